Background: an optimization exercise with open tools, aiming at a short achievable clock period and few clock cycles per item. Do not read the settings as production practice.
Function was checked by simulation only, so behaviour that the tests miss may differ from the original.
The runs stand in the order in which they began. Some may have run side by side, so a run need not build on the results above it, and the first need not be the original design.
The series may have gaps, and a smaller design here may also do less where the tests do not look.
No activity file was given, so power comes from the tool's default toggle rates.

[flow/run.sh]
#!/bin/bash
# synth_recipe.tcl (not shown) runs the flow's synth.tcl, then flattens the netlist and writes it again
# the make line also repeats each setting of config.mk as NAME=value (left out here)
make -C /OpenROAD-flow-scripts/flow DESIGN_CONFIG=/design/flow/config.mk WORK_HOME=/design/flow/orfs CLKGATE_MAP_FILE= SYNTH_SCRIPT=/design/flow/synth_recipe.tcl finish
[flow/config.mk]
export PLATFORM = sky130hd
export DESIGN_NAME = ooo_core
export DESIGN_NICKNAME = ooo_core
export VERILOG_FILES = /design/flow/design.v
export SDC_FILE = /design/flow/constraint.sdc
export NUM_CORES = 4
export LEC_CHECK = 0
export ABC_CLOCK_PERIOD_IN_PS = 2500
export CAP_MARGIN = 20
export CORE_MARGIN = 2
export CORE_UTILIZATION = 40
export SETUP_SLACK_MARGIN = 3.8
export SLEW_MARGIN = 20
[flow/constraint.sdc]
create_clock -name core_clock -period 7.0 [get_ports {clk_in}]
set_input_delay 1.4000 -clock core_clock [delete_from_list [all_inputs] [get_ports {clk_in}]]
set_output_delay 1.4000 -clock core_clock [all_outputs]
set_load 0.01 [all_outputs]
[flow/design.v]
`timescale 1ns/10ps
module reg_rename_file
(
    input  logic        clk_in,
    input  logic        rst_in,
    input  logic [31:0] rd1_oh,
    input  logic [31:0] rd2_oh,
    output logic [31:0] rd1_value,
    output logic [31:0] rd2_value,
    input  logic        wr_en,
    input  logic [4:0]  wr_rd,
    input  logic [31:0] wr_value
);
    logic [31:0] reg_value [1:31];
    logic [31:1] reg_live;          
    always_comb
    begin
        rd1_value = '0;
        rd2_value = '0;
        for (int i = 1; i < 32; i++)
        begin
            rd1_value = rd1_value | ({32{rd1_oh[i] & reg_live[i]}} & reg_value[i]);
            rd2_value = rd2_value | ({32{rd2_oh[i] & reg_live[i]}} & reg_value[i]);
        end
    end
    always_ff @(posedge clk_in)
    begin
        if (rst_in)
        begin
            reg_live <= '0;
        end
        else
        begin
            for (int i = 1; i < 32; i++)
            begin
                if (wr_en && (wr_rd == 5'(i)))
                    reg_live[i] <= 1'b1;
            end
        end
    end
    always_ff @(posedge clk_in)
    begin
        for (int i = 1; i < 32; i++)
        begin
            if (wr_en && (wr_rd == 5'(i)))
                reg_value[i] <= wr_value;
        end
    end
endmodule
`timescale 1ns/10ps
module reorder_buffer
(
    input  logic        clk_in,
    input  logic        rst_in,
    input  logic        rdy_in,
    input  logic        in_valid,
    input  logic [4:0]  in_rd,
    input  logic [31:0] in_value,
    output logic        commit_valid,
    output logic [4:0]  commit_rd,
    output logic [31:0] commit_value
);
    logic pending;    
    assign commit_valid = pending & rdy_in;    
    always_ff @(posedge clk_in)
    begin
        if (rst_in)
            pending <= 1'b0;
        else if (rdy_in)
            pending <= in_valid;
    end
    always_ff @(posedge clk_in)
    begin
        if (rdy_in)
        begin
            commit_rd    <= in_rd;
            commit_value <= in_value;
        end
    end
endmodule
`timescale 1ns/10ps
module reservation_station
(
    input  logic [9:0]  op_oh,      
    input  logic [31:0] a,
    input  logic [31:0] b,
    output logic [31:0] result
);
    logic [31:0] r_add, r_sub, r_sll, r_srl, r_sra;
    logic        lt_s, lt_u;
    assign r_add = a + b;
    assign r_sub = a - b;
    assign r_sll = a << b[4:0];
    assign r_srl = a >> b[4:0];
    assign r_sra = $signed(a) >>> b[4:0];
    assign lt_s  = $signed(a) < $signed(b);
    assign lt_u  = a < b;
    assign result = ({32{op_oh[0]}} & r_add)
                  | ({32{op_oh[1]}} & r_sub)
                  | ({32{op_oh[2]}} & r_sll)
                  | {31'b0, op_oh[3] & lt_s}
                  | {31'b0, op_oh[4] & lt_u}
                  | ({32{op_oh[5]}} & (a ^ b))
                  | ({32{op_oh[6]}} & r_srl)
                  | ({32{op_oh[7]}} & r_sra)
                  | ({32{op_oh[8]}} & (a | b))
                  | ({32{op_oh[9]}} & (a & b));
endmodule
`timescale 1ns/10ps
module dispatch_unit
(
    input  logic [3:0]  issue_op,
    input  logic [4:0]  issue_rs1,
    input  logic [4:0]  issue_rs2,
    input  logic        issue_use_imm,
    input  logic        ahead_valid,    
    input  logic [4:0]  ahead_rd,
    output logic [9:0]  op_oh,          
    output logic [31:0] rs1_oh,
    output logic [31:0] rs2_oh,
    output logic        fwd1,
    output logic        fwd2
);
    always_comb
    begin
        op_oh = '0;
        if (issue_op > 4'd9)
            op_oh[0] = 1'b1;            
        else
            op_oh[issue_op] = 1'b1;
        rs1_oh = '0;
        rs2_oh = '0;
        for (int i = 1; i < 32; i++)    
        begin
            rs1_oh[i] = (issue_rs1 == 5'(i));
            rs2_oh[i] = (issue_rs2 == 5'(i));
        end
    end
    assign fwd1 = ahead_valid && (ahead_rd != '0) && (issue_rs1 == ahead_rd);
    assign fwd2 = ahead_valid && (ahead_rd != '0) && (issue_rs2 == ahead_rd) && !issue_use_imm;
endmodule
`timescale 1ns/10ps
module ooo_core
(
    input  logic     clk_in,
    input  logic     rst_in,
    input  logic     rdy_in,         
    input  logic     issue_valid,
    input  logic     issue_use_imm,
    input  logic [3:0]  issue_op,
    input  logic [4:0] issue_rs1,
    input  logic [4:0] issue_rs2,
    input  logic [4:0] issue_rd,
    input  logic [31:0]    issue_imm,
    output logic     issue_ready,
    output logic     commit_valid,
    output logic [4:0] commit_rd,
    output logic [31:0]    commit_value
);
    logic        accept;
    logic        ready_q;           
    logic        d_valid;
    logic [9:0]  d_op_oh;           
    logic [4:0]  d_rd;
    logic [31:0] d_rs1_oh;          
    logic [31:0] d_rs2_oh;
    logic        d_fwd1;            
    logic        d_fwd2;
    logic        d_use_imm;
    logic [31:0] d_imm;
    logic        e_valid;
    logic [9:0]  e_op_oh;
    logic [4:0]  e_rd;
    logic [31:0] e_a;
    logic [31:0] e_b;
    logic [31:0] e_result;
    logic [31:0] rd1_value, rd2_value;
    logic [31:0] op_a, op_b;
    logic [9:0]  issue_op_oh;
    logic [31:0] issue_rs1_oh, issue_rs2_oh;
    logic        issue_fwd1, issue_fwd2;
    assign issue_ready = ready_q;
    assign accept      = issue_valid && rdy_in;
    dispatch_unit u_dispatch (
        .issue_op, .issue_rs1, .issue_rs2, .issue_use_imm,
        .ahead_valid(d_valid), .ahead_rd(d_rd),
        .op_oh(issue_op_oh), .rs1_oh(issue_rs1_oh), .rs2_oh(issue_rs2_oh),
        .fwd1(issue_fwd1), .fwd2(issue_fwd2)
    );
    reg_rename_file u_regs (
        .clk_in, .rst_in,
        .rd1_oh(d_rs1_oh), .rd2_oh(d_rs2_oh),
        .rd1_value, .rd2_value,
        .wr_en(e_valid), .wr_rd(e_rd), .wr_value(e_result)
    );
    reservation_station u_alu (
        .op_oh(e_op_oh), .a(e_a), .b(e_b), .result(e_result)
    );
    reorder_buffer u_commit (
        .clk_in, .rst_in, .rdy_in,
        .in_valid(e_valid), .in_rd(e_rd), .in_value(e_result),
        .commit_valid, .commit_rd, .commit_value
    );
    assign op_a = d_fwd1 ? e_result : rd1_value;
    assign op_b = d_fwd2 ? e_result : (d_use_imm ? d_imm : rd2_value);
    always_ff @(posedge clk_in)
    begin
        if (rst_in)
        begin
            ready_q <= 1'b1;
            d_valid <= 1'b0;
            e_valid <= 1'b0;
        end
        else if (rdy_in)
        begin
            d_valid <= accept;
            e_valid <= d_valid;
        end
    end
    always_ff @(posedge clk_in)
    begin
        if (rdy_in)
        begin
            d_op_oh   <= issue_op_oh;
            d_rd      <= issue_rd;
            d_rs1_oh  <= issue_rs1_oh;
            d_rs2_oh  <= issue_rs2_oh;
            d_fwd1    <= issue_fwd1;
            d_fwd2    <= issue_fwd2;
            d_use_imm <= issue_use_imm;
            d_imm     <= issue_imm;
            e_op_oh   <= d_op_oh;
            e_rd      <= d_rd;
            e_a       <= op_a;
            e_b       <= op_b;
        end
    end
endmodule
==> metrics.md, run 1 <==
| Metric | Value |
|---|---|
| Status | `complete, no violations` |
| RSZ-0062 raised after global routing | `true` |
| DRT Pass-1 Iters | `11` |
| Pwr dens | `between 200 and 300 nW/µm²` |
| Flop2flop setup slack | `between 3000 and 4000 ps` |
| Mapped Cells | `4567` |
| Die Height | `389.5 µm` |
| Syn Area/Cell | `approximately 13 µm²` |
| PnR Total Power | `approximately 20 mW` |
| Hold WS | `around 420 ps` |
| # fillers | `~12000` |
| Top delay family on crit path | `compound AO/OA/AOI/OAI gates` |
| Syn_nets | `about 4700` |
| RR Startpoint | `e_b[0]` |
| H-tree levels | `4` |
| Critical path fanouts, max | `10` |
| Layout Nets | `between 5000 and 6000` |
| Worst IR drop on VDD | `roughly 0.00019 V` |
| CP required | `approximately 7500 ps` |
| Core ar. | `147700 µm²` |
| CP cell instances | `buf_6 -> ha_4 -> fa_2 -> o21bai_4 -> a311oi_4 -> nor3_2 -> o21ai_2 -> a311oi_2 -> buf_4 -> o311ai_4 -> a221oi_4 -> buf_12 -> buf_8 -> o221ai_4 -> buf_12` |
| Hold path startpoint | `d_op_oh[6]` |
| GP Congestion | `just over 1` |
| Worst Tran Pin Value | `~1300 ps` |
| Max-Cap Viols | `0` |
| Setup WS pre-CTS | `2084 ps` |
| Netlist cell types | `100` |
| Fmax | `263.1 MHz` |
| DR DRC count | `0` |
| Clock sink total | `1254` |
| Die width | `between 300 and 400 µm` |
| Largest net degree at the start of global routing | `69` |
| Vias after detailed routing | `about 54000` |
| All-Layer GR Usage | `about two fifths` |
| Lkg Pwr | `24.40 nW` |
| First-pass GRT wire length | `417.2 mm` |
| Worst setup SP type | `flip-flop` |
| CTS tree | `done` |
| WS Path Type | `reg -> reg` |
| Buf+Inv Stages, Crit Path | `5` |
| Clk root buf | `clkbuf_16` |
| WHS Path Cells | `0` |
| CP max stage cell | `edfxtp_1` |
| Drt wl/cell | `about 46 µm` |
| Worst skew pair latency | `roughly 820 ps` |
| CTS buffer count | `between 100 and 150` |
| Initial antenna violation count | `14` |
| Die area | `151700 µm²` |
| Part of the cycle the worst path needs | `54.29%` |
| DRT antenna net count | `0` |
| Hpwl dp | `around 160 mm` |
| FF-to-FF path depth | `15` |
| Pins Over Slew Limit | `0` |
| FFs w/ async S/R, synth | `0%` |
| Layout Skew | `~42 ps` |
| Synth Register Bits | `1254` |
| GRT overflow | `0` |
| CP arrival | `around 4300 ps` |
| R2r endpoint | `u_commit.commit_value[24]` |
| Worst path most repeated cell | `buf_12` |
| Post-synth EDFFs | `~1200` |
| Final setup viols | `0` |
| Crit path largest cell delay | `~470 ps` |
| Critical Path End Type | `flip-flop` |
| Normalized max-slew margin | `between 10% and 20%` |
| Hold Violations, Final | `0` |
| Hold Path Class | `reg -> reg` |
| Share of cells above drive strength 1 | `23.17%` |
| Io pins | `95` |
| Tmin final | `3800 ps` |
| FP Rows | `approximately 140` |
| Seq/Total Area, Yosys | `62.79%` |
| Post-placement cell count | `approximately 6400` |
| Port bufs | `93` |
| Worst hold endpoint | `e_op_oh[6]` |
| Setup ws final | `approximately 3200 ps` |
| Vias in the first global route | `49750` |
| CTS Hold Bufs | `0` |
| Clock Tree Buf Depth | `3` |
| Synthesized area | `approximately 60000 µm²` |
| Area delta synth->final | `23.89%` |
| Clock Pin Slew Worst Setup and Hold Paths | `~60 ps` |
| Initial DRC Count | `12930` |
| Initial Util | `between 40% and 50%` |
| Via density | `~7.8` |
| Post-route insts no fill | `about 6900` |
| Drt total wl | `about 320 mm` |
| Total negative slack | `0 ps` |
| Synth Flop Type | `edfxtp_1` |
| Yosys warns | `5` |
how the worst max path moves through the flow:
stage                  from                   endpoint  depth (start not counted)
global placement     e_b[0]  u_commit.commit_value[26]                         11
finish               e_b[0]  u_commit.commit_value[24]                         15
detailed placement   e_b[0]    u_regs.reg_value[3][26]                         11
CTS                  e_b[0]                    e_a[24]                         15
global route        e_a[21]                    e_b[28]                         13
floorplan            e_b[1]                    e_a[27]                         15
cells in the final DEF (no fill, tap or decap), drive strengths merged, types with 39 or more instances in the layout:
| cell | instances |
|---|---|
| a21o | 39 |
| a21oi | 203 |
| a221oi | 283 |
| a22o | 274 |
| a22oi | 416 |
| and2 | 73 |
| buf | 429 |
| clkbuf | 170 |
| clkdlybuf4s50 | 81 |
| clkinv | 61 |
| edfxtp | 1220 |
| ha | 101 |
| inv | 113 |
| mux2i | 78 |
| nand2 | 168 |
| nand3 | 108 |
| nand4 | 141 |
| nor2 | 288 |
| nor3 | 52 |
| o21ai | 123 |
logic make-up after synthesis:
family,count (synthesis),synth area share [%]
buffers and inverters,498,3.404
muxes,131,2.773
adders and majority gates,103,2.194
AOI/OAI and AO/OA,1598,20.47
xor gates and xnor gates,30,0.4421
DFF,1254,62.79
and+or+nand+nor,952,7.926
other,1,0.006310
registers in the layout, indices dropped and copies added, names as in the netlist, 10 cells and up:
register               cells
u_regs.reg_value         992
u_regs.reg_live           31
d_rs1_oh                  31
e_a                       32
d_imm                     32
d_rs2_oh                  31
d_op_oh                   10
e_b                       32
u_commit.commit_value     32
e_op_oh                   10
timing repair:
action | in CTS | in global routing
setup buffers | 177 | 88
pin swaps | 85 | 97
gates resized for setup | 354 | 189
cloned | 50 | 15
endpoints found under the hold margin | 0 | 0
setup endpoints to repair | 1097 | 1011
routing by layer:
metal | up-vias | part of all wire (%) | global-route usage [%]
li1 | 19460 | - | -
met1 | 26160 | 33 | 49.36
met2 | 6556 | 38 | 53.77
met3 | 1924 | 20 | 22.36
met4 | 16 | 8.8 | 25.23
met5 | - | 0.092 | 0.9888
cell usage after synthesis (all sizes together) (29+ instances only):
| library cell | n | area share [%] |
|---|---|---|
| clkbuf | 307 | 2.0 |
| nor2 | 288 | 1.8 |
| o21ai | 118 | 0.99 |
| a22o | 274 | 4.0 |
| o32ai | 31 | 0.46 |
| a22oi | 416 | 5.3 |
| nand3 | 108 | 0.91 |
| dfxtp | 34 | 1.1 |
| nand2 | 162 | 1.0 |
| edfxtp | 1220 | 62 |
| buf | 77 | 0.66 |
| nor3 | 52 | 0.46 |
| mux2i | 78 | 1.3 |
| a21o | 33 | 0.42 |
| ha | 101 | 2.1 |
| and2 | 73 | 0.77 |
| inv | 109 | 0.69 |
| mux2 | 29 | 0.55 |
| a221oi | 283 | 4.2 |
| a21oi | 203 | 1.7 |
| nand4 | 141 | 1.5 |
cell type report:
| class | count | area [µm²] | share of cell area, % |
|---|---|---|---|
| sequential | 1254 | 37320 | 50.68 |
| multi-input combinational | 2848 | 23090 | 31.36 |
| timing repair buffer | 534 | 5573 | 7.568 |
| clock buffer | 162 | 3712 | 5.042 |
| tap | 1930 | 2415 | 3.280 |
| clock inverter | 88 | 912.1 | 1.239 |
| inverter | 113 | 504.2 | 0.6848 |
| timing repair inverter | 11 | 87.58 | 0.1189 |
| antenna | 9 | 22.52 | 0.03059 |
per-stage QoR:
step                util [%]  cell area (µm²)
finish                 49.87            73630
global route           49.86            73620
CTS                    48.56            71700
detailed placement     42.68            63030
global placement       42.67            63010
floorplan                  -            59910
power breakdown:
part	switching, mW	internal, mW
clock network	3.19	4.40
logic	2.22	1.33
registers	0.102	8.61
Testbench counts, summed over its fixed seeds: cycles 4,824, items 4,800.
==> run 2: changes to the inputs <==
==> flow/config.mk (replaced) <==
export PLATFORM = sky130hd
export DESIGN_NAME = ooo_core
export DESIGN_NICKNAME = ooo_core
export VERILOG_FILES = /design/flow/design.v
export SDC_FILE = /design/flow/constraint.sdc
export NUM_CORES = 4
export LEC_CHECK = 0
export CAP_MARGIN = 20
export CORE_MARGIN = 2
export CORE_UTILIZATION = 40
export SLEW_MARGIN = 20
==> run 2 against run 1 <==
Still clean on timing, DRC and antenna; clock power decreased by 2.6%; clock skew decreased by 4.8 ps; sequential power about the same; clock-buffer cell count decreased by 8; non-clock buffer count decreased by 275; cell count decreased by 4.7%; synthesized cell count unchanged; maximum frequency decreased by 30%.
==> metrics.md, run 2 <==
| Metric | Value |
|---|---|
| RR Startpoint | `e_a[16] (was e_b[0])` |
| H-tree levels | `4 (unchanged)` |
| CTS tree | `done (unchanged)` |
| Max FFs per register | `992 (unchanged)` |
| Die width | `389.5 µm (unchanged)` |
| Drt total wl | `290.6 mm (was 316.5 mm)` |
| Top post-synthesis cells by area | `edfxtp_1 (62%), a22oi_1 (5.3%), a221oi_1 (4.2%) (unchanged)` |
| Commonest non-fill, non-tap cell in the layout | `edfxtp_1 (unchanged)` |
| Post-CTS setup buffers | `0 (was 177)` |
| Cell with the most instances after synthesis | `edfxtp_1 (unchanged)` |
| PnR Total Power | `18.22 mW (was 19.84 mW)` |
| CP required | `7340 ps (was 7530 ps)` |
| Clk root buf | `clkbuf_16 (unchanged)` |
| Lkg Pwr | `21.98 nW (was 24.40 nW)` |
| FP Rows | `141 (unchanged)` |
| Setup crit end | `u_regs.reg_value[3][0] (was u_commit.commit_value[24])` |
| Worst skew pair latency | `820 ps (about the same)` |
| Post-synth top area cell | `edfxtp_1 (unchanged)` |
| CP Launch Point | `e_a[16] (was e_b[0])` |
| Initial DRC Count | `11210 (was 12930)` |
| Flop2flop setup slack | `1570 ps (was 3200 ps)` |
| Worst Tran Pin Value | `1298 ps (was 1314 ps)` |
| Setup ws final | `1572 ps (was 3200 ps)` |
| Netlist cell types | `100 (unchanged)` |
| Top cells by count, synth | `edfxtp_1 (1220), a22oi_1 (416), clkbuf_1 (301), nor2_1 (288), a221oi_1 (282) (unchanged)` |
| Normalized max-slew margin | `13.46% (was 12.41%)` |
| Port bufs | `93 (unchanged)` |
| GRT overflow | `0 (unchanged)` |
| Vias in the first global route | `46560 (was 49750)` |
| Io pins | `95 (unchanged)` |
| Hpwl dp | `164.3 mm (was 164.9 mm)` |
| DR DRC count | `0 (unchanged)` |
| RSZ-0062 raised after global routing | `false (was true)` |
| Vias after detailed routing | `51130 (was 54120)` |
| Syn_nets | `4726 (unchanged)` |
| Hold Violations, Final | `0 (unchanged)` |
| Synthesized area | `59430 µm² (unchanged)` |
| Yosys warns | `5 (unchanged)` |
| Synth Register Bits | `1254 (unchanged)` |
| Clock Tree Buf Depth | `3 (unchanged)` |
| Reg with most FFs | `u_regs.reg_value (unchanged)` |
| Hold Path Class | `reg -> reg (unchanged)` |
| Total negative slack | `0 ps (unchanged)` |
| Clock sink total | `1254 (unchanged)` |
| Core ar. | `147700 µm² (unchanged)` |
| Initial antenna violation count | `16 (was 14)` |
| FFs w/ async S/R, synth | `0% (unchanged)` |
| All-Layer GR Usage | `36.98% (was 40.10%)` |
| Die area | `151700 µm² (unchanged)` |
| Largest net degree at the start of global routing | `67 (was 69)` |
| Share of cells above drive strength 1 | `12.22% (was 23.17%)` |
| Part of the cycle the worst path needs | `77.55% (was 54.29%)` |
| Layout Skew | `36.81 ps (was 41.63 ps)` |
| Seq/Total Area, Yosys | `62.79% (unchanged)` |
| Critical path fanouts, max | `32 (was 10)` |
| Drt wl/cell | `43.88 µm (was 45.55 µm)` |
| Resized Gates After CTS | `0 (was 354)` |
| Setup WS pre-CTS | `1976 ps (was 2084 ps)` |
| Area delta synth->final | `13.21% (was 23.89%)` |
| R2r endpoint | `u_regs.reg_value[3][0] (was u_commit.commit_value[24])` |
| Initial Util | `40.25% (unchanged)` |
| DRT antenna net count | `0 (unchanged)` |
| Critical Path End Type | `flip-flop (unchanged)` |
| Pins Over Slew Limit | `0 (unchanged)` |
| Top-area cell type share of the netlist area | `61.64% (unchanged)` |
| Fmax | `184.2 MHz (was 263.1 MHz)` |
| Via density | `7.720 (was 7.788)` |
| Post-synth EDFFs | `1220 (unchanged)` |
| Status | `complete, no violations (unchanged)` |
| Worst IR drop on VDD | `0.0002422 V (was 0.0001918 V)` |
| Final setup viols | `0 (unchanged)` |
| Tmin final | `5428 ps (was 3800 ps)` |
| FF-to-FF path depth | `11 (was 15)` |
| WS Path Type | `reg -> reg (unchanged)` |
| Max-Cap Viols | `0 (unchanged)` |
| First-pass GRT wire length | `386.7 mm (was 417.2 mm)` |
| CTS buffer count | `133 (was 136)` |
| Syn Area/Cell | `13.01 µm² (unchanged)` |
| Synth Flop Type | `edfxtp_1 (unchanged)` |
| Die Height | `389.5 µm (unchanged)` |
| Mapped Cells | `4567 (unchanged)` |
| Most frequent cells in the layout | `edfxtp_1 (1220), a22oi_1 (416), a221oi_1 (282) (was edfxtp_1 (1220), a22oi_1 (416), buf_4 (289))` |
| CP arrival | `5770 ps (was 4330 ps)` |
| # fillers | `12950 (was 12470)` |
| Worst setup SP type | `flip-flop (unchanged)` |
| Clock Pin Slew Worst Setup and Hold Paths | `70 ps (was 60 ps)` |
| Pwr dens | `270.8 nW/µm² (was 269.5 nW/µm²)` |
| Post-layout util | `45.57% (was 49.87%)` |
| GP Congestion | `1.031 (was 1.008)` |
| Layout Nets | `4735 (was 5057)` |
| CTS Hold Bufs | `0 (unchanged)` |
| DRT Pass-1 Iters | `9 (was 11)` |
## run 2: cell counts after synthesis
Identical to the previous run, type by type.
## run 2: worst min path at each step
stage	slack, ps	to	start	depth (start not counted)
global placement	400	e_op_oh[0]	d_op_oh[0]	0
finish	410	e_op_oh[1]	d_op_oh[1]	0
floorplan	400	e_op_oh[0]	d_op_oh[0]	0
detailed placement	410	e_op_oh[3]	d_op_oh[3]	0
CTS	410	e_op_oh[1]	d_op_oh[1]	0
global route	430	e_op_oh[5]	d_op_oh[5]	0
## run 2: per-layer routing
| metal | wire [µm] | share of wire (%) | track usage [%] | vias up |
|---|---|---|---|---|
| li1 | - | - | - | 18670 |
| met1 | 99930 | 34 | 47.02 | 24800 |
| met2 | 115400 | 40 | 50.59 | 5947 |
| met3 | 51370 | 18 | 17.32 | 1687 |
| met4 | 23510 | 8.1 | 22.71 | 25 |
| met5 | 389 | 0.13 | 1.180 | - |
## run 2: kinds of logic after synthesis
group	share of synthesized area [%]
compound gates	20.47
flops	62.79
fa+ha+maj	2.194
mux	2.773
simple gates	7.926
xor+xnor	0.4421
buf+inv	3.404
other cells	0.006310
## run 2: power by group
part | internal (mW) | total (mW) | leakage, nW | switching (mW)
clock | 4.23 | 7.39 | 2.15 | 3.17
combinational | 0.606 | 2.10 | 8.41 | 1.49
sequential | 8.62 | 8.73 | 11.4 | 0.115
total | 13.5 | 18.2 | 22.0 | 4.77
## run 2: stage by stage
step | instances | hold slack [ps] | area [µm²]
2_1_floorplan | 4567 | 400.3 | 59430
3_3_place_gp | 6370 | 404.4 | 62800
3_5_place_dp | 6371 | 405.4 | 62820
4_1_cts | 6609 | 413.2 | 67240
5_1_grt | 6609 | 426.9 | 67250
6_report | 6623 | 414.4 | 67280
## run 2: critical path, stage by stage, from the launching register on
cell,delay [ps]
edfxtp_1,530
inv_1,90
ha_1,470
or3_2,600
or2_1,300
nor4_1,330
nor3_1,160
buf_4,190
o22ai_1,330
o2111ai_1,220
a31oi_1,970
inv_1,760
## run 2: layout make-up
class / instances / area (µm²) / share of cell area (%)
antenna: 14 / 35.03 / 0.05207
clock buffer: 154 / 3448 / 5.125
clock inverter: 84 / 972.2 / 1.445
inverter: 113 / 424.2 / 0.6304
multi-input combinational: 2815 / 20500 / 30.46
sequential: 1254 / 37320 / 55.46
tap: 1930 / 2415 / 3.589
timing repair buffer: 259 / 2177 / 3.236
==> run 3: changes to the inputs <==
==> flow/design.v (replaced) <==
`timescale 1ns/10ps
module reg_rename_file
(
    input  logic        clk_in,
    input  logic        rst_in,
    input  logic [31:0] rd1_oh,
    input  logic [31:0] rd2_oh,
    output logic [31:0] rd1_value,
    output logic [31:0] rd2_value,
    input  logic        wr_en,
    input  logic [4:0]  wr_rd,
    input  logic [31:0] wr_value
);
    logic [31:0] reg_value [1:31];
    logic [31:1] reg_live;          
    always_comb
    begin
        rd1_value = '0;
        rd2_value = '0;
        for (int i = 1; i < 32; i++)
        begin
            rd1_value = rd1_value | ({32{rd1_oh[i] & reg_live[i]}} & reg_value[i]);
            rd2_value = rd2_value | ({32{rd2_oh[i] & reg_live[i]}} & reg_value[i]);
        end
    end
    always_ff @(posedge clk_in)
    begin
        if (rst_in)
        begin
            reg_live <= '0;
        end
        else
        begin
            for (int i = 1; i < 32; i++)
            begin
                if (wr_en && (wr_rd == 5'(i)))
                    reg_live[i] <= 1'b1;
            end
        end
    end
    always_ff @(posedge clk_in)
    begin
        for (int i = 1; i < 32; i++)
        begin
            if (wr_en && (wr_rd == 5'(i)))
                reg_value[i] <= wr_value;
        end
    end
endmodule
`timescale 1ns/10ps
module reorder_buffer
(
    input  logic        clk_in,
    input  logic        rst_in,
    input  logic        rdy_in,
    input  logic        in_valid,
    input  logic [4:0]  in_rd,
    output logic        pending,        
    output logic        commit_valid,
    output logic [4:0]  commit_rd
);
    assign commit_valid = pending & rdy_in;    
    always_ff @(posedge clk_in)
    begin
        if (rst_in)
            pending <= 1'b0;
        else if (rdy_in)
            pending <= in_valid;
    end
    always_ff @(posedge clk_in)
    begin
        if (rdy_in)
            commit_rd <= in_rd;
    end
endmodule
`timescale 1ns/10ps
module reservation_station
(
    input  logic        clk_in,
    input  logic        rdy_in,
    input  logic [9:0]  d_op_oh,    
    input  logic        fwd_a,      
    input  logic        fwd_b,
    input  logic [31:0] src_a,      
    input  logic [31:0] src_b,
    output logic [31:0] result,     
    output logic [31:0] a_q,        
    output logic [31:0] b_q
);
    logic [9:0]  op;                
    logic [31:0] a_n, b_n, result_n;
    logic [31:0] r_add, r_sub, r_sll, r_sr;
    logic [31:0] c_add, c_sub;
    logic [31:0] x_ab, o_ab, n_ab;
    logic        lt_any;
    logic        fill;
    logic [32:0] sr_wide;
    function automatic logic [31:0] ks_carry(input logic [31:0] x, input logic [31:0] y,
                                             input logic cin);
        logic [31:0] g, p, gn, pn;
        g = x & y;
        p = x | y;
        g[0] = g[0] | (p[0] & cin);
        for (int d = 1; d < 32; d = d * 2)
        begin
            gn = g;
            pn = p;
            for (int i = d; i < 32; i++)
            begin
                gn[i] = g[i] | (p[i] & g[i - d]);
                pn[i] = p[i] & p[i - d];
            end
            g = gn;
            p = pn;
        end
        ks_carry = {g[30:0], cin};
    endfunction
    assign x_ab  = a_q ^ b_q;
    assign o_ab  = a_q | b_q;
    assign n_ab  = a_q & b_q;
    assign c_add = ks_carry(a_q, b_q, 1'b0);
    assign c_sub = ks_carry(a_q, ~b_q, 1'b1);
    assign r_add = x_ab ^ c_add;
    assign r_sub = ~x_ab ^ c_sub;
    assign r_sll = a_q << b_q[4:0];
    assign fill  = op[7] & a_q[31];                         
    assign sr_wide = $signed({fill, a_q}) >>> b_q[4:0];
    assign r_sr  = sr_wide[31:0];
    assign lt_any = (op[3] | op[4]) &
                    (x_ab[31] ? (op[4] ? b_q[31] : a_q[31]) : r_sub[31]);
    function automatic logic [31:0] pick(input logic [9:0] g, input logic [31:0] other,
                                         input logic [31:0] add, input logic [31:0] sub,
                                         input logic [31:0] sll, input logic [31:0] sr,
                                         input logic [31:0] xo, input logic [31:0] oo,
                                         input logic [31:0] ao, input logic lt);
        pick = other
             | ({32{g[0]}} & add)
             | ({32{g[1]}} & sub)
             | ({32{g[2]}} & sll)
             | ({32{g[6] | g[7]}} & sr)
             | ({32{g[5]}} & xo)
             | ({32{g[8]}} & oo)
             | ({32{g[9]}} & ao)
             | {31'b0, lt};
    endfunction
    logic [9:0]  g_a, g_b, g_c;
    logic        go_a, go_b;
    logic [31:0] keep_a, keep_b, keep_c;
    logic [31:0] keep_an, keep_bn, keep_cn;    
    assign go_a   = fwd_a & rdy_in;
    assign go_b   = fwd_b & rdy_in;
    assign g_a    = op & {10{go_a}};
    assign g_b    = op & {10{go_b}};
    assign g_c    = op & {10{rdy_in}};
    assign keep_a = go_a ? '0 : (rdy_in ? src_a : ~a_n);
    assign keep_b = go_b ? '0 : (rdy_in ? src_b : ~b_n);
    assign keep_c = rdy_in ? '0 : ~result_n;
    assign keep_an = go_a ? '0 : (rdy_in ? src_a : a_q);
    assign keep_bn = go_b ? '0 : (rdy_in ? src_b : b_q);
    assign keep_cn = rdy_in ? '0 : result;
    logic [31:0] next_a, next_b, next_c;
    assign next_a = pick(g_a, keep_a, r_add, r_sub, r_sll, r_sr, x_ab, o_ab, n_ab, lt_any & go_a);
    assign next_b = pick(g_b, keep_b, r_add, r_sub, r_sll, r_sr, x_ab, o_ab, n_ab, lt_any & go_b);
    assign next_c = pick(g_c, keep_c, r_add, r_sub, r_sll, r_sr, x_ab, o_ab, n_ab, lt_any & rdy_in);
    always_ff @(posedge clk_in)
    begin
        a_q      <= next_a;
        a_n      <= ~pick(g_a, keep_an, r_add, r_sub, r_sll, r_sr, x_ab, o_ab, n_ab, lt_any & go_a);
        b_q      <= next_b;
        b_n      <= ~pick(g_b, keep_bn, r_add, r_sub, r_sll, r_sr, x_ab, o_ab, n_ab, lt_any & go_b);
        result   <= next_c;
        result_n <= ~pick(g_c, keep_cn, r_add, r_sub, r_sll, r_sr, x_ab, o_ab, n_ab, lt_any & rdy_in);
    end
    always_ff @(posedge clk_in)
    begin
        if (rdy_in)
            op <= d_op_oh;
    end
endmodule
`timescale 1ns/10ps
module dispatch_unit
(
    input  logic [3:0]  issue_op,
    input  logic [4:0]  issue_rs1,
    input  logic [4:0]  issue_rs2,
    input  logic        issue_use_imm,
    input  logic        ahead1_valid,   
    input  logic [4:0]  ahead1_rd,
    input  logic        ahead2_valid,   
    input  logic [4:0]  ahead2_rd,
    output logic [9:0]  op_oh,          
    output logic [31:0] rs1_oh,
    output logic [31:0] rs2_oh,
    output logic        fwd1_e,         
    output logic        fwd2_e,
    output logic        fwd1_c,         
    output logic        fwd2_c
);
    logic hit1_1, hit2_1, hit1_2, hit2_2;
    always_comb
    begin
        op_oh = '0;
        if (issue_op > 4'd9)
            op_oh[0] = 1'b1;            
        else
            op_oh[issue_op] = 1'b1;
        rs1_oh = '0;
        rs2_oh = '0;
        for (int i = 1; i < 32; i++)    
        begin
            rs1_oh[i] = (issue_rs1 == 5'(i));
            rs2_oh[i] = (issue_rs2 == 5'(i));
        end
    end
    assign hit1_1 = ahead1_valid && (ahead1_rd != '0) && (issue_rs1 == ahead1_rd);
    assign hit2_1 = ahead1_valid && (ahead1_rd != '0) && (issue_rs2 == ahead1_rd);
    assign hit1_2 = ahead2_valid && (ahead2_rd != '0) && (issue_rs1 == ahead2_rd);
    assign hit2_2 = ahead2_valid && (ahead2_rd != '0) && (issue_rs2 == ahead2_rd);
    assign fwd1_e = hit1_1;
    assign fwd2_e = hit2_1 && !issue_use_imm;
    assign fwd1_c = hit1_2 && !hit1_1;
    assign fwd2_c = hit2_2 && !hit2_1;
endmodule
`timescale 1ns/10ps
module ooo_core
(
    input  logic     clk_in,
    input  logic     rst_in,
    input  logic     rdy_in,         
    input  logic     issue_valid,
    input  logic     issue_use_imm,
    input  logic [3:0]  issue_op,
    input  logic [4:0] issue_rs1,
    input  logic [4:0] issue_rs2,
    input  logic [4:0] issue_rd,
    input  logic [31:0]    issue_imm,
    output logic     issue_ready,
    output logic     commit_valid,
    output logic [4:0] commit_rd,
    output logic [31:0]    commit_value
);
    logic        ready_q;           
    logic        d_valid;
    logic [9:0]  d_op_oh;           
    logic [4:0]  d_rd;
    logic [31:0] d_rs1_oh;          
    logic [31:0] d_rs2_oh;
    logic        d_fwd1_e;          
    logic        d_fwd2_e;
    logic        d_fwd1_c;          
    logic        d_fwd2_c;
    logic        d_use_imm;
    logic [31:0] d_imm;
    logic        e_valid;
    logic [4:0]  e_rd;
    logic        c_valid;
    logic [31:0] rd1_value, rd2_value;
    logic [31:0] src_a, src_b;
    logic [9:0]  issue_op_oh;
    logic [31:0] issue_rs1_oh, issue_rs2_oh;
    logic        issue_fwd1_e, issue_fwd2_e, issue_fwd1_c, issue_fwd2_c;
    assign issue_ready = ready_q;
    dispatch_unit u_dispatch (
        .issue_op, .issue_rs1, .issue_rs2, .issue_use_imm,
        .ahead1_valid(d_valid), .ahead1_rd(d_rd),
        .ahead2_valid(e_valid), .ahead2_rd(e_rd),
        .op_oh(issue_op_oh), .rs1_oh(issue_rs1_oh), .rs2_oh(issue_rs2_oh),
        .fwd1_e(issue_fwd1_e), .fwd2_e(issue_fwd2_e),
        .fwd1_c(issue_fwd1_c), .fwd2_c(issue_fwd2_c)
    );
    reg_rename_file u_regs (
        .clk_in, .rst_in,
        .rd1_oh(d_rs1_oh), .rd2_oh(d_rs2_oh),
        .rd1_value, .rd2_value,
        .wr_en(c_valid), .wr_rd(commit_rd), .wr_value(commit_value)
    );
    assign src_a = d_fwd1_c ? commit_value : rd1_value;
    assign src_b = d_use_imm ? d_imm : (d_fwd2_c ? commit_value : rd2_value);
    reservation_station u_alu (
        .clk_in, .rdy_in,
        .d_op_oh, .fwd_a(d_fwd1_e), .fwd_b(d_fwd2_e), .src_a, .src_b,
        .result(commit_value), .a_q(), .b_q()
    );
    reorder_buffer u_commit (
        .clk_in, .rst_in, .rdy_in,
        .in_valid(e_valid), .in_rd(e_rd),
        .pending(c_valid),
        .commit_valid, .commit_rd
    );
    always_ff @(posedge clk_in)
    begin
        if (rst_in)
        begin
            ready_q <= 1'b1;
            d_valid <= 1'b0;
            e_valid <= 1'b0;
        end
        else if (rdy_in)
        begin
            d_valid <= issue_valid;    
            e_valid <= d_valid;
        end
    end
    always_ff @(posedge clk_in)
    begin
        if (rdy_in)
        begin
            d_op_oh   <= issue_op_oh;
            d_rd      <= issue_rd;
            d_rs1_oh  <= issue_rs1_oh;
            d_rs2_oh  <= issue_rs2_oh;
            d_fwd1_e  <= issue_fwd1_e;
            d_fwd2_e  <= issue_fwd2_e;
            d_fwd1_c  <= issue_fwd1_c;
            d_fwd2_c  <= issue_fwd2_c;
            d_use_imm <= issue_use_imm;
            d_imm     <= issue_imm;
            e_rd      <= d_rd;
        end
    end
endmodule
--- a/flow/config.mk
+++ b/flow/config.mk
@@ -5,7 +5,9 @@
 export SDC_FILE = /design/flow/constraint.sdc
 export NUM_CORES = 4
 export LEC_CHECK = 0
+export ABC_CLOCK_PERIOD_IN_PS = 2000
 export CAP_MARGIN = 20
 export CORE_MARGIN = 2
 export CORE_UTILIZATION = 40
+export SETUP_SLACK_MARGIN = 3.8
 export SLEW_MARGIN = 20
==> run 3 against run 2 <==
Non-clock buffer count increased by 215; critical path type unchanged; power increased by 70%; synthesized cell count up 12%; clock-buffer cell count rose by 16; flip-flop and latch count grew 98.
==> metrics.md, run 3 <==
| Metric | Value |
|---|---|
| FP Rows | `146 (was 141)` |
| Reg power frac | `34.3% (was 47.9%)` |
| RSZ-0062 raised after global routing | `true (was false)` |
| Hold WS | `388.8 ps (was 414.4 ps)` |
| Vias after detailed routing | `55940 (was 51130)` |
| Clock sink total | `1352 (was 1254)` |
| Finished Cell Area | `77050 µm² (was 67280 µm²)` |
| Flop2flop setup slack | `3430 ps (was 1570 ps)` |
| Simple-gate area share of the yosys netlist | `8.487% (was 7.926%)` |
| Syn Area/Cell | `12.43 µm² (was 13.01 µm²)` |
| Initial antenna violation count | `11 (was 16)` |
| WS Path Type | `reg -> reg (unchanged)` |
| Max FFs per register | `992 (unchanged)` |
| Layout Nets | `5487 (was 4735)` |
| GP Congestion | `0.9923 (was 1.031)` |
| Post-synthesis xor/xnor area fraction | `0.3176% (was 0.4421%)` |
| Io pins | `95 (unchanged)` |
| R2r endpoint | `u_alu.b_q[20] (was u_regs.reg_value[3][0])` |
| Critical path fanouts, max | `6 (was 32)` |
| Post-synth EDFFs | `1126 (was 1220)` |
| Core ar. | `157800 µm² (was 147700 µm²)` |
| Synth Flop Type | `edfxtp_1 (unchanged)` |
| Worst Tran Pin Value | `1234 ps (was 1298 ps)` |
| Complex-gate fraction of the synthesized area | `21.66% (was 20.47%)` |
| Worst IR drop on VDD | `0.0003064 V (was 0.0002422 V)` |
| Mux cell area share after synthesis | `3.058% (was 2.773%)` |
| CTS tree | `done (unchanged)` |
| Top cells by count, synth | `edfxtp_1 (1126), a22oi_1 (370), nor2_1 (360), clkbuf_1 (352), a221oi_1 (341) (was edfxtp_1 (1220), a22oi_1 (416), clkbuf_1 (301), nor2_1 (288), a221oi_1 (282))` |
| Top post-synthesis cells by area | `edfxtp_1 (53%), dfxtp_1 (7.1%), a221oi_1 (4.7%) (was edfxtp_1 (62%), a22oi_1 (5.3%), a221oi_1 (4.2%))` |
| Drt wl/cell | `42.24 µm (was 43.88 µm)` |
| FFs w/ async S/R, synth | `0% (unchanged)` |
| Sw frac | `36.86% (was 26.18%)` |
| Total negative slack | `0 ps (unchanged)` |
| Status | `complete, no violations (unchanged)` |
| Via density | `7.469 (was 7.720)` |
| Cell with the most instances after synthesis | `edfxtp_1 (unchanged)` |
| Pwr dens | `401.9 nW/µm² (was 270.8 nW/µm²)` |
| Clock Tree Buf Depth | `3 (unchanged)` |
| Commonest non-fill, non-tap cell in the layout | `edfxtp_1 (unchanged)` |
| Mapped Cells | `5102 (was 4567)` |
| Vias in the first global route | `52250 (was 46560)` |
| Worst skew pair latency | `800 ps (was 820 ps)` |
| Clock Pin Slew Worst Setup and Hold Paths | `70 ps (about the same)` |
| Normalized max-slew margin | `17.71% (was 13.46%)` |
| DRT antenna net count | `0 (unchanged)` |
| Pins Over Slew Limit | `0 (unchanged)` |
| Post-synth top area cell | `edfxtp_1 (unchanged)` |
| Max-Cap Viols | `0 (unchanged)` |
| Initial DRC Count | `11830 (was 11210)` |
| CP arrival | `4230 ps (was 5770 ps)` |
| Clk root buf | `clkbuf_16 (unchanged)` |
| All-Layer GR Usage | `37.68% (was 36.98%)` |
| Initial Util | `40.18% (was 40.25%)` |
| Area delta synth->final | `21.49% (was 13.21%)` |
| Post-layout util | `48.82% (was 45.57%)` |
| Hold path startpoint | `u_alu.b_n[7] (was d_op_oh[1])` |
| Yosys warns | `6 (was 5)` |
| Switch Pwr | `11.41 mW (was 4.770 mW)` |
| H-tree levels | `4 (unchanged)` |
| Clock share of power | `24.9% (was 40.6%)` |
| Synth Register Bits | `1352 (was 1254)` |
| Hpwl dp | `176.5 mm (was 164.3 mm)` |
| # fillers | `13680 (was 12950)` |
| Hold Violations, Final | `0 (unchanged)` |
| Logic pwr share | `40.8% (was 11.5%)` |
| Die Height | `402.2 µm (was 389.5 µm)` |
| Main combinational cell family by area after synthesis | `compound AO/OA/AOI/OAI gates (unchanged)` |
| Tmin final | `3567 ps (was 5428 ps)` |
| CP required | `7660 ps (was 7340 ps)` |
| Area of the multi-input gates | `25730 µm² (was 20500 µm²)` |
| Seq. cell area | `38490 µm² (was 37320 µm²)` |
| Part of the cycle the worst path needs | `50.95% (was 77.55%)` |
| Final setup viols | `0 (unchanged)` |
| Cell area after placement | `67120 µm² (was 62820 µm²)` |
| Critical Path End Type | `flip-flop (unchanged)` |
| Share of cells above drive strength 1 | `21.46% (was 12.22%)` |
| Syn_nets | `5291 (was 4726)` |
| Die width | `402.2 µm (was 389.5 µm)` |
| GRT overflow | `0 (unchanged)` |
| DRT Pass-1 Iters | `10 (was 9)` |
| Seq/Total Area, Yosys | `60.45% (was 62.79%)` |
| First-pass GRT wire length | `425.3 mm (was 386.7 mm)` |
| Adder-Cell Fraction of Synth Area | `2.648% (was 2.194%)` |
| WHS Path Cells | `1 (was 0)` |
| Top-area cell type share of the netlist area | `53.31% (was 61.64%)` |
| Die area | `161800 µm² (was 151700 µm²)` |
| RR Startpoint | `u_alu.a_q[0] (was e_a[16])` |
| Layout Skew | `39.50 ps (was 36.81 ps)` |
| FF-to-FF path depth | `13 (was 11)` |
| CTS Hold Bufs | `0 (unchanged)` |
| Worst hold endpoint | `u_alu.b_q[7] (was e_op_oh[1])` |
| Synthesized area | `63420 µm² (was 59430 µm²)` |
| Largest net degree at the start of global routing | `79 (was 67)` |
| Fmax | `280.4 MHz (was 184.2 MHz)` |
| Netlist cell types | `89 (was 100)` |
| CTS buffer count | `140 (was 133)` |
| Most frequent cells in the layout | `edfxtp_1 (1126), a22oi_1 (368), a221oi_1 (323) (was edfxtp_1 (1220), a22oi_1 (416), a221oi_1 (282))` |
| Worst setup SP type | `flip-flop (unchanged)` |
| Hold Path Class | `reg -> reg (unchanged)` |
| DR DRC count | `0 (unchanged)` |
| Reg with most FFs | `u_regs.reg_value (unchanged)` |
| Drt total wl | `316.3 mm (was 290.6 mm)` |
| Lkg Pwr | `25.81 nW (was 21.98 nW)` |
| Int Pwr | `19.56 mW (was 13.45 mW)` |
| Port bufs | `93 (unchanged)` |
## run 3: cell types whose count changed in the layout (fill, tap and decap cells not counted), moves of 34 or more
cell / change
dfxtp_4: +35
and2_2: -34
edfxtp_1: -94
buf_6: +64
nor2_1: +59
mux2i_1: -36
dfxtp_1: +142
a221oi_1: +41
o21bai_1: +37
a22oi_1: -48
a22o_1: +34
nor3_1: +41
buf_4: +77
and2_4: +37
## run 3: repair_timing
action | in CTS | in global routing
setup buffers | 113 | 76
gates resized for setup | 532 | 279
hold endpoints to repair | 0 | 0
pin swaps | 94 | 100
cloned | 17 | 1
endpoints found under the setup margin | 228 | 170
## run 3: worst max-delay path by stage
| stage | startpoint | to | slack [ps] | cells past startpoint |
|---|---|---|---|---|
| floorplan | rdy_in | commit_valid | 3330 | 6 |
| global placement | rdy_in | u_alu.b_q[6] | 2370 | 9 |
| detailed placement | rdy_in | u_alu.b_q[6] | 2390 | 9 |
| CTS | u_alu.a_q[0] | u_alu.b_q[20] | 3400 | 13 |
| global route | u_alu.a_q[0] | u_alu.b_q[20] | 3370 | 13 |
| finish | u_alu.a_q[0] | u_alu.b_q[20] | 3430 | 13 |
## run 3: area by class of cell
cell class	instances	share of cell area, %
antenna	7	0.02273
clock buffer	170	4.857
multi-input combinational	3201	33.39
timing repair inverter	1	0.006495
timing repair buffer	474	6.570
sequential	1352	49.95
clock inverter	84	1.169
tap	2072	3.365
inverter	128	0.6707
## run 3: cells by family after synthesis
| logic type | count (synthesis) |
|---|---|
| AO/OA/AOI/OAI | 1817 |
| flip-flops | 1352 |
| AND/OR/NAND/NOR | 1105 |
| buffers and inverters | 549 |
| adder cells (fa/ha/maj) | 133 |
| multiplexers | 122 |
| XOR/XNOR | 23 |
| other | 1 |
## run 3: through the flow
step	setup WS (ps)	total power, mW	instances
global route	3371	31.78	7482
detailed placement	2394	19.22	7021
floorplan	3326	15.99	5102
CTS	3400	29.16	7405
finish	3433	30.97	7489
global placement	2371	19.17	7018
## run 3: layer usage
layer | GRT usage, % | vias to the layer above | wire, µm
li1 | - | 21010 | -
met4 | 25.63 | 14 | 28260
met3 | 15.93 | 1795 | 51360
met5 | 0.9813 | - | 284
met1 | 45.03 | 27160 | 105400
met2 | 54.99 | 5959 | 131000
## run 3: critical path, cell delays in order (launching register included)
cell	delay, ps
dfxtp_4	380
buf_6	130
ha_4	160
fa_2	400
nand2b_4	100
a221oi_4	80
o211ai_1	190
buf_4	200
a31oi_4	90
or2_1	270
a211o_1	310
a221o_1	310
a2111o_1	510
a211o_1	310
## run 3: power by group through the flow
stage,sequential (mW),combinational [mW],clock [mW]
5_1_grt,10.7,13.1,8.00
6_report,10.6,12.6,7.70
4_1_cts,10.6,10.9,7.68
3_3_place_gp,10.8,8.38,0
2_1_floorplan,10.7,5.30,0
3_5_place_dp,10.8,8.41,0
Testbench counts for the RTL of run 3, summed over its fixed seeds: cycles 4,824, items 4,800.
==> run 4: changes to the inputs <==
--- a/flow/design.v
+++ b/flow/design.v
@@ -95,11 +95,11 @@
     logic        lt_any;
     logic        fill;
     logic [32:0] sr_wide;
-    function automatic logic [31:0] ks_carry(input logic [31:0] x, input logic [31:0] y,
+    function automatic logic [31:0] ks_carry(input logic [31:0] g_in, input logic [31:0] t_in,
                                              input logic cin);
         logic [31:0] g, p, gn, pn;
-        g = x & y;
-        p = x | y;
+        g = g_in;
+        p = t_in;
         g[0] = g[0] | (p[0] & cin);
         for (int d = 1; d < 32; d = d * 2)
         begin
@@ -118,11 +118,11 @@
     assign x_ab  = a_q ^ b_q;
     assign o_ab  = a_q | b_q;
     assign n_ab  = a_q & b_q;
-    assign c_add = ks_carry(a_q, b_q, 1'b0);
-    assign c_sub = ks_carry(a_q, ~b_q, 1'b1);
+    assign c_add = ks_carry(~a_n & ~b_n, ~a_n | ~b_n, 1'b0);
+    assign c_sub = ks_carry(~a_n & b_n, ~a_n | b_n, 1'b1);
     assign r_add = x_ab ^ c_add;
     assign r_sub = ~x_ab ^ c_sub;
-    assign r_sll = a_q << b_q[4:0];
+    assign r_sll = a_q << ~b_n[4:0];
     assign fill  = op[7] & a_q[31];                         
     assign sr_wide = $signed({fill, a_q}) >>> b_q[4:0];
     assign r_sr  = sr_wide[31:0];
==> run 4 against run 3 <==
Still clean on timing, DRC and antenna; flip-flop and latch count stayed put; utilization is 1.0 points lower; hold slack better by 11 ps; largest cell class unchanged; highest routed layer unchanged.
==> metrics.md, run 4 <==
| Metric | Value |
|---|---|
| CTS buffer count | `144 (was 140)` |
| R2r endpoint | `u_alu.b_q[29] (was u_alu.b_q[20])` |
| RR Startpoint | `d_rs2_oh[23] (was u_alu.a_q[0])` |
| Mapped Cells | `5004 (was 5102)` |
| Normalized max-slew margin | `17.75% (was 17.71%)` |
| GRT overflow | `0 (unchanged)` |
| RSZ-0062 raised after global routing | `true (unchanged)` |
| Pins Over Slew Limit | `0 (unchanged)` |
| Cell area after placement | `65860 µm² (was 67120 µm²)` |
| Top post-synthesis cells by area | `edfxtp_1 (54%), dfxtp_1 (7.3%), a22oi_1 (5.1%) (was edfxtp_1 (53%), dfxtp_1 (7.1%), a221oi_1 (4.7%))` |
| Post-placement cell count | `6887 (was 7021)` |
| Worst path most repeated cell | `a22o_1 (was a211o_1)` |
| Syn Area/Cell | `12.46 µm² (was 12.43 µm²)` |
| Total negative slack | `0 ps (unchanged)` |
| Yosys warns | `6 (unchanged)` |
| Finished Cell Area | `73820 µm² (was 77050 µm²)` |
| Setup WS pre-CTS | `2600 ps (was 2394 ps)` |
| Worst skew pair latency | `820 ps (was 800 ps)` |
| Clock Pin Slew Worst Setup and Hold Paths | `70 ps (about the same)` |
| Area delta synth->final | `18.39% (was 21.49%)` |
| First-pass GRT wire length | `399.2 mm (was 425.3 mm)` |
| CP arrival | `4070 ps (was 4230 ps)` |
| Initial antenna violation count | `12 (was 11)` |
| WHS Path Cells | `1 (unchanged)` |
| CP cell instances | `and2_2 -> buf_6 -> a22o_1 -> a221oi_1 -> nand4_1 -> o32ai_4 -> o21ai_1 -> a22o_1 -> a21o_1 (was buf_6 -> ha_4 -> fa_2 -> nand2b_4 -> a221oi_4 -> o211ai_1 -> buf_4 -> a31oi_4 -> or2_1 -> a211o_1 -> a221o_1 -> a2111o_1 -> a211o_1)` |
| Post-synth top area cell | `edfxtp_1 (unchanged)` |
| Layout Nets | `5218 (was 5487)` |
| Worst IR drop on VDD | `0.0002725 V (was 0.0003064 V)` |
| Synth Register Bits | `1352 (unchanged)` |
| H-tree levels | `4 (unchanged)` |
| Crit path largest cell delay | `610 ps (was 510 ps)` |
| Synth Flop Type | `edfxtp_1 (unchanged)` |
| Layout Skew | `52.74 ps (was 39.50 ps)` |
| Initial Util | `40.38% (was 40.18%)` |
| Die width | `398.8 µm (was 402.2 µm)` |
| Hold WS | `399.3 ps (was 388.8 ps)` |
| Met2 Wirelength | `120.8 mm (was 131.0 mm)` |
| Critical Path End Type | `flip-flop (unchanged)` |
| Netlist cell types | `92 (was 89)` |
| CP max stage cell | `o32ai_4 (was a2111o_1)` |
| DRT antenna net count | `0 (unchanged)` |
| Pwr dens | `388.8 nW/µm² (was 401.9 nW/µm²)` |
| Syn_nets | `5129 (was 5291)` |
| Hpwl dp | `161.4 mm (was 176.5 mm)` |
| Worst hold endpoint | `u_alu.result[27] (was u_alu.b_q[7])` |
| # fillers | `13530 (was 13680)` |
| Seq/Total Area, Yosys | `61.48% (was 60.45%)` |
| Drt total wl | `295.7 mm (was 316.3 mm)` |
| GP Congestion | `0.9623 (was 0.9923)` |
| Cell with the most instances after synthesis | `edfxtp_1 (unchanged)` |
| DR DRC count | `0 (unchanged)` |
| Top cells by count, synth | `edfxtp_1 (1126), a22oi_1 (426), clkbuf_1 (359), a221oi_1 (310), nor2_1 (289) (was edfxtp_1 (1126), a22oi_1 (370), nor2_1 (360), clkbuf_1 (352), a221oi_1 (341))` |
| FF-to-FF path depth | `9 (was 13)` |
| FFs w/ async S/R, synth | `0% (unchanged)` |
| Vias in the first global route | `50180 (was 52250)` |
| Buf+Inv Stages, Crit Path | `1 (was 2)` |
| Worst setup SP type | `flip-flop (unchanged)` |
| Post-route insts no fill | `7264 (was 7489)` |
| Hold Path Class | `reg -> reg (unchanged)` |
| M1 wire length | `101.0 mm (was 105.4 mm)` |
| Status | `complete, no violations (unchanged)` |
| Topmost layer with routed signal wires | `met5 (unchanged)` |
| Commonest non-fill, non-tap cell in the layout | `edfxtp_1 (unchanged)` |
| Worst Tran Pin Value | `1231 ps (was 1234 ps)` |
| Synthesized area | `62350 µm² (was 63420 µm²)` |
| Max-Cap Viols | `0 (unchanged)` |
| Critical path fanouts, max | `23 (was 6)` |
| Top-area cell type share of the netlist area | `54.23% (was 53.31%)` |
| Tmin final | `3400 ps (was 3567 ps)` |
| Clock Tree Buf Depth | `3 (unchanged)` |
| Setup ws final | `3600 ps (was 3433 ps)` |
| CTS Hold Bufs | `0 (unchanged)` |
| Share of cells above drive strength 1 | `17.69% (was 21.46%)` |
| Vias after detailed routing | `53860 (was 55940)` |
| CP required | `7670 ps (was 7660 ps)` |
| Drt wl/cell | `40.70 µm (was 42.24 µm)` |
| Max FFs per register | `992 (unchanged)` |
| Met3 Wirelength | `50.57 mm (was 51.36 mm)` |
| Via density | `7.414 (was 7.469)` |
| Reg with most FFs | `u_regs.reg_value (unchanged)` |
| Clock sink total | `1352 (unchanged)` |
| Flop2flop setup slack | `3600 ps (was 3430 ps)` |
| DRT Pass-1 Iters | `8 (was 10)` |
| All-Layer GR Usage | `36.01% (was 37.68%)` |
| Most frequent cells in the layout | `edfxtp_1 (1126), a22oi_1 (423), a221oi_1 (298) (was edfxtp_1 (1126), a22oi_1 (368), a221oi_1 (323))` |
| Largest net degree at the start of global routing | `83 (was 79)` |
| Post-synth EDFFs | `1126 (unchanged)` |
| Hold Violations, Final | `0 (unchanged)` |
| Port bufs | `93 (unchanged)` |
| Hold path startpoint | `u_alu.result_n[27] (was u_alu.b_n[7])` |
| Die Height | `398.8 µm (was 402.2 µm)` |
| Top delay family on crit path | `compound AO/OA/AOI/OAI gates (unchanged)` |
| Part of the cycle the worst path needs | `48.57% (was 50.95%)` |
| Initial DRC Count | `11560 (was 11830)` |
| WS Path Type | `reg -> reg (unchanged)` |
| Final setup viols | `0 (unchanged)` |
| Die area | `159100 µm² (was 161800 µm²)` |
| FP Rows | `144 (was 146)` |
| Clk root buf | `clkbuf_16 (unchanged)` |
| Io pins | `95 (unchanged)` |
| Lkg Pwr | `24.58 nW (was 25.81 nW)` |
| Core ar. | `154400 µm² (was 157800 µm²)` |
| Fmax | `294.1 MHz (was 280.4 MHz)` |
| CTS tree | `done (unchanged)` |
run 4: changes by cell type after synthesis, sizes merged, moves of 18 or more:
cell    delta
nor2      -71
ha        -62
a22oi     +57
maj3      +45
nor3      -32
a221oi    -30
nand2     +30
a22o      -21
o21bai    -20
mux2i     +18
run 4: report_power, final:
part	internal (mW)	switching, mW
registers	9.88	1.02
clock network	4.58	3.45
logic	4.06	5.72
run 4: what timing repair did:
item                                    in CTS  in global routing
endpoints found under the setup margin     245                167
gates cloned                                13                  0
pin swaps                                   58                 59
resized for setup                          353                165
endpoints found under the hold margin        0                  0
setup buffers                               65                 26
run 4: layout make-up:
type	instances	area (µm²)	area share (%)
clock buffer	192	3939	5.336
timing repair inverter	1	8.758	0.01186
clock inverter	74	1002	1.358
antenna	7	17.52	0.02373
timing repair buffer	372	3806	5.156
sequential	1352	38430	52.06
inverter	129	504.2	0.6831
multi-input combinational	3093	23560	31.91
tap	2044	2557	3.464
run 4: worst max path at each step:
stage / startpoint / to / depth (start not counted)
final: d_rs2_oh[23] / u_alu.b_q[29] / 9
after global routing: u_alu.b_n[3] / u_alu.a_q[24] / 13
after CTS: u_alu.b_n[0] / u_alu.b_n[30] / 15
after detailed placement: rdy_in / u_alu.b_n[19] / 12
after global placement: rdy_in / u_alu.a_n[19] / 12
after floorplan: rdy_in / commit_valid / 5
run 4: routing by layer:
metal	global-route usage, %	up-vias
met5	1.059	-
met4	20.80	14
met3	15.44	1546
met2	51.58	5711
met1	45.19	26160
li1	-	20430
run 4: cell families after synthesis:
kind of cell             after synthesis  share of synthesized area (%)
buffers and inverters                559                          3.433
other                                  1                       0.006014
adder cells (fa/ha/maj)              114                          2.125
AO/OA/AOI/OAI                       1818                          21.83
multiplexers                         127                          2.875
AND/OR/NAND/NOR                     1003                          7.822
XOR/XNOR                              30                         0.4214
flip-flops                          1352                          61.48
run 4: stage by stage:
stage          utilization (%)  power, mW
2_1_floorplan                -      15.71
3_3_place_gp             42.65      18.35
3_5_place_dp             42.65      18.41
4_1_cts                  47.27      27.76
5_1_grt                  47.80      29.60
6_report                 47.81      28.70
Testbench counts for the RTL of run 4, summed over its fixed seeds: cycles 4,824, items 4,800.
==> run 5: changes to the inputs <==
--- a/flow/design.v
+++ b/flow/design.v
@@ -88,13 +88,9 @@
     output logic [31:0] b_q
 );
     logic [9:0]  op;                
-    logic [31:0] a_n, b_n, result_n;
-    logic [31:0] r_add, r_sub, r_sll, r_sr;
-    logic [31:0] c_add, c_sub;
-    logic [31:0] x_ab, o_ab, n_ab;
-    logic        lt_any;
-    logic        fill;
-    logic [32:0] sr_wide;
+    logic [31:0] a_n, b_n, a_s, result_n;
+    logic [3:0]  sl_lo, sr_lo_n;    
+    logic [7:0]  sl_hi, sr_hi_n;
     function automatic logic [31:0] ks_carry(input logic [31:0] g_in, input logic [31:0] t_in,
                                              input logic cin);
         logic [31:0] g, p, gn, pn;
@@ -115,6 +111,14 @@
         end
         ks_carry = {g[30:0], cin};
     endfunction
+    logic [31:0] r_add, r_sub, r_sll, r_sr;
+    logic [31:0] c_add, c_sub;
+    logic [31:0] x_ab, o_ab, n_ab;
+    logic [3:0]  sr_lo;
+    logic [7:0]  sr_hi;
+    logic [31:0] sl_t, sr_t;
+    logic        lt_any;
+    logic        fill;
     assign x_ab  = a_q ^ b_q;
     assign o_ab  = a_q | b_q;
     assign n_ab  = a_q & b_q;
@@ -122,12 +126,36 @@
     assign c_sub = ks_carry(~a_n & b_n, ~a_n | b_n, 1'b1);
     assign r_add = x_ab ^ c_add;
     assign r_sub = ~x_ab ^ c_sub;
-    assign r_sll = a_q << ~b_n[4:0];
-    assign fill  = op[7] & a_q[31];                         
-    assign sr_wide = $signed({fill, a_q}) >>> b_q[4:0];
-    assign r_sr  = sr_wide[31:0];
     assign lt_any = (op[3] | op[4]) &
                     (x_ab[31] ? (op[4] ? b_q[31] : a_q[31]) : r_sub[31]);
+    assign fill  = op[7] & a_s[31];                         
+    assign sr_lo = ~sr_lo_n;
+    assign sr_hi = ~sr_hi_n;
+    always_comb
+    begin
+        for (int i = 0; i < 32; i++)
+        begin
+            sl_t[i] = 1'b0;
+            sr_t[i] = 1'b0;
+            for (int k = 0; k < 4; k++)
+            begin
+                if (i - k >= 0)
+                    sl_t[i] = sl_t[i] | (sl_lo[k] & a_s[i - k]);
+                sr_t[i] = sr_t[i] | (sr_lo[k] & ((i + k < 32) ? a_s[i + k] : fill));
+            end
+        end
+        for (int i = 0; i < 32; i++)
+        begin
+            r_sll[i] = 1'b0;
+            r_sr[i]  = 1'b0;
+            for (int k = 0; k < 8; k++)
+            begin
+                if (i - 4 * k >= 0)
+                    r_sll[i] = r_sll[i] | (sl_hi[k] & sl_t[i - 4 * k]);
+                r_sr[i] = r_sr[i] | (sr_hi[k] & ((i + 4 * k < 32) ? sr_t[i + 4 * k] : fill));
+            end
+        end
+    end
     function automatic logic [31:0] pick(input logic [9:0] g, input logic [31:0] other,
                                          input logic [31:0] add, input logic [31:0] sub,
                                          input logic [31:0] sll, input logic [31:0] sr,
@@ -143,33 +171,55 @@
              | ({32{g[9]}} & ao)
              | {31'b0, lt};
     endfunction
+    function automatic logic [3:0] dec2(input logic [1:0] v);
+        dec2 = 4'b0001 << v;
+    endfunction
+    function automatic logic [7:0] dec3(input logic [2:0] v);
+        dec3 = 8'b0000_0001 << v;
+    endfunction
     logic [9:0]  g_a, g_b, g_c;
     logic        go_a, go_b;
+    logic        lt_a, lt_b, lt_c;
     logic [31:0] keep_a, keep_b, keep_c;
-    logic [31:0] keep_an, keep_bn, keep_cn;    
+    logic [31:0] keep_an, keep_bn, keep_cn, keep_as;
+    logic [31:0] next_a, next_b, next_c;
+    logic [4:0]  next_b_nolt;       
+    logic [3:0]  lo_next;
+    logic [7:0]  hi_next;
     assign go_a   = fwd_a & rdy_in;
     assign go_b   = fwd_b & rdy_in;
     assign g_a    = op & {10{go_a}};
     assign g_b    = op & {10{go_b}};
     assign g_c    = op & {10{rdy_in}};
-    assign keep_a = go_a ? '0 : (rdy_in ? src_a : ~a_n);
-    assign keep_b = go_b ? '0 : (rdy_in ? src_b : ~b_n);
-    assign keep_c = rdy_in ? '0 : ~result_n;
+    assign lt_a   = lt_any & go_a;
+    assign lt_b   = lt_any & go_b;
+    assign lt_c   = lt_any & rdy_in;
+    assign keep_a  = go_a ? '0 : (rdy_in ? src_a : ~a_n);
     assign keep_an = go_a ? '0 : (rdy_in ? src_a : a_q);
+    assign keep_as = go_a ? '0 : (rdy_in ? src_a : a_q);
+    assign keep_b  = go_b ? '0 : (rdy_in ? src_b : ~b_n);
     assign keep_bn = go_b ? '0 : (rdy_in ? src_b : b_q);
+    assign keep_c  = rdy_in ? '0 : ~result_n;
     assign keep_cn = rdy_in ? '0 : result;
-    logic [31:0] next_a, next_b, next_c;
-    assign next_a = pick(g_a, keep_a, r_add, r_sub, r_sll, r_sr, x_ab, o_ab, n_ab, lt_any & go_a);
-    assign next_b = pick(g_b, keep_b, r_add, r_sub, r_sll, r_sr, x_ab, o_ab, n_ab, lt_any & go_b);
-    assign next_c = pick(g_c, keep_c, r_add, r_sub, r_sll, r_sr, x_ab, o_ab, n_ab, lt_any & rdy_in);
+    assign next_a = pick(g_a, keep_a, r_add, r_sub, r_sll, r_sr, x_ab, o_ab, n_ab, lt_a);
+    assign next_b = pick(g_b, keep_b, r_add, r_sub, r_sll, r_sr, x_ab, o_ab, n_ab, lt_b);
+    assign next_c = pick(g_c, keep_c, r_add, r_sub, r_sll, r_sr, x_ab, o_ab, n_ab, lt_c);
+    assign next_b_nolt = pick(g_b, keep_b, r_add, r_sub, r_sll, r_sr, x_ab, o_ab, n_ab, 1'b0) & 5'h1f;
+    assign lo_next = (dec2(next_b_nolt[1:0]) & {3'b111, !lt_b}) | {2'b00, lt_b, 1'b0};
+    assign hi_next = dec3(next_b_nolt[4:2]);
     always_ff @(posedge clk_in)
     begin
         a_q      <= next_a;
-        a_n      <= ~pick(g_a, keep_an, r_add, r_sub, r_sll, r_sr, x_ab, o_ab, n_ab, lt_any & go_a);
+        a_n      <= ~pick(g_a, keep_an, r_add, r_sub, r_sll, r_sr, x_ab, o_ab, n_ab, lt_a);
+        a_s      <= pick(g_a, keep_as, r_add, r_sub, r_sll, r_sr, x_ab, o_ab, n_ab, lt_a);
         b_q      <= next_b;
-        b_n      <= ~pick(g_b, keep_bn, r_add, r_sub, r_sll, r_sr, x_ab, o_ab, n_ab, lt_any & go_b);
+        b_n      <= ~pick(g_b, keep_bn, r_add, r_sub, r_sll, r_sr, x_ab, o_ab, n_ab, lt_b);
+        sl_lo    <= lo_next;
+        sl_hi    <= hi_next;
+        sr_lo_n  <= ~lo_next;
+        sr_hi_n  <= ~hi_next;
         result   <= next_c;
-        result_n <= ~pick(g_c, keep_cn, r_add, r_sub, r_sll, r_sr, x_ab, o_ab, n_ab, lt_any & rdy_in);
+        result_n <= ~pick(g_c, keep_cn, r_add, r_sub, r_sll, r_sr, x_ab, o_ab, n_ab, lt_c);
     end
     always_ff @(posedge clk_in)
     begin
==> run 5 against run 4 <==
Still clean; non-clock buffer count rose by 2; maximum frequency increased by 2.1%; critical path depth shrank 1; first-iteration DRC count is 4.5% higher; synthesized cell count grew 6.5%; flip-flop and latch count up 56; sequential share of layout area down 0.061 points; synthesized area increased by 3.4%; via count increased by 5.3%; clock-buffer cell count shrank 7; largest cell class unchanged.
==> metrics.md, run 5 <==
| Metric | Value |
|---|---|
| Int Pwr | `19.24 mW (was 18.51 mW)` |
| GRT overflow | `0 (unchanged)` |
| Cell with the most instances after synthesis | `edfxtp_1 (unchanged)` |
| Post-synth top area cell | `edfxtp_1 (unchanged)` |
| Syn Area/Cell | `12.10 µm² (was 12.46 µm²)` |
| Pwr dens | `405.5 nW/µm² (was 388.8 nW/µm²)` |
| DR DRC count | `0 (unchanged)` |
| First-pass GRT wire length | `416.9 mm (was 399.2 mm)` |
| Layout Nets | `5537 (was 5218)` |
| WS Path Type | `reg -> reg (unchanged)` |
| CP required | `7610 ps (was 7670 ps)` |
| Initial Util | `40.20% (was 40.38%)` |
| Flop2flop setup slack | `3670 ps (was 3600 ps)` |
| Hpwl dp | `174.6 mm (was 161.4 mm)` |
| Die Height | `405.5 µm (was 398.8 µm)` |
| Post-placement cell count | `7314 (was 6887)` |
| Vias after detailed routing | `56710 (was 53860)` |
| Seq/Total Area, Yosys | `61.20% (was 61.48%)` |
| Top-area cell type share of the netlist area | `52.44% (was 54.23%)` |
| Die width | `405.5 µm (was 398.8 µm)` |
| Main combinational cell family by area after synthesis | `compound AO/OA/AOI/OAI gates (unchanged)` |
| Post-synthesis xor/xnor area fraction | `0.4483% (was 0.4214%)` |
| Max-Cap Viols | `0 (unchanged)` |
| Simple-gate area share of the yosys netlist | `8.599% (was 7.822%)` |
| Sw frac | `37.72% (was 35.51%)` |
| Die area | `164400 µm² (was 159100 µm²)` |
| Normalized max-slew margin | `19.33% (was 17.75%)` |
| GP Congestion | `0.9981 (was 0.9623)` |
| Top post-synthesis cells by area | `edfxtp_1 (52%), dfxtp_1 (8.8%), a22oi_1 (6.3%) (was edfxtp_1 (54%), dfxtp_1 (7.3%), a22oi_1 (5.1%))` |
| Mapped Cells | `5330 (was 5004)` |
| Core ar. | `160400 µm² (was 154400 µm²)` |
| R2r endpoint | `u_alu.b_n[11] (was u_alu.b_q[29])` |
| Post-synth EDFFs | `1126 (unchanged)` |
| Synthesized area | `64470 µm² (was 62350 µm²)` |
| Worst Tran Pin Value | `1210 ps (was 1231 ps)` |
| Initial antenna violation count | `11 (was 12)` |
| Clk root buf | `clkbuf_16 (unchanged)` |
| Lkg Pwr | `25.19 nW (was 24.58 nW)` |
| Critical Path End Type | `flip-flop (unchanged)` |
| Syn_nets | `5455 (was 5129)` |
| Pins Over Slew Limit | `0 (unchanged)` |
| Drt total wl | `308.0 mm (was 295.7 mm)` |
| Drt wl/cell | `40.01 µm (was 40.70 µm)` |
| Vias in the first global route | `52480 (was 50180)` |
| CP Launch Point | `d_fwd2_c (was d_rs2_oh[23])` |
| Worst skew pair latency | `810 ps (was 820 ps)` |
| FP Rows | `147 (was 144)` |
| WHS Path Cells | `1 (unchanged)` |
| RSZ-0062 raised after global routing | `true (unchanged)` |
| Largest net degree at the start of global routing | `124 (was 83)` |
| Clock Tree Buf Depth | `3 (unchanged)` |
| Area delta synth->final | `18.14% (was 18.39%)` |
| FFs w/ async S/R, synth | `0% (unchanged)` |
| CTS buffer count | `147 (was 144)` |
| Top cells by count, synth | `edfxtp_1 (1126), a22oi_1 (541), clkbuf_1 (331), a221oi_1 (323), nor2_1 (303) (was edfxtp_1 (1126), a22oi_1 (426), clkbuf_1 (359), a221oi_1 (310), nor2_1 (289))` |
| Layout Skew | `39.26 ps (was 52.74 ps)` |
| Commonest non-fill, non-tap cell in the layout | `edfxtp_1 (unchanged)` |
| Total negative slack | `0 ps (unchanged)` |
| All-Layer GR Usage | `36.17% (was 36.01%)` |
| Worst setup SP type | `flip-flop (unchanged)` |
| Synth Register Bits | `1408 (was 1352)` |
| Hold Path Class | `reg -> reg (unchanged)` |
| Mux cell area share after synthesis | `0.09315% (was 2.875%)` |
| FF-to-FF path depth | `8 (was 9)` |
| H-tree levels | `4 (unchanged)` |
| Status | `complete, no violations (unchanged)` |
| Netlist cell types | `104 (was 92)` |
| Part of the cycle the worst path needs | `47.56% (was 48.57%)` |
| Synth Flop Type | `edfxtp_1 (unchanged)` |
| Share of cells above drive strength 1 | `16.70% (was 17.69%)` |
| # fillers | `14170 (was 13530)` |
| Io pins | `95 (unchanged)` |
| Post-route insts no fill | `7698 (was 7264)` |
| Tmin final | `3329 ps (was 3400 ps)` |
| Reg power frac | `38.6% (was 38.0%)` |
| Clock Pin Slew Worst Setup and Hold Paths | `70 ps (about the same)` |
| Clock sink total | `1408 (was 1352)` |
| Hold WS | `389.6 ps (was 399.3 ps)` |
| Reg with most FFs | `u_regs.reg_value (unchanged)` |
| Via density | `7.367 (was 7.414)` |
| Switch Pwr | `11.65 mW (was 10.19 mW)` |
| Adder-Cell Fraction of Synth Area | `2.094% (was 2.125%)` |
| Initial DRC Count | `12080 (was 11560)` |
| Fmax | `300.4 MHz (was 294.1 MHz)` |
| Hold Violations, Final | `0 (unchanged)` |
| Complex-gate fraction of the synthesized area | `24.00% (was 21.83%)` |
| Max FFs per register | `992 (unchanged)` |
| DRT Pass-1 Iters | `8 (unchanged)` |
| CP arrival | `3940 ps (was 4070 ps)` |
| Hold path startpoint | `u_alu.result_n[28] (was u_alu.result_n[27])` |
| Port bufs | `93 (unchanged)` |
| Clock share of power | `26.8% (was 28.0%)` |
| Final setup viols | `0 (unchanged)` |
| Worst hold endpoint | `u_alu.result[28] (was u_alu.result[27])` |
| Most frequent cells in the layout | `edfxtp_1 (1126), a22oi_1 (537), a221oi_1 (310) (was edfxtp_1 (1126), a22oi_1 (423), a221oi_1 (298))` |
| Worst IR drop on VDD | `0.0002611 V (was 0.0002725 V)` |
| Critical path fanouts, max | `16 (was 23)` |
| DRT antenna net count | `0 (unchanged)` |
| RR Startpoint | `d_fwd2_c (was d_rs2_oh[23])` |
| CTS tree | `done (unchanged)` |
| Logic pwr share | `34.6% (was 34.1%)` |
| Yosys warns | `6 (unchanged)` |
==> run 5: changes by cell type in the layout (fill, tap and decap cells not counted), moves of 25 or more <==
| cell | previous run | this run |
|---|---|---|
| dfxtp_1 | 186 | 218 |
| mux4_2 | 40 | 0 |
| mux2i_1 | 65 | 5 |
| o21ai_0 | 159 | 184 |
| o22ai_1 | 24 | 74 |
| a22oi_1 | 423 | 537 |
==> run 5: worst max path at each step <==
stage / to / slack, ps / depth (start not counted)
3_3_place_gp: u_alu.a_q[15] / 2530 / 8
6_report: u_alu.b_n[11] / 3670 / 8
4_1_cts: u_alu.b_q[29] / 3760 / 10
5_1_grt: u_alu.b_q[13] / 3710 / 10
3_5_place_dp: u_alu.a_q[15] / 2430 / 8
2_1_floorplan: commit_valid / 3330 / 6
==> run 5: critical path, cell delays in order (launching register included) <==
cell      delay (ps)
edfxtp_1         860
buf_4            550
buf_4            400
a21oi_1          100
nand4_1          150
o32ai_4          160
o21ai_0          610
a22oi_2          110
a21boi_0         170
==> run 5: metal layers <==
layer  vias to the layer above  track usage, %  part of all wire [%]
met5                         -          0.3866                 0.049
met4                        15           24.63                   8.6
met3                      1717           14.32                    16
met2                      5880           52.10                    41
met1                     27370           44.45                    34
li1                      21730               -                     -
==> run 5: logic make-up (layout without fill, tap and decap cells) <==
group | Yosys count | in the layout
AO/OA/AOI/OAI | 2058 | 2060
flip-flops | 1408 | 1408
AND/OR/NAND/NOR | 1112 | 1112
buffers and inverters | 595 | 797
adder cells (fa/ha/maj) | 117 | 117
XOR/XNOR | 33 | 33
multiplexers | 6 | 6
other | 1 | 5
==> run 5: what timing repair did <==
| action | CTS | global route |
|---|---|---|
| setup endpoints to repair | 285 | 204 |
| cloned | 4 | 2 |
| hold buffers | 0 | 0 |
| pin swaps | 34 | 52 |
| setup buffers | 45 | 58 |
| resized for setup | 354 | 212 |
==> run 5: area by class of cell <==
class / instances / area [µm²] / area share (%)
Multi-Input combinational cell: 3329 / 24540 / 32.22
Clock inverter: 86 / 1008 / 1.324
Sequential cell: 1408 / 39610 / 51.99
Antenna cell: 4 / 10.01 / 0.01314
Timing Repair Buffer: 374 / 3672 / 4.821
Tap cell: 2160 / 2703 / 3.548
Clock buffer: 185 / 4039 / 5.302
Inverter: 152 / 594.3 / 0.7802
==> run 5: metrics by stage <==
| stage | util (%) | total power, mW | cell area, µm² | setup slack, ps |
|---|---|---|---|---|
| final | 47.49 | 30.89 | 76170 | 3671 |
| after global routing | 47.49 | 31.84 | 76160 | 3708 |
| after CTS | 46.71 | 29.68 | 74910 | 3761 |
| after detailed placement | 42.46 | 20.55 | 68100 | 2434 |
| after global placement | 42.44 | 20.45 | 68060 | 2529 |
| after floorplan | - | 17.17 | 64580 | 3326 |
==> run 5: power by group through the flow <==
stage / logic [mW] / clock network (mW) / registers, mW
global route: 11.3 / 8.60 / 12.0
finish: 10.7 / 8.28 / 11.9
detailed placement: 8.67 / 0 / 11.9
floorplan: 5.80 / 0 / 11.4
CTS: 9.62 / 8.27 / 11.8
global placement: 8.59 / 0 / 11.9
Testbench counts for the RTL of run 5, summed over its fixed seeds: cycles 4,824, items 4,800.
==> run 6: changes to the inputs <==
--- a/flow/design.v
+++ b/flow/design.v
@@ -238,15 +238,19 @@
     input  logic [4:0]  ahead1_rd,
     input  logic        ahead2_valid,   
     input  logic [4:0]  ahead2_rd,
+    input  logic        ahead3_valid,   
+    input  logic [4:0]  ahead3_rd,
     output logic [9:0]  op_oh,          
     output logic [31:0] rs1_oh,
     output logic [31:0] rs2_oh,
     output logic        fwd1_e,         
     output logic        fwd2_e,
     output logic        fwd1_c,         
-    output logic        fwd2_c
+    output logic        fwd2_c,
+    output logic        fwd1_w,         
+    output logic        fwd2_w          
 );
-    logic hit1_1, hit2_1, hit1_2, hit2_2;
+    logic hit1_1, hit2_1, hit1_2, hit2_2, hit1_3, hit2_3;
     always_comb
     begin
         op_oh = '0;
@@ -266,10 +270,14 @@
     assign hit2_1 = ahead1_valid && (ahead1_rd != '0) && (issue_rs2 == ahead1_rd);
     assign hit1_2 = ahead2_valid && (ahead2_rd != '0) && (issue_rs1 == ahead2_rd);
     assign hit2_2 = ahead2_valid && (ahead2_rd != '0) && (issue_rs2 == ahead2_rd);
+    assign hit1_3 = ahead3_valid && (ahead3_rd != '0) && (issue_rs1 == ahead3_rd);
+    assign hit2_3 = ahead3_valid && (ahead3_rd != '0) && (issue_rs2 == ahead3_rd);
     assign fwd1_e = hit1_1;
     assign fwd2_e = hit2_1 && !issue_use_imm;
     assign fwd1_c = hit1_2 && !hit1_1;
-    assign fwd2_c = hit2_2 && !hit2_1;
+    assign fwd2_c = hit2_2 && !hit2_1 && !issue_use_imm;
+    assign fwd1_w = hit1_3 && !hit1_2 && !hit1_1;
+    assign fwd2_w = hit2_3 && !hit2_2 && !hit2_1 && !issue_use_imm;
 endmodule
 `timescale 1ns/10ps
 module ooo_core
@@ -295,12 +303,15 @@
     logic [4:0]  d_rd;
     logic [31:0] d_rs1_oh;          
     logic [31:0] d_rs2_oh;
-    logic        d_fwd1_e;          
-    logic        d_fwd2_e;
-    logic        d_fwd1_c;          
-    logic        d_fwd2_c;
+    logic        d_fwd1_e, d_fwd2_e, d_fwd1_c, d_fwd2_c, d_fwd1_w, d_fwd2_w;
     logic        d_use_imm;
     logic [31:0] d_imm;
+    logic        r_valid;
+    logic [9:0]  r_op_oh;
+    logic [4:0]  r_rd;
+    logic        r_fwd1_e, r_fwd2_e, r_fwd1_c, r_fwd2_c;
+    logic [31:0] r_val1;
+    logic [31:0] r_val2;            
     logic        e_valid;
     logic [4:0]  e_rd;
     logic        c_valid;
@@ -309,14 +320,17 @@
     logic [9:0]  issue_op_oh;
     logic [31:0] issue_rs1_oh, issue_rs2_oh;
     logic        issue_fwd1_e, issue_fwd2_e, issue_fwd1_c, issue_fwd2_c;
+    logic        issue_fwd1_w, issue_fwd2_w;
     assign issue_ready = ready_q;
     dispatch_unit u_dispatch (
         .issue_op, .issue_rs1, .issue_rs2, .issue_use_imm,
         .ahead1_valid(d_valid), .ahead1_rd(d_rd),
-        .ahead2_valid(e_valid), .ahead2_rd(e_rd),
+        .ahead2_valid(r_valid), .ahead2_rd(r_rd),
+        .ahead3_valid(e_valid), .ahead3_rd(e_rd),
         .op_oh(issue_op_oh), .rs1_oh(issue_rs1_oh), .rs2_oh(issue_rs2_oh),
         .fwd1_e(issue_fwd1_e), .fwd2_e(issue_fwd2_e),
-        .fwd1_c(issue_fwd1_c), .fwd2_c(issue_fwd2_c)
+        .fwd1_c(issue_fwd1_c), .fwd2_c(issue_fwd2_c),
+        .fwd1_w(issue_fwd1_w), .fwd2_w(issue_fwd2_w)
     );
     reg_rename_file u_regs (
         .clk_in, .rst_in,
@@ -324,11 +338,11 @@
         .rd1_value, .rd2_value,
         .wr_en(c_valid), .wr_rd(commit_rd), .wr_value(commit_value)
     );
-    assign src_a = d_fwd1_c ? commit_value : rd1_value;
-    assign src_b = d_use_imm ? d_imm : (d_fwd2_c ? commit_value : rd2_value);
+    assign src_a = r_fwd1_c ? commit_value : r_val1;
+    assign src_b = r_fwd2_c ? commit_value : r_val2;
     reservation_station u_alu (
         .clk_in, .rdy_in,
-        .d_op_oh, .fwd_a(d_fwd1_e), .fwd_b(d_fwd2_e), .src_a, .src_b,
+        .d_op_oh(r_op_oh), .fwd_a(r_fwd1_e), .fwd_b(r_fwd2_e), .src_a, .src_b,
         .result(commit_value), .a_q(), .b_q()
     );
     reorder_buffer u_commit (
@@ -343,12 +357,14 @@
         begin
             ready_q <= 1'b1;
             d_valid <= 1'b0;
+            r_valid <= 1'b0;
             e_valid <= 1'b0;
         end
         else if (rdy_in)
         begin
             d_valid <= issue_valid;    
-            e_valid <= d_valid;
+            r_valid <= d_valid;
+            e_valid <= r_valid;
         end
     end
     always_ff @(posedge clk_in)
@@ -363,9 +379,19 @@
             d_fwd2_e  <= issue_fwd2_e;
             d_fwd1_c  <= issue_fwd1_c;
             d_fwd2_c  <= issue_fwd2_c;
+            d_fwd1_w  <= issue_fwd1_w;
+            d_fwd2_w  <= issue_fwd2_w;
             d_use_imm <= issue_use_imm;
             d_imm     <= issue_imm;
-            e_rd      <= d_rd;
+            r_op_oh   <= d_op_oh;
+            r_rd      <= d_rd;
+            r_fwd1_e  <= d_fwd1_e;
+            r_fwd2_e  <= d_fwd2_e;
+            r_fwd1_c  <= d_fwd1_c;
+            r_fwd2_c  <= d_fwd2_c;
+            r_val1    <= d_fwd1_w ? commit_value : rd1_value;
+            r_val2    <= d_use_imm ? d_imm : (d_fwd2_w ? commit_value : rd2_value);
+            e_rd      <= r_rd;
         end
     end
 endmodule
==> run 6 against run 5 <==
Utilization fell by 1.1 points; largest cell class unchanged; critical endpoint is now r_val2[23]; worst setup slack got worse by 43 ps; first-iteration DRC count rose by 0.11%.
==> metrics.md, run 6 <==
| Metric | Value |
|---|---|
| H-tree levels | `4 (unchanged)` |
| Initial antenna violation count | `16 (was 11)` |
| Drt total wl | `307.1 mm (was 308.0 mm)` |
| Hpwl dp | `168.0 mm (was 174.6 mm)` |
| Die Height | `415.8 µm (was 405.5 µm)` |
| CTS buffer count | `155 (was 147)` |
| Syn Area/Cell | `12.38 µm² (was 12.10 µm²)` |
| Yosys warns | `6 (unchanged)` |
| Reg with most FFs | `u_regs.reg_value (unchanged)` |
| Status | `complete, no violations (unchanged)` |
| Post-layout util | `46.43% (was 47.49%)` |
| Vias in the first global route | `53380 (was 52480)` |
| Seq/Total Area, Yosys | `61.97% (was 61.20%)` |
| Synth Flop Type | `edfxtp_1 (unchanged)` |
| Port bufs | `93 (unchanged)` |
| Post-synth EDFFs | `1211 (was 1126)` |
| Post-synthesis xor/xnor area fraction | `0.5166% (was 0.4483%)` |
| Pwr dens | `400.0 nW/µm² (was 405.5 nW/µm²)` |
| Final setup viols | `0 (unchanged)` |
| Pins Over Slew Limit | `0 (unchanged)` |
| Worst setup SP type | `flip-flop (unchanged)` |
| Cell with the most instances after synthesis | `edfxtp_1 (unchanged)` |
| Die area | `172900 µm² (was 164400 µm²)` |
| Commonest non-fill, non-tap cell in the layout | `edfxtp_1 (unchanged)` |
| Clock Pin Slew Worst Setup and Hold Paths | `60 ps (was 70 ps)` |
| First-pass GRT wire length | `417.3 mm (was 416.9 mm)` |
| GRT overflow | `0 (unchanged)` |
| Mapped Cells | `5476 (was 5330)` |
| Largest net degree at the start of global routing | `73 (was 124)` |
| CTS tree | `done (unchanged)` |
| Total negative slack | `0 ps (unchanged)` |
| Tmin final | `3373 ps (was 3329 ps)` |
| Initial DRC Count | `12090 (was 12080)` |
| FFs w/ async S/R, synth | `0% (unchanged)` |
| Top cells by count, synth | `edfxtp_1 (1211), a22oi_1 (451), clkbuf_1 (410), a221oi_1 (374), a22o_1 (337) (was edfxtp_1 (1126), a22oi_1 (541), clkbuf_1 (331), a221oi_1 (323), nor2_1 (303))` |
| Max FFs per register | `992 (unchanged)` |
| Normalized max-slew margin | `13.01% (was 19.33%)` |
| Clock Tree Buf Depth | `3 (unchanged)` |
| Clk root buf | `clkbuf_16 (unchanged)` |
| Synth Register Bits | `1494 (was 1408)` |
| Core ar. | `168900 µm² (was 160400 µm²)` |
| Syn_nets | `5601 (was 5455)` |
| Area delta synth->final | `15.64% (was 18.14%)` |
| Share of cells above drive strength 1 | `14.82% (was 16.70%)` |
| Layout Skew | `48.33 ps (was 39.26 ps)` |
| Top post-synthesis cells by area | `edfxtp_1 (54%), dfxtp_1 (8.4%), a22oi_1 (5.0%) (was edfxtp_1 (52%), dfxtp_1 (8.8%), a22oi_1 (6.3%))` |
| Critical path fanouts, max | `26 (was 16)` |
| Drt wl/cell | `39.19 µm (was 40.01 µm)` |
| Fmax | `296.5 MHz (was 300.4 MHz)` |
| Setup WS pre-CTS | `2633 ps (was 2434 ps)` |
| WS Path Type | `reg -> reg (unchanged)` |
| Die width | `415.8 µm (was 405.5 µm)` |
| Most frequent cells in the layout | `edfxtp_1 (1211), a22oi_1 (448), a221oi_1 (363) (was edfxtp_1 (1126), a22oi_1 (537), a221oi_1 (310))` |
| DR DRC count | `0 (unchanged)` |
| Max-Cap Viols | `0 (unchanged)` |
| Worst Tran Pin Value | `1301 ps (was 1210 ps)` |
| Synthesized area | `67820 µm² (was 64470 µm²)` |
| DRT antenna net count | `0 (unchanged)` |
| CP arrival | `3900 ps (was 3940 ps)` |
| Top delay family on crit path | `compound AO/OA/AOI/OAI gates (unchanged)` |
| Clock sink total | `1494 (was 1408)` |
| Worst IR drop on VDD | `0.0002780 V (was 0.0002611 V)` |
| Lkg Pwr | `26.37 nW (was 25.19 nW)` |
| Via density | `7.288 (was 7.367)` |
| Complex-gate fraction of the synthesized area | `22.64% (was 24.00%)` |
| Top-area cell type share of the netlist area | `53.62% (was 52.44%)` |
| Io pins | `95 (unchanged)` |
| Hold Path Class | `reg -> reg (unchanged)` |
| CTS Hold Bufs | `0 (unchanged)` |
| CP cell instances | `and2_2 -> buf_4 -> a22o_1 -> a221oi_1 -> nand4_1 -> o32ai_1 -> o21ai_0 (was buf_4 -> buf_4 -> a21oi_1 -> nand4_1 -> o32ai_4 -> o21ai_0 -> a22oi_2 -> a21boi_0)` |
| Worst skew pair latency | `830 ps (was 810 ps)` |
| Hold Violations, Final | `0 (unchanged)` |
| DRT Pass-1 Iters | `10 (was 8)` |
| Simple-gate area share of the yosys netlist | `8.038% (was 8.599%)` |
| Mux cell area share after synthesis | `1.087% (was 0.09315%)` |
| Vias after detailed routing | `57110 (was 56710)` |
| FP Rows | `151 (was 147)` |
| Initial Util | `40.15% (was 40.20%)` |
| # fillers | `15120 (was 14170)` |
| Part of the cycle the worst path needs | `48.18% (was 47.56%)` |
| Netlist cell types | `104 (unchanged)` |
| Layout Nets | `5606 (was 5537)` |
| Setup ws final | `3627 ps (was 3671 ps)` |
| Main combinational cell family by area after synthesis | `compound AO/OA/AOI/OAI gates (unchanged)` |
| CP max stage cell | `o32ai_1 (was edfxtp_1)` |
| Crit path largest cell delay | `1060 ps (was 860 ps)` |
| RSZ-0062 raised after global routing | `true (unchanged)` |
| Post-synth top area cell | `edfxtp_1 (unchanged)` |
| Buf+Inv Stages, Crit Path | `1 (was 2)` |
| All-Layer GR Usage | `34.08% (was 36.17%)` |
| GP Congestion | `0.9578 (was 0.9981)` |
| Critical Path End Type | `flip-flop (unchanged)` |
| CP required | `7530 ps (was 7610 ps)` |
| Adder-Cell Fraction of Synth Area | `1.987% (was 2.094%)` |
-- run 6: changes by cell type after synthesis, sizes merged, moves of 29 or more --
cell and delta:
o21ai -29, buf -47, a22o +41, clkbuf +79, a22oi -89, mux2i +53, edfxtp +85, a221oi +54
inv +30
-- run 6: per-layer routing --
metal  vias to the layer above  part of all wire (%)  global-route usage (%)
li1                      22110                     -                       -
met1                     27730                    34                   42.12
met2                      5670                    42                   50.16
met3                      1591                    16                   13.13
met4                        12                   8.0                   20.73
met5                         -                 0.090                  0.9725
-- run 6: power breakdown --
group	internal [mW]	total [mW]	switching (mW)
clock	4.88	8.59	3.71
combinational	4.00	10.3	6.29
sequential	11.1	12.5	1.44
total	19.9	31.4	11.4
-- run 6: path summary, 6_finish.rpt --
kind / start / to / slack, ps / cells after the start
max: d_rs2_oh[1] / r_val2[23] / 3630 / 7
min: u_alu.result_n[20] / u_alu.result[20] / 400 / 1
max reg2reg: d_rs2_oh[1] / r_val2[23] / 3630 / 7
min reg2reg: u_alu.result_n[20] / u_alu.result[20] / 400 / 1
-- run 6: what timing repair did --
item,in CTS,in global routing
setup buffers,29,43
pin swaps,25,79
setup endpoints to repair,258,176
gates resized for setup,215,156
cloned,5,2
-- run 6: worst register-to-register path, delay by kind of cell (launching register included) --
kind            cells  cell delay, ps
simple gates        2             480
compound gates      4            1870
buf+inv             1             390
flops               1             350
-- run 6: cell families (layout without fill, tap and decap cells) --
| group | after synthesis | count (layout) |
|---|---|---|
| muxes | 72 | 72 |
| adders and majority gates | 117 | 117 |
| other | 1 | 13 |
| xor gates and xnor gates | 40 | 40 |
| DFF | 1494 | 1494 |
| AOI/OAI and AO/OA | 1994 | 1995 |
| buffers and inverters | 658 | 787 |
| and+or+nand+nor | 1100 | 1100 |
-- run 6: area by class of cell --
class                           instances  area [µm²]  area share, %
Antenna cell                           12       30.03        0.03829
Multi-Input combinational cell       3325       24450          31.17
Clock buffer                          194        4151          5.293
Clock inverter                         88        1071          1.366
Inverter                              183       701.9         0.8950
Sequential cell                      1494       42140          53.73
Tap cell                             2218        2775          3.538
Timing Repair Buffer                  322        3109          3.964
-- run 6: metrics by stage --
step                cells  power, mW  hold WS [ps]  area, µm²
finish               7836      31.37         400.2      78430
global placement     7462      20.92         386.5      71160
CTS                  7778      30.17         397.8      77370
detailed placement   7462      20.96         393.7      71160
global route         7824      32.44         408.1      78400
floorplan            5476      17.72         384.4      67870
Testbench counts for the RTL of run 6, summed over its fixed seeds: cycles 4,832, items 4,800.
==> run 7: changes to the inputs <==
--- a/flow/config.mk
+++ b/flow/config.mk
@@ -9,5 +9,5 @@
 export CAP_MARGIN = 20
 export CORE_MARGIN = 2
 export CORE_UTILIZATION = 40
-export SETUP_SLACK_MARGIN = 3.8
+export SETUP_SLACK_MARGIN = 4.3
 export SLEW_MARGIN = 20
==> run 7 against run 6 <==
Largest power group is now combinational logic; non-clock buffer count rose by 252; critical endpoint is now commit_valid; sequential power hardly changed; hold slack worse by 9.1 ps; highest routed layer unchanged.
==> metrics.md, run 7 <==
| Metric | Value |
|---|---|
| Core ar. | `168900 µm² (unchanged)` |
| Clock sink total | `1494 (unchanged)` |
| Layout Skew | `39.10 ps (was 48.33 ps)` |
| Netlist cell types | `104 (unchanged)` |
| Initial Util | `40.15% (unchanged)` |
| Top-area cell type share of the netlist area | `53.62% (unchanged)` |
| Hpwl dp | `166.7 mm (was 168.0 mm)` |
| Seq/Total Area, Yosys | `61.97% (unchanged)` |
| Crit path largest cell delay | `150 ps (was 1060 ps)` |
| Synth Flop Type | `edfxtp_1 (unchanged)` |
| All-Layer GR Usage | `36.11% (was 34.08%)` |
| Stages on the worst setup path | `3 (was 7)` |
| Clock Tree Buf Depth | `3 (unchanged)` |
| Setup crit end | `commit_valid (was r_val2[23])` |
| DRT antenna net count | `0 (unchanged)` |
| Synth Register Bits | `1494 (unchanged)` |
| Largest net degree at the start of global routing | `87 (was 73)` |
| Normalized max-slew margin | `21.46% (was 13.01%)` |
| Fmax | `315.3 MHz (was 296.5 MHz)` |
| Port bufs | `93 (unchanged)` |
| Logic pwr share | `39.8% (was 32.8%)` |
| RR Startpoint | `u_alu.b_n[0] (was d_rs2_oh[1])` |
| Reg power frac | `36.0% (was 39.8%)` |
| Worst skew pair latency | `840 ps (was 830 ps)` |
| Share of cells above drive strength 1 | `23.53% (was 14.82%)` |
| Status | `complete, no violations (unchanged)` |
| Initial antenna violation count | `23 (was 16)` |
| Cell with the most instances after synthesis | `edfxtp_1 (unchanged)` |
| H-tree levels | `4 (unchanged)` |
| Pins Over Slew Limit | `0 (unchanged)` |
| FF-to-FF path depth | `10 (was 7)` |
| Clock Pin Slew Worst Setup and Hold Paths | `60 ps (about the same)` |
| Hold path startpoint | `u_alu.result_n[23] (was u_alu.result_n[20])` |
| Total negative slack | `0 ps (unchanged)` |
| Worst IR drop on VDD | `0.0002201 V (was 0.0002780 V)` |
| Via density | `7.331 (was 7.288)` |
| Drt wl/cell | `40.52 µm (was 39.19 µm)` |
| First-pass GRT wire length | `438.9 mm (was 417.3 mm)` |
| Pwr dens | `416.3 nW/µm² (was 400.0 nW/µm²)` |
| FFs w/ async S/R, synth | `0% (unchanged)` |
| Int Pwr | `22.02 mW (was 19.94 mW)` |
| GRT overflow | `0 (unchanged)` |
| Reg with most FFs | `u_regs.reg_value (unchanged)` |
| Die width | `415.8 µm (unchanged)` |
| Max FFs per register | `992 (unchanged)` |
| Sw frac | `36.69% (was 36.46%)` |
| Commonest non-fill, non-tap cell in the layout | `edfxtp_1 (unchanged)` |
| R2r endpoint | `u_alu.b_n[30] (was r_val2[23])` |
| Post-layout util | `49.47% (was 46.43%)` |
| Worst Tran Pin Value | `1178 ps (was 1301 ps)` |
| CP max stage cell | `and2_4 (was o32ai_1)` |
| Most frequent cells in the layout | `edfxtp_1 (1211), a22oi_1 (444), a22o_1 (336), a221oi_1 (336), buf_4 (303) (was edfxtp_1 (1211), a22oi_1 (448), a221oi_1 (363))` |
| Post-synth EDFFs | `1211 (unchanged)` |
| Max-Cap Viols | `0 (unchanged)` |
| PnR Total Power | `34.79 mW (was 31.37 mW)` |
| Top delay family on crit path | `buffers and inverters (was compound AO/OA/AOI/OAI gates)` |
| CTS tree | `done (unchanged)` |
| WS Path Type | `in -> out (was reg -> reg)` |
| Switch Pwr | `12.77 mW (was 11.44 mW)` |
| CP required | `5600 ps (was 7530 ps)` |
| Top post-synthesis cells by area | `edfxtp_1 (54%), dfxtp_1 (8.4%), a22oi_1 (5.0%) (unchanged)` |
| Hold Violations, Final | `0 (unchanged)` |
| Top cells by count, synth | `edfxtp_1 (1211), a22oi_1 (451), clkbuf_1 (410), a221oi_1 (374), a22o_1 (337) (unchanged)` |
| CP cell instances | `buf_16 -> and2_4 -> buf_6 (was and2_2 -> buf_4 -> a22o_1 -> a221oi_1 -> nand4_1 -> o32ai_1 -> o21ai_0)` |
| Critical path fanouts, max | `3 (was 26)` |
| CP arrival | `1770 ps (was 3900 ps)` |
| Tmin final | `3172 ps (was 3373 ps)` |
| Synthesized area | `67820 µm² (unchanged)` |
| Buf+Inv Stages, Crit Path | `2 (was 1)` |
| Final setup viols | `0 (unchanged)` |
| Yosys warns | `6 (unchanged)` |
| CP Launch Point | `rdy_in (was d_rs2_oh[1])` |
| Initial DRC Count | `12070 (was 12090)` |
| Syn Area/Cell | `12.38 µm² (unchanged)` |
| Hold WS | `391.1 ps (was 400.2 ps)` |
| DRT Pass-1 Iters | `10 (unchanged)` |
| Flop2flop setup slack | `3860 ps (was 3630 ps)` |
| Area delta synth->final | `23.21% (was 15.64%)` |
| Layout Nets | `5868 (was 5606)` |
| RSZ-0062 raised after global routing | `true (unchanged)` |
| Worst setup SP type | `input pin (was flip-flop)` |
| Die area | `172900 µm² (unchanged)` |
| Mapped Cells | `5476 (unchanged)` |
| Drt total wl | `328.4 mm (was 307.1 mm)` |
| Clock share of power | `24.2% (was 27.4%)` |
| DR DRC count | `0 (unchanged)` |
| FP Rows | `151 (unchanged)` |
| Finished Cell Area | `83560 µm² (was 78430 µm²)` |
| Vias in the first global route | `55580 (was 53380)` |
| Lkg Pwr | `28.70 nW (was 26.37 nW)` |
| CTS buffer count | `155 (unchanged)` |
| Critical Path End Type | `output pin (was flip-flop)` |
| Cell area after placement | `71310 µm² (was 71160 µm²)` |
| Hold Path Class | `reg -> reg (unchanged)` |
| Io pins | `95 (unchanged)` |
| Die Height | `415.8 µm (unchanged)` |
| GP Congestion | `0.9441 (was 0.9578)` |
| Part of the cycle the worst path needs | `45.31% (was 48.18%)` |
| Syn_nets | `5601 (unchanged)` |
| Post-synth top area cell | `edfxtp_1 (unchanged)` |
| Vias after detailed routing | `59420 (was 57110)` |
| Clk root buf | `clkbuf_16 (unchanged)` |
run 7: worst min-delay path by stage:
| stage | endpoint | slack [ps] | cells after the start |
|---|---|---|---|
| global placement | u_alu.result[11] | 390 | 1 |
| finish | u_alu.result[23] | 390 | 1 |
| global route | u_alu.result[11] | 400 | 1 |
| floorplan | u_alu.result[11] | 380 | 1 |
| detailed placement | u_alu.result[11] | 390 | 1 |
| CTS | u_alu.result[11] | 370 | 1 |
run 7: kinds of logic (layout without fill, tap and decap cells):
logic type	count (synthesis)	after routing	synth area share [%]
AND/OR/NAND/NOR	1100	1110	8.038
buffers and inverters	658	1041	3.749
flip-flops	1494	1494	61.97
adder cells (fa/ha/maj)	117	117	1.987
AO/OA/AOI/OAI	1994	1995	22.64
other	1	19	0.005529
XOR/XNOR	40	40	0.5166
multiplexers	72	72	1.087
run 7: through the flow:
| stage | setup WS (ps) | std cells |
|---|---|---|
| finish | 3828 | 8106 |
| global route | 3759 | 8088 |
| floorplan | 3514 | 5476 |
| global placement | 2599 | 7454 |
| detailed placement | 2596 | 7454 |
| CTS | 3804 | 8000 |
run 7: power by group through the flow:
stage	combinational, mW	sequential (mW)	clock [mW]
floorplan	5.91	12.0	0
global placement	8.50	12.4	0
detailed placement	8.57	12.4	0
CTS	12.2	12.4	8.38
global route	14.5	12.6	8.73
finish	13.9	12.5	8.42
run 7: final cells by class:
cell class	instances	area, µm²
diodes	18	45.04
clock buffers	205	4377
clock inverters	79	723.2
fillers	14410	85340
inverters	183	713.2
multi-input cells	3335	26280
flip-flops and latches	1494	42290
well taps	2218	2775
repair buffers	574	6355
run 7: layer usage:
layer | vias up | GRT usage, % | share of wire [%]
li1 | 22650 | - | -
met1 | 28620 | 43.62 | 34
met2 | 6233 | 51.82 | 41
met3 | 1909 | 16.38 | 17
met4 | 14 | 23.48 | 8.9
met5 | - | 0.3056 | 0.042
run 7: repair_timing:
action / in CTS / in global routing
hold buffers: 0 / 0
pin swaps: 177 / 131
endpoints found under the setup margin: 631 / 366
gates resized for setup: 829 / 241
setup buffers: 228 / 81
gates cloned: 34 / 7
==> run 8: changes to the inputs <==
--- a/flow/config.mk
+++ b/flow/config.mk
@@ -8,6 +8,6 @@
 export ABC_CLOCK_PERIOD_IN_PS = 2000
 export CAP_MARGIN = 20
 export CORE_MARGIN = 2
-export CORE_UTILIZATION = 40
+export CORE_UTILIZATION = 55
 export SETUP_SLACK_MARGIN = 4.3
 export SLEW_MARGIN = 20
==> run 8 against run 7 <==
Flip-flop and latch count unchanged; power is 2.3% higher; cell count down 6.2%; cell area up 0.82%; combinational power up 4%; worst setup slack got worse by 190 ps.
==> metrics.md, run 8 <==
| Metric | Value |
|---|---|
| Status | `complete, no violations (unchanged)` |
| CTS Hold Bufs | `0 (unchanged)` |
| Initial antenna violation count | `15 (was 23)` |
| Fmax | `297.4 MHz (was 315.3 MHz)` |
| Die Height | `355.2 µm (was 415.8 µm)` |
| Worst Tran Pin Value | `1182 ps (was 1178 ps)` |
| Layout Nets | `5965 (was 5868)` |
| Share of cells above drive strength 1 | `25.08% (was 23.53%)` |
| Core ar. | `122000 µm² (was 168900 µm²)` |
| Final setup viols | `0 (unchanged)` |
| DRT Pass-1 Iters | `10 (unchanged)` |
| Max-Cap Viols | `0 (unchanged)` |
| GRT overflow | `0 (unchanged)` |
| Synth Register Bits | `1494 (unchanged)` |
| CTS buffer count | `156 (was 155)` |
| Critical path fanouts, max | `7 (was 3)` |
| Normalized max-slew margin | `21.19% (was 21.46%)` |
| Top-area cell type share of the netlist area | `53.62% (unchanged)` |
| Reg with most FFs | `u_regs.reg_value (unchanged)` |
| # fillers | `8663 (was 14410)` |
| Area of the multi-input gates | `26370 µm² (was 26280 µm²)` |
| Post-route insts no fill | `7600 (was 8106)` |
| Post-synth EDFFs | `1211 (unchanged)` |
| Worst skew pair latency | `850 ps (was 840 ps)` |
| Pwr dens | `422.3 nW/µm² (was 416.3 nW/µm²)` |
| Vias in the first global route | `55730 (was 55580)` |
| Clock Pin Slew Worst Setup and Hold Paths | `60 ps (about the same)` |
| DRT antenna net count | `0 (unchanged)` |
| Tmin final | `3363 ps (was 3172 ps)` |
| CP cell instances | `a222oi_1 -> buf_4 -> buf_6 -> buf_6 -> buf_6 -> buf_6 -> buf_6 -> buf_6 -> buf_6 -> buf_6 -> buf_6 -> buf_6 -> buf_6 -> buf_6 -> a22o_4 -> o221ai_2 -> o21ai_2 -> nand2_2 -> o2bb2ai_2 -> a21oi_2 -> buf_6 -> or3_1 (was buf_16 -> and2_4 -> buf_6)` |
| FFs w/ async S/R, synth | `0% (unchanged)` |
| All-Layer GR Usage | `50.78% (was 36.11%)` |
| Drt wl/cell | `43.57 µm (was 40.52 µm)` |
| Mapped Cells | `5476 (unchanged)` |
| Worst path most repeated cell | `buf_6` |
| Finished Cell Area | `84250 µm² (was 83560 µm²)` |
| Seq. cell area | `42280 µm² (was 42290 µm²)` |
| RSZ-0062 raised after global routing | `true (unchanged)` |
| GP Congestion | `0.9948 (was 0.9441)` |
| Post-synth top area cell | `edfxtp_1 (unchanged)` |
| Max FFs per register | `992 (unchanged)` |
| Total negative slack | `0 ps (unchanged)` |
| Hold Violations, Final | `0 (unchanged)` |
| Top cells by count, synth | `edfxtp_1 (1211), a22oi_1 (451), clkbuf_1 (410), a221oi_1 (374), a22o_1 (337) (unchanged)` |
| H-tree levels | `4 (unchanged)` |
| Hpwl dp | `171.0 mm (was 166.7 mm)` |
| CTS tree | `done (unchanged)` |
| CP required | `7700 ps (was 5600 ps)` |
| DR DRC count | `0 (unchanged)` |
| Syn Area/Cell | `12.38 µm² (unchanged)` |
| Commonest non-fill, non-tap cell in the layout | `edfxtp_1 (unchanged)` |
| Top post-synthesis cells by area | `edfxtp_1 (54%), dfxtp_1 (8.4%), a22oi_1 (5.0%) (unchanged)` |
| Hold Path Class | `reg -> reg (unchanged)` |
| Vias after detailed routing | `61210 (was 59420)` |
| Area delta synth->final | `24.23% (was 23.21%)` |
| Largest net degree at the start of global routing | `84 (was 87)` |
| CP max stage cell | `dfxtp_4 (was and2_4)` |
| Flop2flop setup slack | `3640 ps (was 3860 ps)` |
| Io pins | `95 (unchanged)` |
| RR Startpoint | `u_alu.a_n[2] (was u_alu.b_n[0])` |
| Synth Flop Type | `edfxtp_1 (unchanged)` |
| Initial DRC Count | `13590 (was 12070)` |
| First-pass GRT wire length | `442.6 mm (was 438.9 mm)` |
| CP arrival | `4060 ps (was 1770 ps)` |
| Via density | `8.054 (was 7.331)` |
| Die width | `355.2 µm (was 415.8 µm)` |
| Post-placement cell count | `6894 (was 7454)` |
| PnR Total Power | `35.58 mW (was 34.79 mW)` |
| Hold path startpoint | `u_alu.result_n[31] (was u_alu.result_n[23])` |
| Critical Path End Type | `flip-flop (was output pin)` |
| Crit path largest cell delay | `370 ps (was 150 ps)` |
| Most frequent cells in the layout | `edfxtp_1 (1211), a22oi_1 (444), a22o_1 (336) (was edfxtp_1 (1211), a22oi_1 (444), a22o_1 (336), a221oi_1 (336), buf_4 (303))` |
| Cell with the most instances after synthesis | `edfxtp_1 (unchanged)` |
| Clock sink total | `1494 (unchanged)` |
| Seq/Total Area, Yosys | `61.97% (unchanged)` |
| Initial Util | `55.57% (was 40.15%)` |
| Worst IR drop on VDD | `0.0003964 V (was 0.0002201 V)` |
| Clk root buf | `clkbuf_16 (unchanged)` |
| Part of the cycle the worst path needs | `48.04% (was 45.31%)` |
| Clock Tree Buf Depth | `3 (unchanged)` |
| Yosys warns | `6 (unchanged)` |
| CP Launch Point | `u_alu.a_n[2] (was rdy_in)` |
| Port bufs | `93 (unchanged)` |
| Layout Skew | `44.91 ps (was 39.10 ps)` |
| WS Path Type | `reg -> reg (was in -> out)` |
| Syn_nets | `5601 (unchanged)` |
| Worst setup SP type | `flip-flop (was input pin)` |
| Pins Over Slew Limit | `0 (unchanged)` |
| Die area | `126100 µm² (was 172900 µm²)` |
| Lkg Pwr | `29.45 nW (was 28.70 nW)` |
| Synthesized area | `67820 µm² (unchanged)` |
| FP Rows | `128 (was 151)` |
| Drt total wl | `331.1 mm (was 328.4 mm)` |
| Cell area after placement | `70800 µm² (was 71310 µm²)` |
| Netlist cell types | `104 (unchanged)` |
[run 8: cell count changes in the layout (fill, tap and decap cells not counted), moves of 8 or more]
| cell | before | now |
|---|---|---|
| buf_6 | 116 | 180 |
| o21ai_0 | 114 | 99 |
| bufinv_16 | 9 | 17 |
| o21ai_1 | 46 | 55 |
| a221oi_2 | 36 | 44 |
| a21oi_1 | 157 | 146 |
| buf_4 | 303 | 323 |
| and2_4 | 62 | 47 |
| clkinv_2 | 22 | 30 |
| clkinv_1 | 32 | 21 |
[run 8: critical path: cells and delay by family, from the launching register on]
| family | cells | cell delay, ps |
|---|---|---|
| AOI/OAI and AO/OA | 6 | 840 |
| buffers and inverters | 14 | 1580 |
| DFF | 1 | 370 |
| and+or+nand+nor | 2 | 440 |
[run 8: path summary, 6_finish.rpt]
path	endpoint	depth (start not counted)
hold reg to reg	u_alu.result[31]	1
setup / recovery	u_alu.sr_hi_n[6]	22
hold / removal	u_alu.result[31]	1
setup reg to reg	u_alu.sr_hi_n[6]	22
[run 8: logic make-up after synthesis]
family	Yosys count	synth area share, %
AO/OA/AOI/OAI	1994	22.64
XOR/XNOR	40	0.5166
adder cells (fa/ha/maj)	117	1.987
buffers and inverters	658	3.749
flip-flops	1494	61.97
multiplexers	72	1.087
other	1	0.005529
AND/OR/NAND/NOR	1100	8.038
[run 8: layout make-up]
type	count	area share, %
diodes	11	0.03267
clock buffers	197	4.987
clock inverters	85	1.157
inverters	183	0.8688
multi-input cells	3328	31.30
flip-flops and latches	1494	50.18
well taps	1625	2.413
repair buffers	677	9.061
[run 8: metrics by stage]
step	setup WS (ps)	hold WS [ps]	util (%)
finish	3637	378.8	69.04
global route	3597	398.0	69.01
CTS	3717	373.0	66.95
detailed placement	2425	389.6	58.01
global placement	2435	384.8	58.01
floorplan	3514	381.2	-
[run 8: power by group]
group	switching (mW)	total (mW)	internal (mW)
sequential	1.35	12.4	11.1
clock	3.70	8.60	4.90
combinational	7.97	14.5	6.56
total	13.0	35.6	22.6
[run 8: per-layer routing]
metal	vias to the layer above	share of wire, %	track usage (%)
met4	40	8.7	33.25
met1	29720	33	61.92
met5	-	0.28	1.811
met3	1931	19	26.95
met2	6671	40	69.52
li1	22850	-	-
[run 8: what timing repair did]
action,in CTS,in global routing
gates cloned,37,2
gates resized for setup,867,347
setup buffers,248,126
endpoints found under the hold margin,0,0
pin swaps,157,137
setup endpoints to repair,526,567
==> run 9: changes to the inputs <==
==> flow/design.v: back to that of run 5 <==
--- a/flow/config.mk
+++ b/flow/config.mk
@@ -8,6 +8,6 @@
 export ABC_CLOCK_PERIOD_IN_PS = 2000
 export CAP_MARGIN = 20
 export CORE_MARGIN = 2
-export CORE_UTILIZATION = 55
+export CORE_UTILIZATION = 40
 export SETUP_SLACK_MARGIN = 4.3
 export SLEW_MARGIN = 20
==> run 9 against run 8 <==
Clock skew up 12 ps; synthesized cell count down 2.7%; global-route usage down 10 points; cell count up 6.3%; worst setup slack better by 200 ps; clock power down 2.7%; synthesized area down 4.9%; maximum frequency up 6.4%; via count down 1.2%; power down 0.27%; largest power group unchanged.
==> metrics.md, run 9 <==
| Metric | Value |
|---|---|
| Share of cells above drive strength 1 | `28.27% (was 25.08%)` |
| Sw frac | `38.22% (was 36.58%)` |
| Worst skew pair latency | `830 ps (was 850 ps)` |
| Fmax | `316.5 MHz (was 297.4 MHz)` |
| Initial DRC Count | `12480 (was 13590)` |
| RSZ-0062 raised after global routing | `true (unchanged)` |
| CP required | `5600 ps (was 7700 ps)` |
| Syn Area/Cell | `12.10 µm² (was 12.38 µm²)` |
| Netlist cell types | `104 (unchanged)` |
| Via density | `7.486 (was 8.054)` |
| Clock share of power | `23.6% (was 24.2%)` |
| FFs w/ async S/R, synth | `0% (unchanged)` |
| Layout Skew | `56.82 ps (was 44.91 ps)` |
| Post-synth EDFFs | `1126 (was 1211)` |
| Io pins | `95 (unchanged)` |
| Drt wl/cell | `42.57 µm (was 43.57 µm)` |
| Setup ws final | `3841 ps (was 3637 ps)` |
| Synth Flop Type | `edfxtp_1 (unchanged)` |
| CTS buffer count | `152 (was 156)` |
| Top-area cell type share of the netlist area | `52.44% (was 53.62%)` |
| Final setup viols | `0 (unchanged)` |
| Clock Tree Buf Depth | `3 (unchanged)` |
| Synthesized area | `64470 µm² (was 67820 µm²)` |
| DRT antenna net count | `0 (unchanged)` |
| Critical path fanouts, max | `3 (was 7)` |
| FP Rows | `147 (was 128)` |
| Clk root buf | `clkbuf_16 (unchanged)` |
| CTS Hold Bufs | `0 (unchanged)` |
| All-Layer GR Usage | `40.41% (was 50.78%)` |
| Reg power frac | `33.9% (was 35.0%)` |
| DRT Pass-1 Iters | `17 (was 10)` |
| Pwr dens | `424.8 nW/µm² (was 422.3 nW/µm²)` |
| GP Congestion | `0.9751 (was 0.9948)` |
| Most frequent cells in the layout | `edfxtp_1 (1126), a22oi_1 (529), buf_4 (378) (was edfxtp_1 (1211), a22oi_1 (444), a22o_1 (336))` |
| Vias after detailed routing | `60490 (was 61210)` |
| Worst IR drop on VDD | `0.0002599 V (was 0.0003964 V)` |
| Reg with most FFs | `u_regs.reg_value (unchanged)` |
| Seq/Total Area, Yosys | `61.20% (was 61.97%)` |
| Initial antenna violation count | `34 (was 15)` |
| WS Path Type | `in -> out (was reg -> reg)` |
| Status | `complete, no violations (unchanged)` |
| CP arrival | `1760 ps (was 4060 ps)` |
| Pins Over Slew Limit | `0 (unchanged)` |
| GRT overflow | `0 (unchanged)` |
| Mapped Cells | `5330 (was 5476)` |
| CTS tree | `done (unchanged)` |
| Logic pwr share | `42.5% (was 40.8%)` |
| Commonest non-fill, non-tap cell in the layout | `edfxtp_1 (unchanged)` |
| First-pass GRT wire length | `458.4 mm (was 442.6 mm)` |
| Hold Path Class | `reg -> reg (unchanged)` |
| Port bufs | `93 (unchanged)` |
| Syn_nets | `5455 (was 5601)` |
| Yosys warns | `6 (unchanged)` |
| Switch Pwr | `13.56 mW (was 13.02 mW)` |
| Part of the cycle the worst path needs | `45.13% (was 48.04%)` |
| Lkg Pwr | `28.55 nW (was 29.45 nW)` |
| Hpwl dp | `178.6 mm (was 171.0 mm)` |
| Area delta synth->final | `29.54% (was 24.23%)` |
| H-tree levels | `4 (unchanged)` |
| Largest net degree at the start of global routing | `80 (was 84)` |
| Top post-synthesis cells by area | `edfxtp_1 (52%), dfxtp_1 (8.8%), a22oi_1 (6.3%) (was edfxtp_1 (54%), dfxtp_1 (8.4%), a22oi_1 (5.0%))` |
| Layout Nets | `5900 (was 5965)` |
| Drt total wl | `343.9 mm (was 331.1 mm)` |
| Max-Cap Viols | `0 (unchanged)` |
| Die area | `164400 µm² (was 126100 µm²)` |
| Critical Path End Type | `output pin (was flip-flop)` |
| Int Pwr | `21.92 mW (was 22.56 mW)` |
| DR DRC count | `0 (unchanged)` |
| Total negative slack | `0 ps (unchanged)` |
| Worst Tran Pin Value | `1165 ps (was 1182 ps)` |
| Die width | `405.5 µm (was 355.2 µm)` |
| Post-synth top area cell | `edfxtp_1 (unchanged)` |
| CP Launch Point | `rdy_in (was u_alu.a_n[2])` |
| Cell with the most instances after synthesis | `edfxtp_1 (unchanged)` |
| Initial Util | `40.20% (was 55.57%)` |
| Setup WS pre-CTS | `2716 ps (was 2425 ps)` |
| Clock Pin Slew Worst Setup and Hold Paths | `60 ps (about the same)` |
| Max FFs per register | `992 (unchanged)` |
| Normalized max-slew margin | `22.34% (was 21.19%)` |
| Tmin final | `3159 ps (was 3363 ps)` |
| Synth Register Bits | `1408 (was 1494)` |
| Die Height | `405.5 µm (was 355.2 µm)` |
| Worst setup SP type | `input pin (was flip-flop)` |
| RR Startpoint | `u_alu.a_n[10] (was u_alu.a_n[2])` |
| Hold path startpoint | `u_alu.result_n[5] (was u_alu.result_n[31])` |
| Hold Violations, Final | `0 (unchanged)` |
| Clock sink total | `1408 (was 1494)` |
| Core ar. | `160400 µm² (was 122000 µm²)` |
| Vias in the first global route | `55910 (was 55730)` |
| Top cells by count, synth | `edfxtp_1 (1126), a22oi_1 (541), clkbuf_1 (331), a221oi_1 (323), nor2_1 (303) (was edfxtp_1 (1211), a22oi_1 (451), clkbuf_1 (410), a221oi_1 (374), a22o_1 (337))` |
run 9: changes by cell type after synthesis, sizes merged, moves of 41 or more:
cell,change
a22oi,+89
edfxtp,-85
clkbuf,-79
a221oi,-54
mux2i,-53
buf,+47
a22o,-41
run 9: kinds of logic (layout without fill, tap and decap cells):
group	count (synthesis)	count (layout)	synth area share (%)
buffers and inverters	595	1157	3.563
AOI/OAI and AO/OA	2058	2059	24.00
DFF	1408	1408	61.20
other	1	21	0.005816
adders and majority gates	117	117	2.094
xor gates and xnor gates	33	33	0.4483
and+or+nand+nor	1112	1119	8.599
muxes	6	6	0.09315
run 9: cell type report:
type / instances / area (µm²)
fillers: 13560 / 76870
flip-flops and latches: 1408 / 39790
multi-input cells: 3335 / 26750
repair buffers: 726 / 8493
clock buffers: 201 / 4174
well taps: 2160 / 2703
clock inverters: 78 / 955.9
inverters: 152 / 604.3
diodes: 20 / 50.05
run 9: worst max-delay path, stage by stage:
cell	delay [ps]
buf_16	100
and2_4	140
buf_6	110
run 9: what timing repair did:
action                                   CTS  global route
pin swaps                                226           167
gates resized for setup                 1186           285
endpoints found under the hold margin      0             0
setup buffers                            327            84
cloned                                    48             1
endpoints found under the setup margin   535           450
run 9: stage by stage:
step	area [µm²]	power, mW	hold WS, ps	util, %	instances
after floorplan	64860	17.33	381.2	-	5330
after global placement	68250	20.66	385.3	42.55	7321
after detailed placement	68250	20.75	389.4	42.56	7321
after CTS	81460	33.44	368.0	50.79	7975
after global routing	83470	36.46	380.1	52.05	8062
final	83520	35.48	371.8	52.07	8080
run 9: final timing paths:
kind / slack (ps) / endpoint / depth (start not counted)
worst max register to register: 3880 / u_alu.a_s[30] / 10
worst min register to register: 370 / u_alu.result[5] / 1
worst max-delay path: 3840 / commit_valid / 3
worst min-delay path: 370 / u_alu.result[5] / 1
run 9: power by group through the flow:
stage / sequential (mW) / clock (mW) / combinational [mW]
2_1_floorplan: 11.4 / 0 / 5.96
3_3_place_gp: 11.9 / 0 / 8.74
3_5_place_dp: 11.9 / 0 / 8.81
4_1_cts: 11.9 / 8.33 / 13.2
5_1_grt: 12.1 / 8.68 / 15.7
6_report: 12.0 / 8.37 / 15.1
run 9: layer usage:
metal  vias up  share of wire (%)  GRT usage, %  wire [µm]
met4        46                9.8         28.87      33820
met1     29170                 32         46.48     110600
li1      22530                  -             -          -
met5         -               0.22         2.200        755
met2      6573                 40         56.41     136400
met3      2175                 18         22.15      62440
Testbench counts for the RTL of run 9, summed over its fixed seeds: cycles 4,824, items 4,800.

## port drivers added, routing unchanged
Ports are ideal in the flow. The routed layouts listed here were re-timed in OpenROAD.
Step 1 assumes that a clkbuf_16 drives the clock port and a buf_2 every other input.
Step 2 times the ports against the registers' clock, not the clock port: input delays grow and output delays shrink by t, the midpoint of the rising clock arrivals with the driver on.
a / b / c = ideal ports / drivers / drivers and shift; a / b = the first two.
run | shift t [ns] | setup slack, ns | worst hold slack (ns) | clock arrival spread, ns | cell pins on the clock port's net
run 1 | 0.885 | 3.200 / 3.200 / 2.995 | 0.419 / 0.419 / 0.419 | 0.042 / 0.043 | 1
run 2 | 0.881 | 1.572 / 1.572 / 1.572 | 0.414 / 0.414 / 0.414 | 0.038 / 0.038 | 1
run 3 | 0.877 | 3.433 / 3.433 / 2.696 | 0.389 / 0.389 / 0.389 | 0.043 / 0.044 | 1
run 4 | 0.873 | 3.600 / 3.459 / 2.703 | 0.399 / 0.399 / 0.399 | 0.055 / 0.055 | 1
run 5 | 0.878 | 3.671 / 3.671 / 2.946 | 0.390 / 0.390 / 0.390 | 0.041 / 0.040 | 1
run 6 | 0.891 | 3.627 / 3.365 / 2.684 | 0.400 / 0.400 / 0.400 | 0.053 / 0.053 | 1
run 7 | 0.901 | 3.828 / 3.706 / 3.046 | 0.391 / 0.391 / 0.391 | 0.055 / 0.055 | 1
run 8 | 0.905 | 3.637 / 3.522 / 2.822 | 0.379 / 0.379 / 0.379 | 0.062 / 0.061 | 1
run 9 | 0.891 | 3.841 / 3.734 / 2.988 | 0.372 / 0.372 / 0.372 | 0.059 / 0.058 | 1
After both steps every run listed still meets setup and hold. The setup slack of run 6, which loses most, moves by -0.262 ns with the drivers and by -0.943 ns with both steps.
